Source: an optimization exercise on an open RTL-to-GDS flow (aim: a short achievable clock period and few clock cycles per item). Production flows keep margins and buffers that such runs may drop.
Function was checked by simulation only, so behaviour that the tests miss may differ from the original.
Runs are listed by start time; runs that overlapped did not see each other's results, and the first one shown may already differ from the original design.
Not every run is shown, and edits may drop behaviour that the tests do not exercise.
Power figures rest on the tool's default switching activity, not on a simulated workload.

## flow/design.v

```verilog
`timescale 1ns/1ps
`default_nettype none
package core_isa_pkg;
	typedef logic [32-1:0]      word_t;      
	typedef logic [4-1:0] reg_idx_t;   
	typedef logic [5-1:0]   shamt_t;     
	typedef enum logic [2:0] {
		ALU_ADD = 3'd0,   
		ALU_SUB = 3'd1,   
		ALU_RSB = 3'd2,   
		ALU_AND = 3'd3,
		ALU_ORR = 3'd4,
		ALU_EOR = 3'd5,
		ALU_MOV = 3'd6,   
		ALU_MVN = 3'd7    
	} alu_op_e;
	typedef enum logic [1:0] {
		OPND_REG_SHIFT = 2'd0,   
		OPND_IMM8_S    = 2'd1,
		OPND_IMM12_U   = 2'd2,
		OPND_ZERO      = 2'd3    
	} opnd_kind_e;
	typedef struct packed {
		alu_op_e    op;      
		opnd_kind_e kind;    
		logic [6:0] rsvd;    
		reg_idx_t   rn;      
		reg_idx_t   rd;      
		logic [12-1:0] imm12;   
	} instr_t;
endpackage
`default_nettype wire
`timescale 1ns/1ps
`default_nettype none
package core_pipe_pkg;
	typedef struct packed {
		logic       valid;   
		logic [2:0]                op;      
		logic [1:0]                kind;    
		logic [5-1:0]  shamt;
		logic [4-1:0] rd;
	} issue_ctl_t;
	typedef struct packed {
		logic     valid;
		logic [4-1:0] rd;
	} dst_tag_t;
	typedef struct packed {
		logic [4-1:0] rd;
		logic [32-1:0]    value;
	} retire_t;
endpackage
`default_nettype wire
`timescale 1ns/1ps
`default_nettype none
module reg_file (
	input  logic                   clk,
	input  logic                   reset,
	input  logic [15:0]            rd_oh_a,    
	input  logic [15:0]            rd_oh_b,
	output core_isa_pkg::word_t    rd_data_a,
	output core_isa_pkg::word_t    rd_data_b,
	input  logic                   wr_en,
	input  core_isa_pkg::reg_idx_t wr_idx,
	input  core_isa_pkg::word_t    wr_data
);
	core_isa_pkg::word_t regs [16];
	logic [15:0]         vld;
	always_ff @(posedge clk or posedge reset) begin
		if (reset) begin
			vld <= '0;
		end else if (wr_en) begin
			vld[wr_idx] <= 1'b1;
		end
	end
	always_ff @(posedge clk) begin
		if (wr_en) regs[wr_idx] <= wr_data;
	end
	always_comb begin
		rd_data_a = '0;
		rd_data_b = '0;
		for (int i = 0; i < 16; i++) begin
			rd_data_a = rd_data_a | ({32{rd_oh_a[i] & vld[i]}} & regs[i]);
			rd_data_b = rd_data_b | ({32{rd_oh_b[i] & vld[i]}} & regs[i]);
		end
	end
endmodule
`default_nettype wire
`timescale 1ns/1ps
`default_nettype none
module operand_extend (
	input  core_isa_pkg::instr_t instr,
	output core_isa_pkg::word_t  imm
);
	always_comb begin
		case (instr.kind)
			core_isa_pkg::OPND_IMM8_S:  imm = {{24{instr.imm12[7]}}, instr.imm12[7:0]};
			core_isa_pkg::OPND_IMM12_U: imm = {20'd0, instr.imm12};
			default:                    imm = '0;
		endcase
	end
endmodule
module shl32 (
	input  core_isa_pkg::word_t d,
	input  logic [7:0]          lo,
	input  logic [3:0]          hi,
	input  core_isa_pkg::word_t extra,   
	output core_isa_pkg::word_t q
);
	core_isa_pkg::word_t t;
	always_comb begin
		t = '0;
		for (int k = 0; k < 8; k++) t = t | ({32{lo[k]}} & (d << k));
	end
	shl32_hi h (.t (t), .hi (hi), .extra (extra), .q (q));
endmodule
module shl32_hi (
	input  core_isa_pkg::word_t t,
	input  logic [3:0]          hi,
	input  core_isa_pkg::word_t extra,
	output core_isa_pkg::word_t q
);
	always_comb begin
		q = extra;
		for (int k = 0; k < 4; k++) q = q | ({32{hi[k]}} & (t << (8 * k)));
	end
endmodule
module lmux #(
	parameter int W = 1
) (
	input  logic         s,
	input  logic [W-1:0] a,   
	input  logic [W-1:0] b,   
	output logic [W-1:0] o
);
	assign o = s ? a : b;
endmodule
`default_nettype wire
`default_nettype none
module shl32x3 (
	input  core_isa_pkg::word_t d0,
	input  core_isa_pkg::word_t d1,
	input  core_isa_pkg::word_t d2,
	input  logic [23:0]         sel,
	input  logic [3:0]          hi,
	input  core_isa_pkg::word_t extra,   
	output core_isa_pkg::word_t q
);
	core_isa_pkg::word_t t;
	always_comb begin
		t = '0;
		for (int k = 0; k < 8; k++) begin
			t = t | ({32{sel[k]}}      & (d0 << k))
			      | ({32{sel[8 + k]}}  & (d1 << k))
			      | ({32{sel[16 + k]}} & (d2 << k));
		end
	end
	shl32_hi h (.t (t), .hi (hi), .extra (extra), .q (q));
endmodule
`default_nettype wire
`timescale 1ns/1ps
`default_nettype none
module issue_stage (
	input  logic m1n, m2n, mwn,    
	input  logic m1m, m2m, mwm,    
	input  logic shz,              
	input  logic q1_late,          
	input  logic q2_late,
	output logic fa1,     
	output logic fa2,     
	output logic f2a,     
	output logic a_e1,    
	output logic a_w,     
	output logic a_rf,    
	output logic fa0,     
	output logic fb1,
	output logic fb2,
	output logic f2b,
	output logic b_e1,
	output logic b_w,
	output logic b_sh,    
	output logic fb0,
	output logic sl_e1,   
	output logic sl_w,    
	output logic sl_w2,   
	output logic keepb,   
	output logic late
);
	logic q2n, q3n, q2m, q3m;
	assign q2n = m2n && !m1n;
	assign q3n = mwn && !m1n && !m2n;
	assign q2m = m2m && !m1m;
	assign q3m = mwm && !m1m && !m2m;
	assign fa1  = m1n && !q1_late;
	assign f2a  = m1n && q1_late;
	assign fa2  = q2n && q2_late;
	assign a_e1 = q2n && !q2_late;
	assign a_w  = q3n;
	assign a_rf = !a_e1 && !a_w;
	assign fa0  = !fa1 && !fa2;
	assign fb1   = m1m && shz && !q1_late;
	assign f2b   = m1m && shz && q1_late;
	assign fb2   = q2m && shz && q2_late;
	assign b_e1  = q2m && shz && !q2_late;
	assign b_w   = q3m && shz;
	assign b_sh  = !b_e1 && !b_w;
	assign fb0   = !fb1 && !fb2;
	assign sl_e1 = m1m && !shz && !q1_late;
	assign sl_w  = q2m && !shz;
	assign sl_w2 = q3m && !shz;
	assign keepb = !f2b && !sl_e1 && !sl_w && !sl_w2;
	assign late = (m1n && q1_late) || (m1m && (q1_late || !shz)) || sl_w || sl_w2;
endmodule
`default_nettype wire
`timescale 1ns/1ps
`default_nettype none
module add_xor (
	input  core_isa_pkg::word_t x,
	input  core_isa_pkg::word_t y,
	output core_isa_pkg::word_t p
);
	assign p = x ^ y;
endmodule
module add_pg (
	input  core_isa_pkg::word_t x,
	input  core_isa_pkg::word_t y,
	input  logic                cin,
	output core_isa_pkg::word_t gn,
	output core_isa_pkg::word_t tn
);
	assign gn[0]    = ~((x[0] & y[0]) | (x[0] & cin) | (y[0] & cin));
	assign gn[31:1] = ~(x[31:1] & y[31:1]);
	assign tn       = ~(x | y);
endmodule
module pfx_lvl #(
	parameter int SPAN   = 1,
	parameter bit INV_IN = 1'b1
) (
	input  core_isa_pkg::word_t g_in,
	input  core_isa_pkg::word_t t_in,
	output core_isa_pkg::word_t g_out,
	output core_isa_pkg::word_t t_out
);
	for (genvar i = 0; i < 32; i++) begin : g_bit
		if (i < SPAN) begin : g_done
			assign g_out[i] = ~g_in[i];
			assign t_out[i] = 1'b0;
		end else if (INV_IN) begin : g_oai
			assign g_out[i] = ~(g_in[i] & (t_in[i] | g_in[i-SPAN]));
			assign t_out[i] = ~(t_in[i] | t_in[i-SPAN]);
		end else begin : g_aoi
			assign g_out[i] = ~(g_in[i] | (t_in[i] & g_in[i-SPAN]));
			assign t_out[i] = ~(t_in[i] & t_in[i-SPAN]);
		end
	end
endmodule
module add_carry (
	input  core_isa_pkg::word_t x,
	input  core_isa_pkg::word_t y,
	input  logic                cin,
	output core_isa_pkg::word_t c
);
	core_isa_pkg::word_t g0, t0, g1, t1, g2, t2, g3, t3, g4, t4, g5, t5;
	add_pg pg0 (.x (x), .y (y), .cin (cin), .gn (g0), .tn (t0));
	pfx_lvl #(.SPAN (1),  .INV_IN (1'b1)) l1 (.g_in (g0), .t_in (t0), .g_out (g1), .t_out (t1));
	pfx_lvl #(.SPAN (2),  .INV_IN (1'b0)) l2 (.g_in (g1), .t_in (t1), .g_out (g2), .t_out (t2));
	pfx_lvl #(.SPAN (4),  .INV_IN (1'b1)) l3 (.g_in (g2), .t_in (t2), .g_out (g3), .t_out (t3));
	pfx_lvl #(.SPAN (8),  .INV_IN (1'b0)) l4 (.g_in (g3), .t_in (t3), .g_out (g4), .t_out (t4));
	pfx_lvl #(.SPAN (16), .INV_IN (1'b1)) l5 (.g_in (g4), .t_in (t4), .g_out (g5), .t_out (t5));
	assign c = {g5[30:0], cin};
endmodule
module lsel2 (
	input  core_isa_pkg::word_t c1,
	input  core_isa_pkg::word_t a1,
	input  core_isa_pkg::word_t a0,
	input  core_isa_pkg::word_t c2,
	input  core_isa_pkg::word_t b1,
	input  core_isa_pkg::word_t b0,
	input  core_isa_pkg::word_t d,
	output core_isa_pkg::word_t o
);
	for (genvar i = 0; i < 32; i++) begin : g_bit
		assign o[i] = (c1[i] ? a1[i] : a0[i]) | (c2[i] ? b1[i] : b0[i]) | d[i];
	end
endmodule
module lsel1 (
	input  core_isa_pkg::word_t c,
	input  core_isa_pkg::word_t a1,
	input  core_isa_pkg::word_t a0,
	input  core_isa_pkg::word_t d,
	output core_isa_pkg::word_t o
);
	for (genvar i = 0; i < 32; i++) begin : g_bit
		assign o[i] = (c[i] ? a1[i] : a0[i]) | d[i];
	end
endmodule
module execute_stage (
	input  core_isa_pkg::word_t  x,
	input  core_isa_pkg::word_t  y,
	input  logic                 cin,
	input  logic                 s_add,    
	input  logic                 s_subn,   
	input  logic                 s_and,
	input  logic                 s_or,
	input  logic                 s_xor,
	input  logic                 s_b,
	input  logic                 s_bn,
	input  logic                 s_e,      
	input  core_isa_pkg::word_t  e,
	output core_isa_pkg::word_t  c,
	output core_isa_pkg::word_t  r1,
	output core_isa_pkg::word_t  r0
);
	core_isa_pkg::word_t p, other;
	add_xor   px (.x (x), .y (y), .p (p));
	add_carry ac (.x (x), .y (y), .cin (cin), .c (c));
	assign other = ({32{s_and}} & (x & y)) |
	               ({32{s_or}}  & (x | y)) |
	               ({32{s_xor}} & p) |
	               ({32{s_b}}   & y) |
	               ({32{s_bn}}  & ~y) |
	               ({32{s_e}}   & e);
	assign r1 = ({32{s_add}} & ~p) | ({32{s_subn}} &  p) | other;
	assign r0 = ({32{s_add}} &  p) | ({32{s_subn}} & ~p) | other;
endmodule
`default_nettype wire
`timescale 1ns/1ps
`default_nettype none
module core_top (
	input  logic                   clk,
	input  logic                   reset,
	input  logic                   instr_valid,
	output logic                   instr_ready,
	input  core_isa_pkg::word_t    instr,
	output logic                   retire_valid,
	input  logic                   retire_ready,
	output core_pipe_pkg::retire_t retire
);
	localparam int CAP = 10;   
	localparam int RQN = 16;   
	core_isa_pkg::word_t  iq [2];
	logic                 iq_wp, iq_rp;
	logic [1:0]           iq_cnt;
	logic [CAP-1:0]       outst;
	logic                 pop_iq;
	core_isa_pkg::instr_t iq_head;
	logic                 d1_v;
	core_isa_pkg::instr_t d1;
	logic [15:0]          d1_oh_n, d1_oh_m;    
	logic                 d1_wm_n, d1_wm_m;    
	core_isa_pkg::word_t  rf_a, rf_b, d1_a, d1_b;
	logic                 d2_v;
	core_isa_pkg::reg_idx_t d2_rd;
	logic [1:0]           d2_kind;
	logic [11:0]          d2_imm;
	logic [7:0]           d2_sh_lo;
	logic [3:0]           d2_sh_hi;
	logic                 d2_shz, d2_useb;
	logic                 d2_inv_a, d2_cin;
	logic                 d2_s_add, d2_s_subn, d2_s_and, d2_s_or, d2_s_xor, d2_s_b, d2_s_bn;
	core_isa_pkg::word_t  d2_ra, d2_rb;
	logic                 m1n, m2n, mwn, m1m, m2m, mwm;
	logic                 stall;
	logic                 x_v, x_late;
	core_isa_pkg::reg_idx_t x_rd;
	core_isa_pkg::word_t  x_a, x_b;
	logic                 x_cin, x_s_add, x_s_subn, x_s_and, x_s_or, x_s_xor, x_s_b, x_s_bn;
	logic [23:0]          x_sh_sel;   
	logic [3:0]           x_sh_hi;
	logic                 x_keepb, x_inv_a, x_f2a, x_f2b;
	core_isa_pkg::word_t  e1;   
	logic                 x2_v, x2_late;
	core_isa_pkg::reg_idx_t x2_rd;
	core_isa_pkg::word_t  x2_a, x2_b;
	logic                 x2_cin, x2_s_add, x2_s_subn, x2_s_and, x2_s_or, x2_s_xor, x2_s_b, x2_s_bn;
	logic                 w_v;
	core_isa_pkg::reg_idx_t w_rd;
	core_isa_pkg::word_t  w_val;
	core_isa_pkg::word_t  w2_val;   
	logic [35:0]          rq [RQN];   
	logic [RQN-1:0]       rq_wp, rq_rp;   
	logic [CAP-1:0]       rq_cnt;
	logic                 o_v;
	core_pipe_pkg::retire_t o_data;
	typedef struct packed {
		logic           iq_wp;
		logic [1:0]     iq_cnt;
		logic [CAP-1:0] outst;
		logic           ready;
		logic [RQN-1:0] rq_wp;
		logic [RQN-1:0] rq_rp;
		logic [CAP-1:0] rq_cnt;
		logic           o_v;
	} fc_t;
	localparam int FCW = 1 + 2 + CAP + 1 + RQN + RQN + CAP + 1;
	fc_t fc_c0, fc_c1, fc_c2, fc_c3;   
	fc_t fc_v0, fc_v1, fc_nx;
	logic rq_empty, stall_q;
	assign pop_iq   = iq_cnt[0] && !stall_q;
	assign rq_empty = !rq_cnt[0];
	for (genvar k = 0; k < 4; k++) begin : g_fc
		logic push, adv, rx, pop, rpush;
		fc_t f;
		assign push  = (k / 2 == 1) && instr_ready;
		assign adv   = !o_v || (k % 2 == 1);
		assign rx    = o_v && (k % 2 == 1);
		assign pop   = adv && !rq_empty;
		assign rpush = w_v && !(adv && rq_empty);
		assign f.iq_wp  = iq_wp ^ push;
		assign f.iq_cnt = (push && !pop_iq) ? {iq_cnt[0], 1'b1} :
		                  (pop_iq && !push) ? {1'b0, iq_cnt[1]} : iq_cnt;
		assign f.outst  = (push && !rx) ? {outst[CAP-2:0], 1'b1} :
		                  (rx && !push) ? {1'b0, outst[CAP-1:1]} : outst;
		assign f.ready  = !f.iq_cnt[1] && !f.outst[CAP-1];
		assign f.rq_wp  = rpush ? {rq_wp[RQN-2:0], rq_wp[RQN-1]} : rq_wp;
		assign f.rq_rp  = pop ? {rq_rp[RQN-2:0], rq_rp[RQN-1]} : rq_rp;
		assign f.rq_cnt = (rpush && !pop) ? {rq_cnt[CAP-2:0], 1'b1} :
		                  (pop && !rpush) ? {1'b0, rq_cnt[CAP-1:1]} : rq_cnt;
		assign f.o_v    = adv ? (!rq_empty || w_v) : o_v;
	end
	assign fc_c0 = g_fc[0].f;
	assign fc_c1 = g_fc[1].f;
	assign fc_c2 = g_fc[2].f;
	assign fc_c3 = g_fc[3].f;
	lmux #(.W (FCW)) fc_m0 (.s (retire_ready), .a (fc_c1), .b (fc_c0), .o (fc_v0));
	lmux #(.W (FCW)) fc_m1 (.s (retire_ready), .a (fc_c3), .b (fc_c2), .o (fc_v1));
	lmux #(.W (FCW)) fc_m2 (.s (instr_valid),  .a (fc_v1), .b (fc_v0), .o (fc_nx));
	always_ff @(posedge clk or posedge reset) begin
		if (reset) begin
			iq_wp       <= 1'b0;
			iq_rp       <= 1'b0;
			iq_cnt      <= 2'd0;
			outst       <= '0;
			instr_ready <= 1'b1;
			rq_wp       <= {{(RQN-1){1'b0}}, 1'b1};
			rq_rp       <= {{(RQN-1){1'b0}}, 1'b1};
			rq_cnt      <= '0;
			o_v         <= 1'b0;
		end else begin
			iq_wp       <= fc_nx.iq_wp;
			iq_rp       <= iq_rp ^ pop_iq;
			iq_cnt      <= fc_nx.iq_cnt;
			outst       <= fc_nx.outst;
			instr_ready <= fc_nx.ready;
			rq_wp       <= fc_nx.rq_wp;
			rq_rp       <= fc_nx.rq_rp;
			rq_cnt      <= fc_nx.rq_cnt;
			o_v         <= fc_nx.o_v;
		end
	end
	always_ff @(posedge clk) begin
		if (instr_ready) iq[iq_wp] <= instr;
	end
	assign iq_head = core_isa_pkg::instr_t'(iq[iq_rp]);
	reg_file regs0 (
		.clk       (clk),
		.reset     (reset),
		.rd_oh_a   (d1_oh_n),
		.rd_oh_b   (d1_oh_m),
		.rd_data_a (rf_a),
		.rd_data_b (rf_b),
		.wr_en     (w_v),
		.wr_idx    (w_rd),
		.wr_data   (w_val)
	);
	assign d1_a = d1_wm_n ? w_val : rf_a;
	assign d1_b = d1_wm_m ? w_val : rf_b;
	core_isa_pkg::instr_t d1_nx;
	assign d1_nx = stall_q ? d1 : iq_head;
	always_ff @(posedge clk or posedge reset) begin
		if (reset) begin
			d1_v <= 1'b0;
			d2_v <= 1'b0;
		end else if (!stall) begin
			d1_v <= iq_cnt[0];
			d2_v <= d1_v;
		end
	end
	always_ff @(posedge clk) begin
		d1      <= d1_nx;
		d1_wm_n <= x2_v && (x2_rd == d1_nx.rn);
		d1_wm_m <= x2_v && (x2_rd == d1_nx.imm12[3:0]);
		for (int i = 0; i < 16; i++) begin
			d1_oh_n[i] <= (d1_nx.rn == i[3:0]);
			d1_oh_m[i] <= (d1_nx.imm12[3:0] == i[3:0]);
		end
	end
	logic late, shz, useb;
	logic fa1, fa2, f2a, a_e1, a_w, a_rf, fa0;
	logic fb1, fb2, f2b, b_e1, b_w, b_sh, fb0, sl_e1, sl_w, sl_w2, keepb;
	core_isa_pkg::word_t imm, b_sh_v, b_d2, a_d2, e1_inv, w_inv;
	assign shz  = d2_shz;
	assign useb = d2_useb;
	logic d1_useb, d1_shz, d1_inv_a;
	assign d1_useb  = (d1.kind == core_isa_pkg::OPND_REG_SHIFT);
	assign d1_shz   = (d1.imm12[11:7] == 5'd0);
	assign d1_inv_a = (d1.op == core_isa_pkg::ALU_SUB) || (d1.op == core_isa_pkg::ALU_RSB);
	logic m1n_nx, m2n_nx, mwn_nx, m1m_nx, m2m_nx, mwm_nx, shz_nx, q1l_nx;
	always_comb begin
		if (!stall) begin
			m1n_nx = d2_v && (d2_rd == d1.rn);
			m2n_nx = x_v  && (x_rd  == d1.rn);
			mwn_nx = x2_v && (x2_rd == d1.rn);
			m1m_nx = d1_useb && d2_v && (d2_rd == d1.imm12[3:0]);
			m2m_nx = d1_useb && x_v  && (x_rd  == d1.imm12[3:0]);
			mwm_nx = d1_useb && x2_v && (x2_rd == d1.imm12[3:0]);
			shz_nx = d1_shz;
			q1l_nx = d2_v && late;
		end else begin
			m1n_nx = 1'b0;
			m2n_nx = m1n;
			mwn_nx = m2n;
			m1m_nx = 1'b0;
			m2m_nx = m1m;
			mwm_nx = m2m;
			shz_nx = d2_shz;
			q1l_nx = 1'b0;
		end
	end
	logic n_fa1, n_fa2, n_f2a, n_a_e1, n_a_w, n_a_rf, n_fa0;
	logic n_fb1, n_fb2, n_f2b, n_b_e1, n_b_w, n_b_sh, n_fb0, n_sl_e1, n_sl_w, n_sl_w2, n_keepb, n_late;
	issue_stage sel_nx (
		.m1n (m1n_nx), .m2n (m2n_nx), .mwn (mwn_nx),
		.m1m (m1m_nx), .m2m (m2m_nx), .mwm (mwm_nx),
		.shz (shz_nx), .q1_late (q1l_nx), .q2_late (x_late),
		.fa1 (n_fa1), .fa2 (n_fa2), .f2a (n_f2a), .a_e1 (n_a_e1), .a_w (n_a_w), .a_rf (n_a_rf), .fa0 (n_fa0),
		.fb1 (n_fb1), .fb2 (n_fb2), .f2b (n_f2b), .b_e1 (n_b_e1), .b_w (n_b_w), .b_sh (n_b_sh), .fb0 (n_fb0),
		.sl_e1 (n_sl_e1), .sl_w (n_sl_w), .sl_w2 (n_sl_w2), .keepb (n_keepb), .late (n_late)
	);
	always_ff @(posedge clk) begin
		m1n <= m1n_nx; m2n <= m2n_nx; mwn <= mwn_nx;
		m1m <= m1m_nx; m2m <= m2m_nx; mwm <= mwm_nx;
		fa1 <= n_fa1; fa2 <= n_fa2; f2a <= n_f2a; a_e1 <= n_a_e1; a_w <= n_a_w; a_rf <= n_a_rf; fa0 <= n_fa0;
		fb1 <= n_fb1; fb2 <= n_fb2; f2b <= n_f2b; b_e1 <= n_b_e1; b_w <= n_b_w; b_sh <= n_b_sh; fb0 <= n_fb0;
		sl_e1 <= n_sl_e1; sl_w <= n_sl_w; sl_w2 <= n_sl_w2; keepb <= n_keepb; late <= n_late;
	end
	assign e1_inv = e1    ^ {32{d2_inv_a}};
	assign w_inv  = w_val ^ {32{d2_inv_a}};
	assign a_d2   = ({32{a_e1}} & e1_inv) | ({32{a_w}} & w_inv) | ({32{a_rf}} & d2_ra);
	core_isa_pkg::instr_t d2_instr;
	assign d2_instr = {3'd0, d2_kind, 7'd0, 4'd0, 4'd0, d2_imm};
	operand_extend ext0 (
		.instr (d2_instr),
		.imm   (imm)
	);
	shl32 sh_d2 (.d (d2_rb), .lo (d2_sh_lo), .hi (d2_sh_hi), .extra (imm), .q (b_sh_v));
	assign b_d2 = ({32{b_e1}} & e1) | ({32{b_w}} & w_val) | ({32{b_sh}} & b_sh_v);
	logic stall_cond;
	assign stall_cond = d1_v && d1_useb && !d1_shz && d2_v && (d2_rd == d1.imm12[3:0]) && late;
	always_ff @(posedge clk or posedge reset) begin
		if (reset) begin
			stall   <= 1'b0;
			stall_q <= 1'b0;
		end else begin
			stall   <= !stall && stall_cond;
			stall_q <= !stall_q && stall_cond;
		end
	end
	always_ff @(posedge clk) begin
		if (!stall) begin
			d2_rd     <= d1.rd;
			d2_kind   <= d1.kind;
			d2_imm    <= d1.imm12;
			for (int i = 0; i < 8; i++) d2_sh_lo[i] <= d1_useb && (d1.imm12[9:7] == i[2:0]);
			for (int i = 0; i < 4; i++) d2_sh_hi[i] <= (d1.imm12[11:10] == i[1:0]);
			d2_shz    <= d1_shz;
			d2_useb   <= d1_useb;
			d2_inv_a  <= d1_inv_a;
			d2_cin    <= (d1.op == core_isa_pkg::ALU_RSB);
			d2_s_add  <= (d1.op == core_isa_pkg::ALU_ADD) || (d1.op == core_isa_pkg::ALU_RSB);
			d2_s_subn <= (d1.op == core_isa_pkg::ALU_SUB);
			d2_s_and  <= (d1.op == core_isa_pkg::ALU_AND);
			d2_s_or   <= (d1.op == core_isa_pkg::ALU_ORR);
			d2_s_xor  <= (d1.op == core_isa_pkg::ALU_EOR);
			d2_s_b    <= (d1.op == core_isa_pkg::ALU_MOV);
			d2_s_bn   <= (d1.op == core_isa_pkg::ALU_MVN);
			d2_ra     <= d1_a ^ {32{d1_inv_a}};
			d2_rb     <= d1_b;
		end else begin
			if (mwn) d2_ra <= w_inv;
			if (mwm) d2_rb <= w_val;
		end
	end
	always_ff @(posedge clk or posedge reset) begin
		if (reset) begin
			x_v  <= 1'b0;
			x2_v <= 1'b0;
			w_v  <= 1'b0;
		end else begin
			x_v  <= d2_v && !stall;
			x2_v <= x_v;
			w_v  <= x2_v;
		end
	end
	core_isa_pkg::word_t c1, r1_1, r0_1, c2, r1_2, r0_2;
	core_isa_pkg::word_t x_a_nx, x_b_nx, x2_a_nx, x2_b_nx;
	lsel2 sel_xa (
		.c1 (c1), .a1 ({32{fa1}} & (r1_1 ^ {32{d2_inv_a}})), .a0 ({32{fa1}} & (r0_1 ^ {32{d2_inv_a}})),
		.c2 (c2), .b1 ({32{fa2}} & (r1_2 ^ {32{d2_inv_a}})), .b0 ({32{fa2}} & (r0_2 ^ {32{d2_inv_a}})),
		.d ({32{fa0}} & a_d2), .o (x_a_nx)
	);
	lsel2 sel_xb (
		.c1 (c1), .a1 ({32{fb1}} & r1_1), .a0 ({32{fb1}} & r0_1),
		.c2 (c2), .b1 ({32{fb2}} & r1_2), .b0 ({32{fb2}} & r0_2),
		.d ({32{fb0}} & b_d2), .o (x_b_nx)
	);
	always_ff @(posedge clk) begin
		x_rd     <= d2_rd;
		x_late   <= d2_v && !stall && late;
		x_f2a    <= f2a;
		x_f2b    <= f2b;
		x_keepb  <= keepb;
		for (int i = 0; i < 8; i++) begin
			x_sh_sel[i]      <= sl_e1 && d2_sh_lo[i];
			x_sh_sel[8 + i]  <= sl_w  && d2_sh_lo[i];
			x_sh_sel[16 + i] <= sl_w2 && d2_sh_lo[i];
		end
		x_sh_hi  <= d2_sh_hi;
		x_inv_a  <= d2_inv_a;
		x_a      <= x_a_nx;
		x_b      <= x_b_nx;
		x_cin    <= d2_cin;
		x_s_add  <= d2_s_add;
		x_s_subn <= d2_s_subn;
		x_s_and  <= d2_s_and;
		x_s_or   <= d2_s_or;
		x_s_xor  <= d2_s_xor;
		x_s_b    <= d2_s_b;
		x_s_bn   <= d2_s_bn;
	end
	core_isa_pkg::word_t res1, res2, x2_bd;
	execute_stage exec0 (
		.x (x_a), .y (x_b),
		.cin (x_cin), .s_add (x_s_add), .s_subn (x_s_subn), .s_and (x_s_and), .s_or (x_s_or),
		.s_xor (x_s_xor), .s_b (x_s_b), .s_bn (x_s_bn), .s_e (1'b0), .e ('0),
		.c (c1), .r1 (r1_1), .r0 (r0_1)
	);
	lsel1 sel_e1 (.c (c1), .a1 (r1_1), .a0 (r0_1), .d ('0), .o (res1));
	shl32x3 sh_x (
		.d0 (e1), .d1 (w_val), .d2 (w2_val), .sel (x_sh_sel), .hi (x_sh_hi),
		.extra ({32{x_keepb}} & x_b), .q (x2_bd)
	);
	lsel1 sel_x2a (
		.c (c2), .a1 ({32{x_f2a}} & (r1_2 ^ {32{x_inv_a}})), .a0 ({32{x_f2a}} & (r0_2 ^ {32{x_inv_a}})),
		.d ({32{!x_f2a}} & x_a), .o (x2_a_nx)
	);
	lsel1 sel_x2b (
		.c (c2), .a1 ({32{x_f2b}} & r1_2), .a0 ({32{x_f2b}} & r0_2),
		.d (x2_bd), .o (x2_b_nx)
	);
	always_ff @(posedge clk) begin
		e1        <= res1;
		x2_rd     <= x_rd;
		x2_late   <= x_late;
		x2_a      <= x2_a_nx;
		x2_b      <= x2_b_nx;
		x2_cin    <= x_cin;
		x2_s_add  <= x_s_add  && x_late;
		x2_s_subn <= x_s_subn && x_late;
		x2_s_and  <= x_s_and  && x_late;
		x2_s_or   <= x_s_or   && x_late;
		x2_s_xor  <= x_s_xor  && x_late;
		x2_s_b    <= x_s_b    && x_late;
		x2_s_bn   <= x_s_bn   && x_late;
	end
	execute_stage exec1 (
		.x (x2_a), .y (x2_b),
		.cin (x2_cin), .s_add (x2_s_add), .s_subn (x2_s_subn), .s_and (x2_s_and), .s_or (x2_s_or),
		.s_xor (x2_s_xor), .s_b (x2_s_b), .s_bn (x2_s_bn), .s_e (!x2_late), .e (e1),
		.c (c2), .r1 (r1_2), .r0 (r0_2)
	);
	lsel1 sel_w (.c (c2), .a1 (r1_2), .a0 (r0_2), .d ('0), .o (res2));
	always_ff @(posedge clk) begin
		w_rd   <= x2_rd;
		w_val  <= res2;
		w2_val <= w_val;
	end
	always_ff @(posedge clk) begin
		for (int i = 0; i < RQN; i++) begin
			if (w_v && rq_wp[i]) rq[i] <= {w_rd, w_val};
		end
	end
	core_pipe_pkg::retire_t rq_head, o_next, o_hold, o_data_nx;
	always_comb begin
		rq_head = '0;
		for (int i = 0; i < RQN; i++) rq_head = rq_head | ({36{rq_rp[i]}} & rq[i]);
	end
	assign o_next = rq_empty ? {w_rd, w_val} : rq_head;
	assign o_hold = o_v ? o_data : o_next;
	lmux #(.W (36)) o_m (.s (retire_ready), .a (o_next), .b (o_hold), .o (o_data_nx));
	always_ff @(posedge clk) begin
		o_data <= o_data_nx;
	end
	assign retire_valid = o_v;
	assign retire       = o_data;
endmodule
`default_nettype wire
```

## flow/run.sh

```bash
#!/bin/bash
# synth_recipe.tcl (not shown) runs the flow's synth.tcl, then flattens the netlist and writes it again
# the make line also repeats each setting of config.mk as NAME=value (left out here)
make -C /OpenROAD-flow-scripts/flow DESIGN_CONFIG=/design/flow/config.mk WORK_HOME=/design/flow/orfs CLKGATE_MAP_FILE= SYNTH_SCRIPT=/design/flow/synth_recipe.tcl finish
```

## flow/config.mk

```make
export PLATFORM = sky130hd
export DESIGN_NAME = core_top
export DESIGN_NICKNAME = core_top
export VERILOG_FILES = /design/flow/design.v
export SDC_FILE = /design/flow/constraint.sdc
export NUM_CORES = 4
export LEC_CHECK = 0
export ABC_CLOCK_PERIOD_IN_PS = 2000
export CAP_MARGIN = 20
export CORE_MARGIN = 2
export CORE_UTILIZATION = 40
export SETUP_SLACK_MARGIN = 3.0
export SLEW_MARGIN = 20
export SYNTH_HIERARCHICAL = 1
```

## flow/constraint.sdc

```tcl
create_clock -name core_clock -period 5.5 [get_ports {clk}]
set_input_delay 1.1000 -clock core_clock [delete_from_list [all_inputs] [get_ports {clk}]]
set_output_delay 1.1000 -clock core_clock [all_outputs]
set_load 0.01 [all_outputs]
```

==> reports/qor.yml, run 1 <==
outcome: "finished clean"
critical_path.startpoint_type: "register"
placedCellCount: 11300
synth-warning-count: 14
numCtsBuffers: 178
fin_tns_setup_ns: 0
drv.max_cap_violation_count: 0
count_of_endpoints_failing_hold_in_the_final_timing_report: 0
maxClockFrequency_mhz: 356
p_leak_nw: 38.3
path_cells: "buf_12, a22oi_2, nand4_1, a222oi_1, nand2_1, a222oi_1, nor2b_1, nand3b_1"
final-setup-viol-count: 0
irDropWorstVdd_mv: 0.464
combined_area_of_the_multi_input_logic_cells_um2: 42400
root_buffer: "clkbuf_16"
count_of_unresolved_drc_violations_after_routing: 0
final-max-slew-violation-count: 0
rsz0062_at_grt: "true"
syn_to_final_growth_pct: 14.1
place.detailed.hpwl_um: 228000
syn_area_um2: 93000
netlist_instances: 8630
gpl.final_weighted_congestion: 1.00
port_buffers: 66
r2r.worst_path.cells: 8
critical-path-top-cell-by-count: "a222oi_1"
timing.final.crit_period_ns: 2.81
core_area_um2: 232000
critical_path_sink_type: "register"
clock_skew_ns: 0.0492
cts_htree_levels: 4
clkTransAtPathRegs_ns: 0.06
syn-mean-instance-area_um2: 10.8
fin_cells: 11900
total_routing_usage_reported_by_global_routing_pct: 31.2
timing.final.crit_share_pct: 51.1
dieWidth_um: 486
fill_cells: 20900
path_max_fanout: 17
drt_pre_antenna_iters: 22
design.die.area_um2: 236000
final_core_util_pct: 45.8
cts_buffer_depth: 3
postRouteWirelength_um: 390000
initialDrtViolationCount: 14100
number_of_antenna_violations_at_the_first_check_in_global_routing: 18
ant_nets: 0
maximum_number_of_pins_on_one_net_before_global_route_repair: 85
grt_first_pass_wirelength_um: 537000
critical_path_class: "reg -> reg"
first_global_vias: 73800
globalRouteOverflowTotal: 0
timing.critical_path.required_ns: 6.23
area.sequential_um2: 48000
routed_wire_length_per_instance_um: 32.9
grtUsageMet3_pct: 9.12
power.density_nw_per_um2: 579
relative_slew_margins_pct: 20.3
start_util_pct: 40.1
cts_num_sinks: 1729
holdPathStages: 0
num_rows: 177
cts_hold_repair.buffers: 0
finish.net_count: 8686
worst_hold_path_type: "reg -> reg"
slew_at_the_pin_closest_to_its_max_slew_limit_ns: 1.19
vertical_extent_of_the_die_um: 486
drt-vias-per-instance: 6.68
detailroute.via_count: 79300
cp_slowest_stage_delay_ns: 0.66
slowest_stage: "a222oi_1"
grtUsageMet1_pct: 41.1
drive_above_1_share_pct: 17.5
critPathArrivalTime_ns: 3.54
io_pins: 74
clk-insertion-delay-late_ns: 0.88
routing_layer_with_the_top_usage_in_global_route: "met2"
grt.met2_usage_pct: 46.3
cts_tree: "done"
power breakdown:
group / total [mW] / internal [mW] / switching, mW
Sequential: 22.0 / 17.6 / 4.32
Clock: 12.7 / 7.15 / 5.55
Combinational: 26.8 / 9.46 / 17.3
area by class of cell:
cell class / count / area share [%]
diodes: 20 / 0.0471
clock buffers: 234 / 4.65
clock inverters: 103 / 1.08
inverters: 98 / 0.361
multi-input cells: 6145 / 39.9
flip-flops and latches: 1729 / 45.2
well taps: 3043 / 3.59
repair buffers: 489 / 5.11
what timing repair did:
item	CTS	global route
gates resized for setup	506	252
gates cloned	7	17
setup endpoints to repair	689	294
pin swaps	36	105
setup buffers	67	105
through the flow:
| step | hold WS (ns) | total power [mW] | instance area [µm²] | setup WS, ns |
|---|---|---|---|---|
| final | 0.326 | 61.4 | 106000 | 2.69 |
| after global routing | 0.335 | 62.6 | 106000 | 2.70 |
| after CTS | 0.326 | 58.3 | 104000 | 2.72 |
| after detailed placement | 0.315 | 43.8 | 95700 | 2.23 |
| after global placement | 0.313 | 43.3 | 95600 | 2.26 |
| after floorplan | 0.310 | 34.2 | 93400 | 2.68 |
worst paths after layout:
check | startpoint | end | slack [ns]
min | f2b | x_f2b | 0.33
max reg2reg | d2_sh_lo[2] | x_b[25] | 2.69
min in group asynchronous | reset | rq_wp[11] | 0.83
min reg2reg | f2b | x_f2b | 0.33
max | d2_sh_lo[2] | x_b[25] | 2.69
max in group asynchronous | reset | rq_cnt[0] | 4.10
placed cells by master (no fill, tap or decap), drive strengths merged, types with 215 or more instances in the layout:
master and n:
clkbuf 251, dfxtp 390, mux2 347, o21ai 239
nor2 328, nand3 1161, nor2b 271, edfxtp 1258
xor2 378, nand4 399, nand2 442, a22oi 613
mux2i 303, and2 490, buf 441, a21oi 215
metal layers:
| metal | part of all wire, % | wire (µm) |
|---|---|---|
| met2 | 42 | 163000 |
| met3 | 14 | 52800 |
| met5 | 0.11 | 437 |
| met1 | 38 | 147000 |
| met4 | 6.8 | 26600 |
registers in the layout (all words and copies together) (netlist names), 24 cells and up:
| register | cells |
|---|---|
| d2_rb | 32 |
| iq | 50 |
| o_data | 36 |
| regs0.regs | 512 |
| rq | 576 |
| w2_val | 32 |
| x_b | 32 |
| x_a | 32 |
| x2_b | 32 |
| x_sh_sel | 24 |
| w_val | 32 |
| x2_a | 32 |
| e1 | 32 |
| d1 | 25 |
| d2_ra | 32 |
critical path: cells and delay by family (launching register included):
kind	cells	cell delay (ns)
AOI/OAI and AO/OA	3	1.35
buffers and inverters	1	0.19
and+or+nand+nor	4	0.68
DFF	1	0.43
Testbench counts, summed over its fixed seeds: cycles 16,659, items 16,000.
==> inputs of run 2 (changes only) <==
--- a/flow/design.v
+++ b/flow/design.v
@@ -61,4 +61,7 @@
 	output core_isa_pkg::word_t    rd_data_b,
-	input  logic                   wr_en,
-	input  core_isa_pkg::reg_idx_t wr_idx,
+	input  logic                   x_sel_a,
+	input  logic                   x_sel_b,
+	input  core_isa_pkg::word_t    x_data,
+	output logic [15:0]            vld,
+	input  logic [15:0]            wr_oh,      
 	input  core_isa_pkg::word_t    wr_data
@@ -66,3 +69,2 @@
 	core_isa_pkg::word_t regs [16];
-	logic [15:0]         vld;
 	always_ff @(posedge clk or posedge reset) begin
@@ -70,4 +72,4 @@
 			vld <= '0;
-		end else if (wr_en) begin
-			vld[wr_idx] <= 1'b1;
+		end else begin
+			vld <= vld | wr_oh;
 		end
@@ -75,10 +77,12 @@
 	always_ff @(posedge clk) begin
-		if (wr_en) regs[wr_idx] <= wr_data;
+		for (int i = 0; i < 16; i++) begin
+			if (wr_oh[i]) regs[i] <= wr_data;
+		end
 	end
 	always_comb begin
-		rd_data_a = '0;
-		rd_data_b = '0;
+		rd_data_a = {32{x_sel_a}} & x_data;
+		rd_data_b = {32{x_sel_b}} & x_data;
 		for (int i = 0; i < 16; i++) begin
-			rd_data_a = rd_data_a | ({32{rd_oh_a[i] & vld[i]}} & regs[i]);
-			rd_data_b = rd_data_b | ({32{rd_oh_b[i] & vld[i]}} & regs[i]);
+			rd_data_a = rd_data_a | ({32{rd_oh_a[i]}} & regs[i]);
+			rd_data_b = rd_data_b | ({32{rd_oh_b[i]}} & regs[i]);
 		end
@@ -337,4 +341,4 @@
 );
-	localparam int CAP = 10;   
-	localparam int RQN = 16;   
+	localparam int CAP = 8;   
+	localparam int RQN = 8;   
 	core_isa_pkg::word_t  iq [2];
@@ -349,3 +353,4 @@
 	logic                 d1_wm_n, d1_wm_m;    
-	core_isa_pkg::word_t  rf_a, rf_b, d1_a, d1_b;
+	core_isa_pkg::word_t  d1_a, d1_b;
+	logic [15:0]          rf_vld;
 	logic                 d2_v;
@@ -356,2 +361,3 @@
 	logic [3:0]           d2_sh_hi;
+	logic [3:0]           d2_hi_g;    
 	logic                 d2_shz, d2_useb;
@@ -378,2 +384,3 @@
 	core_isa_pkg::word_t  w2_val;   
+	logic [15:0]          w_we;     
 	logic [35:0]          rq [RQN];   
@@ -383,66 +390,68 @@
 	core_pipe_pkg::retire_t o_data;
-	typedef struct packed {
-		logic           iq_wp;
-		logic [1:0]     iq_cnt;
-		logic [CAP-1:0] outst;
-		logic           ready;
-		logic [RQN-1:0] rq_wp;
-		logic [RQN-1:0] rq_rp;
-		logic [CAP-1:0] rq_cnt;
-		logic           o_v;
-	} fc_t;
-	localparam int FCW = 1 + 2 + CAP + 1 + RQN + RQN + CAP + 1;
-	fc_t fc_c0, fc_c1, fc_c2, fc_c3;   
-	fc_t fc_v0, fc_v1, fc_nx;
-	logic rq_empty, stall_q;
+	logic rdy, ov, rq_empty, stall_q;
 	assign pop_iq   = iq_cnt[0] && !stall_q;
 	assign rq_empty = !rq_cnt[0];
-	for (genvar k = 0; k < 4; k++) begin : g_fc
-		logic push, adv, rx, pop, rpush;
-		fc_t f;
-		assign push  = (k / 2 == 1) && instr_ready;
-		assign adv   = !o_v || (k % 2 == 1);
-		assign rx    = o_v && (k % 2 == 1);
+	logic [2:0] iqs_1, iqs_0, iqs_nx;    
+	assign iqs_1 = {iq_wp ^ rdy,
+	                (rdy && !pop_iq) ? {iq_cnt[0], 1'b1} : (pop_iq && !rdy) ? {1'b0, iq_cnt[1]} : iq_cnt};
+	assign iqs_0 = {iq_wp, pop_iq ? {1'b0, iq_cnt[1]} : iq_cnt};
+	lmux #(.W (3)) iq_m (.s (instr_valid), .a (iqs_1), .b (iqs_0), .o (iqs_nx));
+	localparam int RSW = RQN + RQN + CAP + 2;
+	logic [RSW-1:0] rqs_1, rqs_0, rqs_nx;   
+	for (genvar k = 0; k < 2; k++) begin : g_rq
+		logic adv, pop, rpush, v, vo;
+		logic [RQN-1:0] wp, rp;
+		logic [CAP-1:0] cnt;
+		assign adv   = !ov || (k == 1);
 		assign pop   = adv && !rq_empty;
 		assign rpush = w_v && !(adv && rq_empty);
-		assign f.iq_wp  = iq_wp ^ push;
-		assign f.iq_cnt = (push && !pop_iq) ? {iq_cnt[0], 1'b1} :
-		                  (pop_iq && !push) ? {1'b0, iq_cnt[1]} : iq_cnt;
-		assign f.outst  = (push && !rx) ? {outst[CAP-2:0], 1'b1} :
-		                  (rx && !push) ? {1'b0, outst[CAP-1:1]} : outst;
-		assign f.ready  = !f.iq_cnt[1] && !f.outst[CAP-1];
-		assign f.rq_wp  = rpush ? {rq_wp[RQN-2:0], rq_wp[RQN-1]} : rq_wp;
-		assign f.rq_rp  = pop ? {rq_rp[RQN-2:0], rq_rp[RQN-1]} : rq_rp;
-		assign f.rq_cnt = (rpush && !pop) ? {rq_cnt[CAP-2:0], 1'b1} :
-		                  (pop && !rpush) ? {1'b0, rq_cnt[CAP-1:1]} : rq_cnt;
-		assign f.o_v    = adv ? (!rq_empty || w_v) : o_v;
-	end
-	assign fc_c0 = g_fc[0].f;
-	assign fc_c1 = g_fc[1].f;
-	assign fc_c2 = g_fc[2].f;
-	assign fc_c3 = g_fc[3].f;
-	lmux #(.W (FCW)) fc_m0 (.s (retire_ready), .a (fc_c1), .b (fc_c0), .o (fc_v0));
-	lmux #(.W (FCW)) fc_m1 (.s (retire_ready), .a (fc_c3), .b (fc_c2), .o (fc_v1));
-	lmux #(.W (FCW)) fc_m2 (.s (instr_valid),  .a (fc_v1), .b (fc_v0), .o (fc_nx));
+		assign wp    = rpush ? {rq_wp[RQN-2:0], rq_wp[RQN-1]} : rq_wp;
+		assign rp    = pop ? {rq_rp[RQN-2:0], rq_rp[RQN-1]} : rq_rp;
+		assign cnt   = (rpush && !pop) ? {rq_cnt[CAP-2:0], 1'b1} :
+		               (pop && !rpush) ? {1'b0, rq_cnt[CAP-1:1]} : rq_cnt;
+		assign v     = adv ? (!rq_empty || w_v) : ov;
+		assign vo    = (!o_v || (k == 1)) ? (!rq_empty || w_v) : o_v;
+	end
+	assign rqs_1 = {g_rq[1].wp, g_rq[1].rp, g_rq[1].cnt, g_rq[1].vo, g_rq[1].v};
+	assign rqs_0 = {g_rq[0].wp, g_rq[0].rp, g_rq[0].cnt, g_rq[0].vo, g_rq[0].v};
+	lmux #(.W (RSW)) rq_m (.s (retire_ready), .a (rqs_1), .b (rqs_0), .o (rqs_nx));
+	localparam int OSW = CAP + 2;
+	logic [OSW-1:0] os_c [4];   
+	logic [OSW-1:0] os_v0, os_v1, os_nx;
+	for (genvar k = 0; k < 4; k++) begin : g_os
+		logic push, push_o, rx, r, r_o;
+		logic [CAP-1:0] oc, oc_o;
+		logic [1:0] ic, ic_o;
+		assign push = (k / 2 == 1) && rdy;
+		assign rx   = ov && (k % 2 == 1);
+		assign ic   = push ? iqs_1[1:0] : iqs_0[1:0];
+		assign oc   = (push && !rx) ? {outst[CAP-2:0], 1'b1} :
+		              (rx && !push) ? {1'b0, outst[CAP-1:1]} : outst;
+		assign r    = !ic[1] && !oc[CAP-1];
+		assign push_o = (k / 2 == 1) && instr_ready;
+		assign ic_o   = push_o ? (pop_iq ? iq_cnt : {iq_cnt[0], 1'b1}) : iqs_0[1:0];
+		assign oc_o   = (push_o && !rx) ? {outst[CAP-2:0], 1'b1} :
+		                (rx && !push_o) ? {1'b0, outst[CAP-1:1]} : outst;
+		assign r_o    = !ic_o[1] && !oc_o[CAP-1];
+		assign os_c[k] = {oc, r_o, r};
+	end
+	lmux #(.W (OSW)) os_m0 (.s (retire_ready), .a (os_c[1]), .b (os_c[0]), .o (os_v0));
+	lmux #(.W (OSW)) os_m1 (.s (retire_ready), .a (os_c[3]), .b (os_c[2]), .o (os_v1));
+	lmux #(.W (OSW)) os_m2 (.s (instr_valid),  .a (os_v1),   .b (os_v0),   .o (os_nx));
 	always_ff @(posedge clk or posedge reset) begin
 		if (reset) begin
-			iq_wp       <= 1'b0;
-			iq_rp       <= 1'b0;
-			iq_cnt      <= 2'd0;
-			outst       <= '0;
-			instr_ready <= 1'b1;
-			rq_wp       <= {{(RQN-1){1'b0}}, 1'b1};
-			rq_rp       <= {{(RQN-1){1'b0}}, 1'b1};
-			rq_cnt      <= '0;
-			o_v         <= 1'b0;
+			iq_wp  <= 1'b0;
+			iq_rp  <= 1'b0;
+			iq_cnt <= 2'd0;
+			outst  <= '0;
+			rq_wp  <= {{(RQN-1){1'b0}}, 1'b1};
+			rq_rp  <= {{(RQN-1){1'b0}}, 1'b1};
+			rq_cnt <= '0;
+			o_v    <= 1'b0;
+			ov     <= 1'b0;
 		end else begin
-			iq_wp       <= fc_nx.iq_wp;
-			iq_rp       <= iq_rp ^ pop_iq;
-			iq_cnt      <= fc_nx.iq_cnt;
-			outst       <= fc_nx.outst;
-			instr_ready <= fc_nx.ready;
-			rq_wp       <= fc_nx.rq_wp;
-			rq_rp       <= fc_nx.rq_rp;
-			rq_cnt      <= fc_nx.rq_cnt;
-			o_v         <= fc_nx.o_v;
+			{iq_wp, iq_cnt}                  <= iqs_nx;
+			iq_rp                            <= iq_rp ^ pop_iq;
+			outst                            <= os_nx[OSW-1:2];
+			{rq_wp, rq_rp, rq_cnt, o_v, ov} <= rqs_nx;
 		end
@@ -450,3 +459,7 @@
 	always_ff @(posedge clk) begin
-		if (instr_ready) iq[iq_wp] <= instr;
+		instr_ready <= os_nx[1];
+		rdy         <= os_nx[0];
+	end
+	always_ff @(posedge clk) begin
+		if (rdy) iq[iq_wp] <= instr;
 	end
@@ -458,12 +471,20 @@
 		.rd_oh_b   (d1_oh_m),
-		.rd_data_a (rf_a),
-		.rd_data_b (rf_b),
-		.wr_en     (w_v),
-		.wr_idx    (w_rd),
+		.rd_data_a (d1_a),
+		.rd_data_b (d1_b),
+		.x_sel_a   (d1_wm_n),
+		.x_sel_b   (d1_wm_m),
+		.x_data    (w_val),
+		.vld       (rf_vld),
+		.wr_oh     (w_we),
 		.wr_data   (w_val)
 	);
-	assign d1_a = d1_wm_n ? w_val : rf_a;
-	assign d1_b = d1_wm_m ? w_val : rf_b;
 	core_isa_pkg::instr_t d1_nx;
 	assign d1_nx = stall_q ? d1 : iq_head;
+	logic        wm_n_nx, wm_m_nx;
+	logic [15:0] vld_nx;
+	assign wm_n_nx = x2_v && (x2_rd == d1_nx.rn);
+	assign wm_m_nx = x2_v && (x2_rd == d1_nx.imm12[3:0]);
+	for (genvar i = 0; i < 16; i++) begin : g_vld
+		assign vld_nx[i] = rf_vld[i] || w_we[i];
+	end
 	always_ff @(posedge clk or posedge reset) begin
@@ -479,7 +500,7 @@
 		d1      <= d1_nx;
-		d1_wm_n <= x2_v && (x2_rd == d1_nx.rn);
-		d1_wm_m <= x2_v && (x2_rd == d1_nx.imm12[3:0]);
+		d1_wm_n <= wm_n_nx;
+		d1_wm_m <= wm_m_nx;
 		for (int i = 0; i < 16; i++) begin
-			d1_oh_n[i] <= (d1_nx.rn == i[3:0]);
-			d1_oh_m[i] <= (d1_nx.imm12[3:0] == i[3:0]);
+			d1_oh_n[i] <= (d1_nx.rn == i[3:0]) && vld_nx[i] && !wm_n_nx;
+			d1_oh_m[i] <= (d1_nx.imm12[3:0] == i[3:0]) && vld_nx[i] && !wm_m_nx;
 		end
@@ -487,5 +508,5 @@
 	logic late, shz, useb;
-	logic fa1, fa2, f2a, a_e1, a_w, a_rf, fa0;
-	logic fb1, fb2, f2b, b_e1, b_w, b_sh, fb0, sl_e1, sl_w, sl_w2, keepb;
-	core_isa_pkg::word_t imm, b_sh_v, b_d2, a_d2, e1_inv, w_inv;
+	logic fa1, fa2, f2a, a_e1, a_w, a_rf;
+	logic fb1, fb2, f2b, b_e1, b_w, b_sh, sl_e1, sl_w, sl_w2, keepb;
+	core_isa_pkg::word_t imm, b_d2, a_d2, e1_inv, w_inv;
 	assign shz  = d2_shz;
@@ -531,4 +552,8 @@
 		m1m <= m1m_nx; m2m <= m2m_nx; mwm <= mwm_nx;
-		fa1 <= n_fa1; fa2 <= n_fa2; f2a <= n_f2a; a_e1 <= n_a_e1; a_w <= n_a_w; a_rf <= n_a_rf; fa0 <= n_fa0;
-		fb1 <= n_fb1; fb2 <= n_fb2; f2b <= n_f2b; b_e1 <= n_b_e1; b_w <= n_b_w; b_sh <= n_b_sh; fb0 <= n_fb0;
+		fa1 <= n_fa1; fa2 <= n_fa2; f2a <= n_f2a; a_e1 <= n_a_e1; a_w <= n_a_w; a_rf <= n_a_rf && n_fa0;
+		fb1 <= n_fb1; fb2 <= n_fb2; f2b <= n_f2b; b_e1 <= n_b_e1; b_w <= n_b_w; b_sh <= n_b_sh && n_fb0;
+		for (int i = 0; i < 4; i++) begin
+			d2_hi_g[i] <= n_b_sh && n_fb0 &&
+			              (stall ? d2_sh_hi[i] : (d1.imm12[11:10] == i[1:0]));
+		end
 		sl_e1 <= n_sl_e1; sl_w <= n_sl_w; sl_w2 <= n_sl_w2; keepb <= n_keepb; late <= n_late;
@@ -537,3 +562,3 @@
 	assign w_inv  = w_val ^ {32{d2_inv_a}};
-	assign a_d2   = ({32{a_e1}} & e1_inv) | ({32{a_w}} & w_inv) | ({32{a_rf}} & d2_ra);
+	assign a_d2   = ({32{a_e1}} & e1_inv) | ({32{a_w}} & w_inv) | ({32{a_rf}} & (d2_ra ^ {32{d2_inv_a}}));
 	core_isa_pkg::instr_t d2_instr;
@@ -544,4 +569,6 @@
 	);
-	shl32 sh_d2 (.d (d2_rb), .lo (d2_sh_lo), .hi (d2_sh_hi), .extra (imm), .q (b_sh_v));
-	assign b_d2 = ({32{b_e1}} & e1) | ({32{b_w}} & w_val) | ({32{b_sh}} & b_sh_v);
+	shl32 sh_d2 (
+		.d (d2_rb), .lo (d2_sh_lo), .hi (d2_hi_g),
+		.extra (imm | ({32{b_e1}} & e1) | ({32{b_w}} & w_val)), .q (b_d2)
+	);
 	logic stall_cond;
@@ -575,6 +602,6 @@
 			d2_s_bn   <= (d1.op == core_isa_pkg::ALU_MVN);
-			d2_ra     <= d1_a ^ {32{d1_inv_a}};
+			d2_ra     <= d1_a;
 			d2_rb     <= d1_b;
 		end else begin
-			if (mwn) d2_ra <= w_inv;
+			if (mwn) d2_ra <= w_val;
 			if (mwm) d2_rb <= w_val;
@@ -598,3 +625,3 @@
 		.c2 (c2), .b1 ({32{fa2}} & (r1_2 ^ {32{d2_inv_a}})), .b0 ({32{fa2}} & (r0_2 ^ {32{d2_inv_a}})),
-		.d ({32{fa0}} & a_d2), .o (x_a_nx)
+		.d (a_d2), .o (x_a_nx)
 	);
@@ -603,3 +630,3 @@
 		.c2 (c2), .b1 ({32{fb2}} & r1_2), .b0 ({32{fb2}} & r0_2),
-		.d ({32{fb0}} & b_d2), .o (x_b_nx)
+		.d (b_d2), .o (x_b_nx)
 	);
@@ -672,2 +699,5 @@
 	always_ff @(posedge clk) begin
+		for (int i = 0; i < 16; i++) w_we[i] <= x2_v && (x2_rd == i[3:0]);
+	end
+	always_ff @(posedge clk) begin
 		w_rd   <= x2_rd;
@@ -687,3 +717,3 @@
 	assign o_next = rq_empty ? {w_rd, w_val} : rq_head;
-	assign o_hold = o_v ? o_data : o_next;
+	assign o_hold = ov ? o_data : o_next;
 	lmux #(.W (36)) o_m (.s (retire_ready), .a (o_next), .b (o_hold), .o (o_data_nx));
--- a/flow/config.mk
+++ b/flow/config.mk
@@ -10,4 +10,6 @@
 export CORE_MARGIN = 2
-export CORE_UTILIZATION = 40
-export SETUP_SLACK_MARGIN = 3.0
+export CORE_UTILIZATION = 45
+export CTS_CLUSTER_DIAMETER = 80
+export CTS_CLUSTER_SIZE = 30
+export SETUP_SLACK_MARGIN = 3.2
 export SLEW_MARGIN = 20
==> run 2 against run 1 <==
Effect of this change:
- still clean
- design area fell by 17%
- clock skew rose by 0.061 ns
- maximum frequency rose by 2.8%
- via count fell by 18%
- sequential share of layout area fell by 0.73 points
- global-route usage rose by 4.1 points
- clock-buffer cell count fell by 129
- die area fell by 26%
- wire length fell by 17%
- synthesized cell count fell by 19%
- synthesized area fell by 17%
- highest routed layer unchanged
==> reports/qor.yml, run 2 <==
start_util_pct: 45.4  # was 40.1%
routed_wire_length_per_instance_um: 34.5  # was 32.9 µm
maximum_number_of_pins_on_one_net_before_global_route_repair: 97  # was 85
place.detailed.hpwl_um: 191000  # was 228000 µm
io_pins: 74  # unchanged
clkPwrFrac_pct: 16.0  # was 20.7%
maxClockFrequency_mhz: 365  # was 356 MHz
cp_num_buf_inv: 1  # unchanged
vertical_extent_of_the_die_um: 418  # was 486 µm
final.setup.worst_slack_ns: 2.76  # was 2.69 ns
port_buffers: 66  # unchanged
final-setup-viol-count: 0  # unchanged
crit_family: "compound AO/OA/AOI/OAI gates"  # unchanged
critPathArrivalTime_ns: 3.42  # was 3.54 ns
power.density_nw_per_um2: 558  # was 579 nW/µm²
clkTransAtPathRegs_ns: 0.10  # was 0.06 ns
dp_worst_setup_slack_ns: 2.20  # was 2.23 ns
count_of_endpoints_failing_hold_in_the_final_timing_report: 0  # unchanged
irDropWorstVdd_mv: 0.345  # was 0.464 mV
final-max-slew-violation-count: 0  # unchanged
path_max_fanout: 39  # was 17
cts_buffer_depth: 3  # unchanged
fin_tns_setup_ns: 0  # unchanged
finish.net_count: 7123  # was 8686
timing.reg2reg.setup_slack_ns: 2.76  # was 2.69 ns
cts_htree_levels: 3  # was 4
outcome: "finished clean"  # unchanged
cts_tree: "done"  # unchanged
drive_above_1_share_pct: 21.0  # was 17.5%
total_routing_usage_reported_by_global_routing_pct: 35.3  # was 31.2%
p_int_mw: 26.5  # was 34.2 mW
critical_path_sink_type: "register"  # unchanged
largest_reg_flops: 512  # was 576
power_switching_mw: 22.6  # was 27.2 mW
syn-mean-instance-area_um2: 11.1  # was 10.8 µm²
drt-vias-per-instance: 6.94  # was 6.68
core_area_um2: 170000  # was 232000 µm²
startpoint: "w_val[22]"  # was d2_sh_lo[2]
fin_cells: 9387  # was 11.9k
netlist_instances: 6966  # was 8630
cts_hold_repair.buffers: 0  # unchanged
detailroute.via_count: 65200  # was 79.3k
first_global_vias: 60400  # was 73.8k
min-delay-start: "f2a"  # was f2b
worst_hold_path_type: "reg -> reg"  # unchanged
clk-insertion-delay-late_ns: 0.82  # was 0.88 ns
ant_nets: 0  # unchanged
initialDrtViolationCount: 10600  # was 14.1k
syn_area_um2: 77200  # was 93000 µm²
worst_r2r_startpoint: "w_val[22]"  # was d2_sh_lo[2]
number_of_antenna_violations_at_the_first_check_in_global_routing: 39  # was 18
path_cells: "buf_8, a22oi_1, nand4_1, nor2_1, nand4_1, a222oi_1, nand2_1, a211o_1"  # was buf_12, a22oi_2, nand4_1, a222oi_1, nand2_1, a222oi_1, nor2b_1, nand3b_1
timing.critical_path.required_ns: 6.18  # was 6.23 ns
syn_to_final_growth_pct: 14.1  # about the same
final_core_util_pct: 51.8  # was 45.8%
placedCellCount: 8980  # was 11.3k
numCtsBuffers: 89  # was 178
largest_registers: "regs0.regs x512, rq x288, iq x50"  # was rq x576, regs0.regs x512, iq x50
critical_path_class: "reg -> reg"  # unchanged
registers.top_by_ff_count: "regs0.regs"  # was rq
gpl.final_weighted_congestion: 1.03  # was 1.00
rsz0062_at_grt: "true"  # unchanged
root_buffer: "clkbuf_16"  # unchanged
synth-warning-count: 17  # was 14
slowest_stage: "a222oi_1"  # unchanged
share_comb_of_total_power_pct: 45.8  # was 43.6%
clock_skew_ns: 0.110  # was 0.0492 ns
critical_path.startpoint_type: "register"  # unchanged
drt_pre_antenna_iters: 17  # was 22
p_leak_nw: 32.2  # was 38.3 nW
slew_at_the_pin_closest_to_its_max_slew_limit_ns: 1.13  # was 1.19 ns
fin_total_pwr_mw: 49.2  # was 61.4 mW
critical-path-top-cell-by-count: "nand4_1"  # was a222oi_1
layout_commonest_cell: "edfxtp_1"  # unchanged
cts_num_sinks: 1440  # was 1729
dieWidth_um: 418  # was 486 µm
sequentialPowerShare_pct: 38.3  # was 35.7%
design.die.area_um2: 175000  # was 236000 µm²
cp_slowest_stage_delay_ns: 0.76  # was 0.66 ns
num_rows: 151  # was 177
netSwitchingFraction_pct: 46.0  # was 44.3%
most-common-layout-cells: "edfxtp_1 (966), a22oi_1 (572), and2_1 (462)"  # was edfxtp_1 (1258), nand3_1 (1146), a22oi_1 (596)
timing.final.crit_period_ns: 2.74  # was 2.81 ns
grt_first_pass_wirelength_um: 446000  # was 537000 µm
count_of_unresolved_drc_violations_after_routing: 0  # unchanged
postRouteWirelength_um: 324000  # was 390000 µm
relative_slew_margins_pct: 24.5  # was 20.3%
globalRouteOverflowTotal: 0  # unchanged
drv.max_cap_violation_count: 0  # unchanged
timing.final.crit_share_pct: 49.8  # was 51.1%
## run 2: changes by cell type in the layout (fill, tap and decap cells not counted), moves of 62 or more
| cell | before | now |
|---|---|---|
| nand3_1 | 1146 | 171 |
| nand4_1 | 399 | 106 |
| edfxtp_1 | 1258 | 966 |
| a221oi_1 | 29 | 180 |
| a22o_1 | 69 | 219 |
| clkbuf_16 | 198 | 105 |
| nand2_1 | 434 | 359 |
| xor2_1 | 368 | 295 |
| dfxtp_2 | 69 | 137 |
| mux2_2 | 196 | 131 |
| a22oi_2 | 17 | 80 |
| and3_1 | 5 | 67 |
## run 2: worst paths after layout
path	end	depth (start not counted)
worst max-delay path	x2_b[25]	8
worst min-delay path	x_f2a	0
worst max register to register	x2_b[25]	8
worst min register to register	x_f2a	0
max in group asynchronous	outst[1]	3
min in group asynchronous	regs0.vld[1]	2
## run 2: per-stage QoR
stage | hold slack [ns] | cell area (µm²)
6_report | 0.333 | 88000
5_1_grt | 0.340 | 88000
4_1_cts | 0.334 | 85800
3_5_place_dp | 0.313 | 79600
3_3_place_gp | 0.316 | 79600
2_1_floorplan | 0.310 | 77500
## run 2: what timing repair did
| item | 4_1_cts | 5_1_grt |
|---|---|---|
| resized for setup | 652 | 307 |
| cloned | 19 | 12 |
| setup endpoints to repair | 381 | 223 |
| setup buffers | 106 | 92 |
| pin swaps | 95 | 153 |
## run 2: final cells by class
type,instances,area [µm²]
clock inverter,63,866
clock buffer,105,2390
timing repair buffer,513,5720
antenna,9,22.5
fill,14700,81800
inverter,162,626
multi-input combinational,4877,36500
tap,2218,2780
sequential,1440,39200
## run 2: metal layers
layer | vias to the layer above | routed length (µm) | track usage, % | part of all wire (%)
met5 | - | 199 | 0 | 0.061
met4 | 32 | 26900 | 22.1 | 8.3
met3 | 1537 | 38200 | 10.5 | 12
met2 | 4683 | 141000 | 53.9 | 43
met1 | 32100 | 118000 | 43.7 | 36
li1 | 26900 | - | - | -
## run 2: power by group through the flow
stage	registers [mW]	logic [mW]	clock network, mW
3_5_place_dp	18.6	19.7	0
6_report	18.8	22.5	7.86
3_3_place_gp	18.6	19.4	0
4_1_cts	18.4	20.8	7.92
2_1_floorplan	16.9	12.8	0
5_1_grt	18.9	23.4	8.26
Testbench counts for the RTL of run 2, summed over its fixed seeds: cycles 16,659, items 16,000.
==> inputs of run 3 (changes only) <==
--- a/flow/design.v
+++ b/flow/design.v
@@ -81,10 +81,45 @@
 	end
-	always_comb begin
-		rd_data_a = {32{x_sel_a}} & x_data;
-		rd_data_b = {32{x_sel_b}} & x_data;
-		for (int i = 0; i < 16; i++) begin
-			rd_data_a = rd_data_a | ({32{rd_oh_a[i]}} & regs[i]);
-			rd_data_b = rd_data_b | ({32{rd_oh_b[i]}} & regs[i]);
-		end
-	end
+	logic [511:0] regs_flat;
+	for (genvar i = 0; i < 16; i++) begin : g_flat
+		assign regs_flat[32 * i +: 32] = regs[i];
+	end
+	rf_read ra (.sel (rd_oh_a), .regs (regs_flat), .x_sel (x_sel_a), .x_data (x_data), .q (rd_data_a));
+	rf_read rb (.sel (rd_oh_b), .regs (regs_flat), .x_sel (x_sel_b), .x_data (x_data), .q (rd_data_b));
+endmodule
+module rf_read (
+	input  logic [15:0]         sel,
+	input  logic [511:0]        regs,     
+	input  logic                x_sel,
+	input  core_isa_pkg::word_t x_data,
+	output core_isa_pkg::word_t q
+);
+	logic [255:0] n;   
+	core_isa_pkg::word_t y0, y1;
+	for (genvar j = 0; j < 8; j++) begin : g_pair
+		aoi22v p (
+			.a ({32{sel[2 * j]}}), .b (regs[64 * j +: 32]), .c ({32{sel[2 * j + 1]}}), .d (regs[64 * j + 32 +: 32]),
+			.y (n[32 * j +: 32])
+		);
+	end
+	nand4v q0 (.a (n[31:0]), .b (n[63:32]), .c (n[95:64]), .d (n[127:96]), .y (y0));
+	nand4v q1 (.a (n[159:128]), .b (n[191:160]), .c (n[223:192]), .d (n[255:224]), .y (y1));
+	or2and v (.a (y0), .b (y1), .c ({32{x_sel}}), .d (x_data), .y (q));
+endmodule
+module nand4v (
+	input  core_isa_pkg::word_t a,
+	input  core_isa_pkg::word_t b,
+	input  core_isa_pkg::word_t c,
+	input  core_isa_pkg::word_t d,
+	output core_isa_pkg::word_t y
+);
+	assign y = ~(a & b & c & d);
+endmodule
+module or2and (
+	input  core_isa_pkg::word_t a,
+	input  core_isa_pkg::word_t b,
+	input  core_isa_pkg::word_t c,
+	input  core_isa_pkg::word_t d,
+	output core_isa_pkg::word_t y
+);
+	assign y = a | b | (c & d);
 endmodule
@@ -125,6 +160,23 @@
 );
-	always_comb begin
-		q = extra;
-		for (int k = 0; k < 4; k++) q = q | ({32{hi[k]}} & (t << (8 * k)));
-	end
+	core_isa_pkg::word_t y01, y23;
+	aoi22v h01 (.a ({32{hi[0]}}), .b (t),         .c ({32{hi[1]}}), .d (t << 8),  .y (y01));
+	aoi22v h23 (.a ({32{hi[2]}}), .b (t << 16),   .c ({32{hi[3]}}), .d (t << 24), .y (y23));
+	nand3v hq  (.a (y01), .b (y23), .c (~extra), .y (q));
+endmodule
+module aoi22v (
+	input  core_isa_pkg::word_t a,
+	input  core_isa_pkg::word_t b,
+	input  core_isa_pkg::word_t c,
+	input  core_isa_pkg::word_t d,
+	output core_isa_pkg::word_t y
+);
+	assign y = ~((a & b) | (c & d));
+endmodule
+module nand3v (
+	input  core_isa_pkg::word_t a,
+	input  core_isa_pkg::word_t b,
+	input  core_isa_pkg::word_t c,
+	output core_isa_pkg::word_t y
+);
+	assign y = ~(a & b & c);
 endmodule
@@ -163,2 +215,46 @@
 `default_nettype wire
+`default_nettype none
+module shl32x2 (
+	input  core_isa_pkg::word_t d0,
+	input  core_isa_pkg::word_t d1,
+	input  logic [15:0]         sel,
+	input  logic [3:0]          hi,
+	input  core_isa_pkg::word_t extra,   
+	output core_isa_pkg::word_t q
+);
+	core_isa_pkg::word_t t;
+	always_comb begin
+		t = '0;
+		for (int k = 0; k < 8; k++) begin
+			t = t | ({32{sel[k]}}     & (d0 << k))
+			      | ({32{sel[8 + k]}} & (d1 << k));
+		end
+	end
+	shl32_hi h (.t (t), .hi (hi), .extra (extra), .q (q));
+endmodule
+`default_nettype wire
+`default_nettype none
+module shl32x4 (
+	input  core_isa_pkg::word_t d0,
+	input  core_isa_pkg::word_t d1,
+	input  core_isa_pkg::word_t d2,
+	input  core_isa_pkg::word_t d3,
+	input  logic [31:0]         sel,
+	input  logic [3:0]          hi,
+	input  core_isa_pkg::word_t extra,   
+	output core_isa_pkg::word_t q
+);
+	core_isa_pkg::word_t t;
+	always_comb begin
+		t = '0;
+		for (int k = 0; k < 8; k++) begin
+			t = t | ({32{sel[k]}}      & (d0 << k))
+			      | ({32{sel[8 + k]}}  & (d1 << k))
+			      | ({32{sel[16 + k]}} & (d2 << k))
+			      | ({32{sel[24 + k]}} & (d3 << k));
+		end
+	end
+	shl32_hi h (.t (t), .hi (hi), .extra (extra), .q (q));
+endmodule
+`default_nettype wire
 `timescale 1ns/1ps
@@ -181,4 +277,4 @@
 	output logic f2b,
-	output logic b_e1,
-	output logic b_w,
+	output logic b_e1,    
+	output logic b_w,     
 	output logic b_sh,    
@@ -187,3 +283,2 @@
 	output logic sl_w,    
-	output logic sl_w2,   
 	output logic keepb,   
@@ -206,4 +301,4 @@
 	assign fb2   = q2m && shz && q2_late;
-	assign b_e1  = q2m && shz && !q2_late;
-	assign b_w   = q3m && shz;
+	assign b_e1  = q2m && !q2_late;
+	assign b_w   = q3m;
 	assign b_sh  = !b_e1 && !b_w;
@@ -211,6 +306,5 @@
 	assign sl_e1 = m1m && !shz && !q1_late;
-	assign sl_w  = q2m && !shz;
-	assign sl_w2 = q3m && !shz;
-	assign keepb = !f2b && !sl_e1 && !sl_w && !sl_w2;
-	assign late = (m1n && q1_late) || (m1m && (q1_late || !shz)) || sl_w || sl_w2;
+	assign sl_w  = q2m && !shz && q2_late;
+	assign keepb = !f2b && !sl_e1 && !sl_w;
+	assign late = (m1n && q1_late) || (m1m && (q1_late || !shz)) || sl_w;
 endmodule
@@ -341,10 +435,6 @@
 );
-	localparam int CAP = 8;   
-	localparam int RQN = 8;   
-	core_isa_pkg::word_t  iq [2];
-	logic                 iq_wp, iq_rp;
-	logic [1:0]           iq_cnt;
+	localparam int CAP = 7;   
+	localparam int RQN = 6;   
 	logic [CAP-1:0]       outst;
-	logic                 pop_iq;
-	core_isa_pkg::instr_t iq_head;
+	logic                 stall_nx;   
 	logic                 d1_v;
@@ -362,2 +452,3 @@
 	logic [3:0]           d2_hi_g;    
+	logic [23:0]          d2_sel;     
 	logic                 d2_shz, d2_useb;
@@ -372,3 +463,3 @@
 	logic                 x_cin, x_s_add, x_s_subn, x_s_and, x_s_or, x_s_xor, x_s_b, x_s_bn;
-	logic [23:0]          x_sh_sel;   
+	logic [15:0]          x_sh_sel;   
 	logic [3:0]           x_sh_hi;
@@ -383,3 +474,2 @@
 	core_isa_pkg::word_t  w_val;
-	core_isa_pkg::word_t  w2_val;   
 	logic [15:0]          w_we;     
@@ -390,10 +480,4 @@
 	core_pipe_pkg::retire_t o_data;
-	logic rdy, ov, rq_empty, stall_q;
-	assign pop_iq   = iq_cnt[0] && !stall_q;
+	logic rdy, ov, rq_empty, stall_q, stall_p;
 	assign rq_empty = !rq_cnt[0];
-	logic [2:0] iqs_1, iqs_0, iqs_nx;    
-	assign iqs_1 = {iq_wp ^ rdy,
-	                (rdy && !pop_iq) ? {iq_cnt[0], 1'b1} : (pop_iq && !rdy) ? {1'b0, iq_cnt[1]} : iq_cnt};
-	assign iqs_0 = {iq_wp, pop_iq ? {1'b0, iq_cnt[1]} : iq_cnt};
-	lmux #(.W (3)) iq_m (.s (instr_valid), .a (iqs_1), .b (iqs_0), .o (iqs_nx));
 	localparam int RSW = RQN + RQN + CAP + 2;
@@ -423,14 +507,11 @@
 		logic [CAP-1:0] oc, oc_o;
-		logic [1:0] ic, ic_o;
 		assign push = (k / 2 == 1) && rdy;
 		assign rx   = ov && (k % 2 == 1);
-		assign ic   = push ? iqs_1[1:0] : iqs_0[1:0];
 		assign oc   = (push && !rx) ? {outst[CAP-2:0], 1'b1} :
 		              (rx && !push) ? {1'b0, outst[CAP-1:1]} : outst;
-		assign r    = !ic[1] && !oc[CAP-1];
+		assign r    = !stall_nx && !oc[CAP-1];
 		assign push_o = (k / 2 == 1) && instr_ready;
-		assign ic_o   = push_o ? (pop_iq ? iq_cnt : {iq_cnt[0], 1'b1}) : iqs_0[1:0];
 		assign oc_o   = (push_o && !rx) ? {outst[CAP-2:0], 1'b1} :
 		                (rx && !push_o) ? {1'b0, outst[CAP-1:1]} : outst;
-		assign r_o    = !ic_o[1] && !oc_o[CAP-1];
+		assign r_o    = !stall_nx && !oc_o[CAP-1];
 		assign os_c[k] = {oc, r_o, r};
@@ -442,5 +523,2 @@
 		if (reset) begin
-			iq_wp  <= 1'b0;
-			iq_rp  <= 1'b0;
-			iq_cnt <= 2'd0;
 			outst  <= '0;
@@ -452,4 +530,2 @@
 		end else begin
-			{iq_wp, iq_cnt}                  <= iqs_nx;
-			iq_rp                            <= iq_rp ^ pop_iq;
 			outst                            <= os_nx[OSW-1:2];
@@ -462,6 +538,2 @@
 	end
-	always_ff @(posedge clk) begin
-		if (rdy) iq[iq_wp] <= instr;
-	end
-	assign iq_head = core_isa_pkg::instr_t'(iq[iq_rp]);
 	reg_file regs0 (
@@ -481,3 +553,3 @@
 	core_isa_pkg::instr_t d1_nx;
-	assign d1_nx = stall_q ? d1 : iq_head;
+	assign d1_nx = stall_q ? d1 : core_isa_pkg::instr_t'(instr);
 	logic        wm_n_nx, wm_m_nx;
@@ -494,3 +566,3 @@
 		end else if (!stall) begin
-			d1_v <= iq_cnt[0];
+			d1_v <= instr_valid && rdy;
 			d2_v <= d1_v;
@@ -509,3 +581,3 @@
 	logic fa1, fa2, f2a, a_e1, a_w, a_rf;
-	logic fb1, fb2, f2b, b_e1, b_w, b_sh, sl_e1, sl_w, sl_w2, keepb;
+	logic fb1, fb2, f2b, b_e1, b_w, b_sh, sl_e1, sl_w, keepb;
 	core_isa_pkg::word_t imm, b_d2, a_d2, e1_inv, w_inv;
@@ -519,3 +591,3 @@
 	always_comb begin
-		if (!stall) begin
+		if (!stall_p) begin
 			m1n_nx = d2_v && (d2_rd == d1.rn);
@@ -539,4 +611,8 @@
 	end
+	logic [7:0] lo_nx;   
+	for (genvar i = 0; i < 8; i++) begin : g_lo
+		assign lo_nx[i] = stall_p ? d2_sh_lo[i] : (d1_useb && (d1.imm12[9:7] == i));
+	end
 	logic n_fa1, n_fa2, n_f2a, n_a_e1, n_a_w, n_a_rf, n_fa0;
-	logic n_fb1, n_fb2, n_f2b, n_b_e1, n_b_w, n_b_sh, n_fb0, n_sl_e1, n_sl_w, n_sl_w2, n_keepb, n_late;
+	logic n_fb1, n_fb2, n_f2b, n_b_e1, n_b_w, n_b_sh, n_fb0, n_sl_e1, n_sl_w, n_keepb, n_late;
 	issue_stage sel_nx (
@@ -547,3 +623,3 @@
 		.fb1 (n_fb1), .fb2 (n_fb2), .f2b (n_f2b), .b_e1 (n_b_e1), .b_w (n_b_w), .b_sh (n_b_sh), .fb0 (n_fb0),
-		.sl_e1 (n_sl_e1), .sl_w (n_sl_w), .sl_w2 (n_sl_w2), .keepb (n_keepb), .late (n_late)
+		.sl_e1 (n_sl_e1), .sl_w (n_sl_w), .keepb (n_keepb), .late (n_late)
 	);
@@ -555,6 +631,11 @@
 		for (int i = 0; i < 4; i++) begin
-			d2_hi_g[i] <= n_b_sh && n_fb0 &&
-			              (stall ? d2_sh_hi[i] : (d1.imm12[11:10] == i[1:0]));
+			d2_hi_g[i] <= ((n_b_sh && n_fb0) || n_b_e1 || n_b_w) &&
+			              (stall_p ? d2_sh_hi[i] : (d1.imm12[11:10] == i[1:0]));
+		end
+		for (int i = 0; i < 8; i++) begin
+			d2_sel[i]      <= n_b_sh && n_fb0 && lo_nx[i];
+			d2_sel[8 + i]  <= n_b_e1 && lo_nx[i];
+			d2_sel[16 + i] <= n_b_w  && lo_nx[i];
 		end
-		sl_e1 <= n_sl_e1; sl_w <= n_sl_w; sl_w2 <= n_sl_w2; keepb <= n_keepb; late <= n_late;
+		sl_e1 <= n_sl_e1; sl_w <= n_sl_w; keepb <= n_keepb; late <= n_late;
 	end
@@ -569,5 +650,5 @@
 	);
-	shl32 sh_d2 (
-		.d (d2_rb), .lo (d2_sh_lo), .hi (d2_hi_g),
-		.extra (imm | ({32{b_e1}} & e1) | ({32{b_w}} & w_val)), .q (b_d2)
+	shl32x3 sh_d2 (
+		.d0 (d2_rb), .d1 (e1), .d2 (w_val), .sel (d2_sel), .hi (d2_hi_g),
+		.extra (imm), .q (b_d2)
 	);
@@ -575,10 +656,7 @@
 	assign stall_cond = d1_v && d1_useb && !d1_shz && d2_v && (d2_rd == d1.imm12[3:0]) && late;
-	always_ff @(posedge clk or posedge reset) begin
-		if (reset) begin
-			stall   <= 1'b0;
-			stall_q <= 1'b0;
-		end else begin
-			stall   <= !stall && stall_cond;
-			stall_q <= !stall_q && stall_cond;
-		end
+	assign stall_nx = !stall && stall_cond;
+	always_ff @(posedge clk) begin
+		stall   <= !stall && stall_cond;
+		stall_q <= !stall_q && stall_cond;
+		stall_p <= !stall_p && stall_cond;
 	end
@@ -641,3 +719,2 @@
 			x_sh_sel[8 + i]  <= sl_w  && d2_sh_lo[i];
-			x_sh_sel[16 + i] <= sl_w2 && d2_sh_lo[i];
 		end
@@ -664,4 +741,4 @@
 	lsel1 sel_e1 (.c (c1), .a1 (r1_1), .a0 (r0_1), .d ('0), .o (res1));
-	shl32x3 sh_x (
-		.d0 (e1), .d1 (w_val), .d2 (w2_val), .sel (x_sh_sel), .hi (x_sh_hi),
+	shl32x2 sh_x (
+		.d0 (e1), .d1 (w_val), .sel (x_sh_sel), .hi (x_sh_hi),
 		.extra ({32{x_keepb}} & x_b), .q (x2_bd)
@@ -704,3 +781,2 @@
 		w_val  <= res2;
-		w2_val <= w_val;
 	end
--- a/flow/config.mk
+++ b/flow/config.mk
@@ -10,5 +10,5 @@
 export CORE_MARGIN = 2
-export CORE_UTILIZATION = 45
-export CTS_CLUSTER_DIAMETER = 80
-export CTS_CLUSTER_SIZE = 30
+export CORE_UTILIZATION = 50
+export CTS_CLUSTER_DIAMETER = 70
+export CTS_CLUSTER_SIZE = 25
 export SETUP_SLACK_MARGIN = 3.2
==> run 3 against run 2 <==
Effect of this change:
- critical endpoint is now retire_valid
- flip-flop and latch count shrank 150
- non-clock buffer count shrank 160
- synthesized cell count decreased by 0.90%
- combinational power is 58% lower
- critical path type is now reg -> out
- clock power barely moved
- utilization grew 4.5 points
- clock skew shrank 0.036 ns
- wire length fell by 13%
- still clean on timing, DRC and antenna
- first-iteration DRC count decreased by 13%
- sequential share of layout area fell by 3.6 points
- hold slack lost 0.0033 ns
- design area shrank 2.9%
==> reports/qor.yml, run 3 <==
fill_cells: 13100  # was 14.7k
core_area_um2: 152000  # was 170000 µm²
clk-insertion-delay-late_ns: 0.77  # was 0.82 ns
registers.top_by_ff_count: "regs0.regs"  # unchanged
synth-warning-count: 16  # was 17
cts_tree: "done"  # unchanged
num_rows: 143  # was 151
cts_num_sinks: 1290  # was 1440
maximum_number_of_pins_on_one_net_before_global_route_repair: 113  # was 97
drv.max_cap_violation_count: 0  # unchanged
place.detailed.hpwl_um: 178000  # was 191000 µm
power.density_nw_per_um2: 359  # was 558 nW/µm²
final_design_area_no_fill_um2: 85500  # was 88000 µm²
syn_to_final_growth_pct: 12.1  # was 14.1%
largest_reg_flops: 512  # unchanged
cts_hold_repair.buffers: 0  # unchanged
path_cells: "buf_2"  # was buf_8, a22oi_1, nand4_1, nor2_1, nand4_1, a222oi_1, nand2_1, a211o_1
dieWidth_um: 395  # was 418 µm
count_of_unresolved_drc_violations_after_routing: 0  # unchanged
final-setup-viol-count: 0  # unchanged
path_max_fanout: 2  # was 39
worst_hold_path_type: "reg -> reg"  # unchanged
share_comb_of_total_power_pct: 30.6  # was 45.8%
start_util_pct: 50.3  # was 45.4%
timing.final.crit_period_ns: 2.37  # was 2.74 ns
critical_path_sink_type: "output port"  # was register
drive_above_1_share_pct: 26.9  # was 21.0%
count_of_endpoints_failing_hold_in_the_final_timing_report: 0  # unchanged
p_int_mw: 19.1  # was 26.5 mW
outcome: "finished clean"  # unchanged
port_buffers: 66  # unchanged
ant_nets: 0  # unchanged
critical_path_class: "reg -> out"  # was reg -> reg
dpl_cell_area_um2: 79100  # was 79600 µm²
timing.critical_path.required_ns: 4.40  # was 6.18 ns
power_switching_mw: 11.6  # was 22.6 mW
cp_num_buf_inv: 1  # unchanged
clkTransAtPathRegs_ns: 0.08  # was 0.10 ns
final_core_util_pct: 56.3  # was 51.8%
total_routing_usage_reported_by_global_routing_pct: 34.6  # was 35.3%
globalRouteOverflowTotal: 0  # unchanged
cp_slowest_stage_delay_ns: 0.38  # was 0.76 ns
numCtsBuffers: 97  # was 89
number_of_antenna_violations_at_the_first_check_in_global_routing: 10  # was 39
drt_pre_antenna_iters: 9  # was 17
postRouteWirelength_um: 281000  # was 324000 µm
slowest_stage: "dfrtp_1"  # was a222oi_1
sequentialPowerShare_pct: 43.9  # was 38.3%
netSwitchingFraction_pct: 37.8  # was 46.0%
grt_first_pass_wirelength_um: 404000  # was 446000 µm
cts_buffer_depth: 3  # unchanged
detailroute.via_count: 62800  # was 65.2k
design.die.area_um2: 156000  # was 175000 µm²
timing.final.crit_share_pct: 43.1  # was 49.8%
most-common-layout-cells: "edfxtp_1 (849), a22oi_2 (643), and2_1 (469)"  # was edfxtp_1 (966), a22oi_1 (572), and2_1 (462)
syn_area_um2: 76300  # was 77200 µm²
netlist_instances: 6903  # was 6966
root_buffer: "clkbuf_16"  # unchanged
p_leak_nw: 30.5  # was 32.2 nW
cts_htree_levels: 3  # unchanged
drt-vias-per-instance: 6.86  # was 6.94
io_pins: 74  # unchanged
finish.net_count: 7081  # was 7123
final.setup.worst_slack_ns: 3.13  # was 2.76 ns
irDropWorstVdd_mv: 0.262  # was 0.345 mV
largest_registers: "regs0.regs x512, rq x216, o_data x36"  # was regs0.regs x512, rq x288, iq x50
syn-mean-instance-area_um2: 11.1  # about the same
critPathArrivalTime_ns: 1.27  # was 3.42 ns
final-max-slew-violation-count: 0  # unchanged
slew_at_the_pin_closest_to_its_max_slew_limit_ns: 1.12  # was 1.13 ns
gpl.final_weighted_congestion: 1.00  # was 1.03
relative_slew_margins_pct: 25.1  # was 24.5%
maxClockFrequency_mhz: 421  # was 365 MHz
vertical_extent_of_the_die_um: 395  # was 418 µm
crit_family: "flip-flops"  # was compound AO/OA/AOI/OAI gates
initialDrtViolationCount: 9182  # was 10.6k
layout_commonest_cell: "edfxtp_1"  # unchanged
critical_path.startpoint_type: "register"  # unchanged
clkPwrFrac_pct: 25.5  # was 16.0%
clock_skew_ns: 0.0742  # was 0.110 ns
routed_wire_length_per_instance_um: 30.7  # was 34.5 µm
rsz0062_at_grt: "true"  # unchanged
dp_worst_setup_slack_ns: 2.26  # was 2.20 ns
first_global_vias: 59500  # was 60.4k
fin_tns_setup_ns: 0  # unchanged
## run 3: per-layer routing
metal | up-vias | GRT usage [%] | part of all wire, %
met5 | - | 0.0924 | 0.053
met3 | 787 | 8.24 | 12
li1 | 26700 | - | -
met1 | 31200 | 50.5 | 43
met2 | 4084 | 49.4 | 41
met4 | 13 | 12.9 | 4.2
## run 3: layout make-up
| cell class | count | area (µm²) | share of cell area (%) |
|---|---|---|---|
| timing repair buffer | 353 | 3350 | 3.92 |
| timing repair inverter | 2 | 10.0 | 0.0117 |
| antenna | 2 | 5.00 | 0.00585 |
| tap | 2030 | 2540 | 2.97 |
| inverter | 227 | 886 | 1.04 |
| clock inverter | 74 | 935 | 1.09 |
| clock buffer | 110 | 2590 | 3.03 |
| multi-input combinational | 5072 | 40200 | 47.0 |
| sequential | 1290 | 35000 | 40.9 |
## run 3: worst paths after layout
kind,end,slack [ns],from,cells after the start
max,retire_valid,3.13,o_v,1
min,x_keepb,0.33,keepb,0
max reg2reg,x2_b[27],3.18,w_val[6],7
min reg2reg,x_keepb,0.33,keepb,0
max in group asynchronous,ov,4.31,reset,3
min in group asynchronous,regs0.vld[15],0.73,reset,2
## run 3: through the flow
stage	total power, mW	hold WS (ns)	instances
3_5_place_dp	21.9	0.315	8866
6_report	30.7	0.329	9160
5_1_grt	31.8	0.332	9158
4_1_cts	30.1	0.331	9104
2_1_floorplan	18.5	0.310	7097
3_3_place_gp	21.7	0.314	8866
## run 3: what timing repair did
action / in CTS / in global routing
gates cloned: 4 / 1
resized for setup: 437 / 319
endpoints found under the setup margin: 326 / 246
setup buffers: 50 / 53
pin swaps: 32 / 60
## run 3: power groups by stage
stage | clock network [mW] | registers [mW] | logic [mW]
4_1_cts | 7.98 | 13.4 | 8.74
3_5_place_dp | 0 | 13.5 | 8.38
3_3_place_gp | 0 | 13.5 | 8.25
2_1_floorplan | 0 | 13.0 | 5.48
6_report | 7.85 | 13.5 | 9.40
5_1_grt | 8.32 | 13.5 | 9.90
Testbench counts for the RTL of run 3, summed over its fixed seeds: cycles 16,523, items 16,000.
==> inputs of run 4 (changes only) <==
--- a/flow/config.mk
+++ b/flow/config.mk
@@ -10,6 +10,6 @@
 export CORE_MARGIN = 2
-export CORE_UTILIZATION = 50
-export CTS_CLUSTER_DIAMETER = 70
-export CTS_CLUSTER_SIZE = 25
-export SETUP_SLACK_MARGIN = 3.2
+export CORE_UTILIZATION = 55
+export CTS_CLUSTER_DIAMETER = 80
+export CTS_CLUSTER_SIZE = 30
+export SETUP_SLACK_MARGIN = 3.3
 export SLEW_MARGIN = 20
==> run 4 against run 3 <==
Effect of this change:
- still clean on timing, DRC and antenna
- design area up 2.9%
- maximum frequency about the same
- sequential power about the same
- power down 0.57%
- clock-buffer cell count down 19
- clock skew down 0.013 ns
- flip-flop and latch count unchanged
- register-to-register slack worse by 0.02 ns
==> reports/qor.yml, run 4 <==
power.density_nw_per_um2: 347  # was 359 nW/µm²
finish.net_count: 7244  # was 7081
relative_slew_margins_pct: 27.8  # was 25.1%
synth-warning-count: 16  # unchanged
slew_at_the_pin_closest_to_its_max_slew_limit_ns: 1.08  # was 1.12 ns
path_max_fanout: 2  # unchanged
syn_to_final_growth_pct: 15.3  # was 12.1%
irDropWorstVdd_mv: 0.335  # was 0.262 mV
largest_registers: "regs0.regs x512, rq x216, o_data x36"  # unchanged
cts_num_sinks: 1290  # unchanged
detailroute.via_count: 64400  # was 62.8k
gpl.final_weighted_congestion: 1.07  # was 1.00
critical_path_sink_type: "output port"  # unchanged
drv.max_cap_violation_count: 0  # unchanged
min-delay-start: "keepb"  # unchanged
startpoint: "o_v"  # unchanged
cp_slowest_stage_delay_ns: 0.41  # was 0.38 ns
area.sequential_um2: 35100  # was 35000 µm²
cts_htree_levels: 3  # unchanged
routed_wire_length_per_instance_um: 32.3  # was 30.7 µm
timing.reg2reg.setup_slack_ns: 3.16  # was 3.18 ns
vertical_extent_of_the_die_um: 376  # was 395 µm
grtUsageMet3_pct: 10.6  # was 8.24%
clkTransAtPathRegs_ns: 0.10  # was 0.08 ns
fill_cells: 10900  # was 13.1k
design.die.area_um2: 142000  # was 156000 µm²
final-setup-viol-count: 0  # unchanged
netlist_instances: 6903  # unchanged
cts_hold_repair.buffers: 0  # unchanged
cts_buffer_depth: 3  # unchanged
place.detailed.hpwl_um: 179000  # was 178000 µm
routing_layer_with_the_top_usage_in_global_route: "met1"  # unchanged
timing.final.crit_share_pct: 43.1  # about the same
maxClockFrequency_mhz: 422  # was 421 MHz
num_rows: 136  # was 143
clk-insertion-delay-late_ns: 0.74  # was 0.77 ns
grtUsageMet1_pct: 57.2  # was 50.5%
io_pins: 74  # unchanged
drt_pre_antenna_iters: 14  # was 9
worst_hold_path_type: "reg -> reg"  # unchanged
grt_first_pass_wirelength_um: 406000  # was 404000 µm
count_of_endpoints_failing_hold_in_the_final_timing_report: 0  # unchanged
drive_above_1_share_pct: 31.3  # was 26.9%
total_routing_usage_reported_by_global_routing_pct: 38.5  # was 34.6%
start_util_pct: 55.5  # was 50.3%
syn_area_um2: 76300  # unchanged
port_buffers: 66  # unchanged
final-max-slew-violation-count: 0  # unchanged
postRouteWirelength_um: 292000  # was 281000 µm
cts_tree: "done"  # unchanged
path_cells: "buf_6"  # was buf_2
cp_num_buf_inv: 1  # unchanged
number_of_antenna_violations_at_the_first_check_in_global_routing: 12  # was 10
root_buffer: "clkbuf_16"  # unchanged
timing.final.crit_period_ns: 2.37  # about the same
critPathArrivalTime_ns: 1.27  # about the same
first_global_vias: 59300  # was 59.5k
critical_path_class: "reg -> out"  # unchanged
worst_r2r_startpoint: "x_sh_sel[14]"  # was w_val[6]
numCtsBuffers: 72  # was 97
most-common-layout-cells: "edfxtp_1 (849), a22oi_2 (647), and2_1 (469)"  # was edfxtp_1 (849), a22oi_2 (643), and2_1 (469)
core_area_um2: 137000  # was 152000 µm²
p_leak_nw: 31.7  # was 30.5 nW
maximum_number_of_pins_on_one_net_before_global_route_repair: 111  # was 113
layout_commonest_cell: "edfxtp_1"  # unchanged
rsz0062_at_grt: "true"  # unchanged
grt.met2_usage_pct: 53.4  # was 49.4%
fin_tns_setup_ns: 0  # unchanged
crit_family: "flip-flops"  # unchanged
outcome: "finished clean"  # unchanged
combined_area_of_the_multi_input_logic_cells_um2: 41400  # was 40200 µm²
slowest_stage: "dfrtp_1"  # unchanged
syn-mean-instance-area_um2: 11.1  # unchanged
critical_path.startpoint_type: "register"  # unchanged
clock_skew_ns: 0.0608  # was 0.0742 ns
initialDrtViolationCount: 11100  # was 9182
timing.critical_path.required_ns: 4.40  # about the same
final_core_util_pct: 64.0  # was 56.3%
registers.top_by_ff_count: "regs0.regs"  # unchanged
count_of_unresolved_drc_violations_after_routing: 0  # unchanged
ant_nets: 0  # unchanged
largest_reg_flops: 512  # unchanged
dieWidth_um: 376  # was 395 µm
globalRouteOverflowTotal: 0  # unchanged
drt-vias-per-instance: 7.11  # was 6.86
[run 4: metrics by stage]
stage | hold slack [ns] | area [µm²] | std cells | setup slack (ns) | power (mW)
2_1_floorplan | 0.310 | 77000 | 7097 | 3.31 | 18.5
3_5_place_dp | 0.312 | 78800 | 8634 | 2.24 | 21.9
4_1_cts | 0.333 | 84100 | 8877 | 3.08 | 29.2
5_1_grt | 0.337 | 88000 | 9058 | 3.07 | 31.4
6_report | 0.333 | 88000 | 9060 | 3.13 | 30.6
3_3_place_gp | 0.314 | 78800 | 8634 | 2.29 | 21.8
[run 4: worst paths after layout]
path / to / depth (start not counted)
max: retire_valid / 1
min: x_keepb / 0
max reg2reg: x2_b[14] / 8
min reg2reg: x_keepb / 0
max in group asynchronous: rq_wp[0] / 3
min in group asynchronous: d1_v / 2
[run 4: cell type report]
cell class / instances / area share [%]
Clock buffer: 91 / 2.24
Multi-Input combinational cell: 5072 / 47.1
Timing Repair Buffer: 540 / 6.54
Timing Repair inverter: 3 / 0.0171
Clock inverter: 40 / 0.639
Tap cell: 1794 / 2.55
Sequential cell: 1290 / 39.9
Antenna cell: 3 / 0.00853
Inverter: 227 / 1.00
[run 4: report_power, final]
part	leakage [nW]	internal, mW	switching (mW)
Clock	1.23	2.84	3.69
Combinational	18.8	4.17	6.35
Sequential	11.6	11.8	1.75
[run 4: worst reg2reg max path: stages, from the launching register on]
cell	delay (ns)
dfxtp_1	0.34
buf_8	0.18
a22o_1	0.24
a221oi_1	0.30
nand4_1	0.15
buf_4	0.20
a22oi_2	0.36
nand3_2	0.16
a211o_1	0.28
[run 4: routing by layer]
metal / wire, µm / share of wire, %
met1: 122000 / 42
met2: 118000 / 40
met3: 39000 / 13
met4: 13200 / 4.5
met5: 222 / 0.076
[run 4: timing repair]
item                       in CTS  in global routing
pin swaps                      77                241
setup buffers                 104                164
setup endpoints to repair     343                259
gates resized for setup       640                562
gates cloned                    8                 16
hold endpoints to repair        0                  0
==> inputs of run 5 (changes only) <==
--- a/flow/config.mk
+++ b/flow/config.mk
@@ -10,5 +10,5 @@
 export CORE_MARGIN = 2
-export CORE_UTILIZATION = 55
-export CTS_CLUSTER_DIAMETER = 80
-export CTS_CLUSTER_SIZE = 30
+export CORE_UTILIZATION = 45
+export CTS_CLUSTER_DIAMETER = 70
+export CTS_CLUSTER_SIZE = 25
 export SETUP_SLACK_MARGIN = 3.3
==> run 5 against run 4 <==
Effect of this change:
- still clean
- sequential power about the same
- clock-buffer cell count up 15
- global-route usage down 7.9 points
- wire length down 4.8%
- critical endpoint unchanged
- highest routed layer unchanged
==> reports/qor.yml, run 5 <==
outcome: "finished clean"  # unchanged
maxClockFrequency_mhz: 417  # was 422 MHz
worst_r2r_startpoint: "x2_b[3]"  # was x_sh_sel[14]
maximum_number_of_pins_on_one_net_before_global_route_repair: 97  # was 111
vertical_extent_of_the_die_um: 416  # was 376 µm
clk-insertion-delay-late_ns: 0.78  # was 0.74 ns
port_buffers: 66  # unchanged
timing.reg2reg.setup_slack_ns: 3.28  # was 3.16 ns
critical_path_sink_type: "output port"  # unchanged
irDropWorstVdd_mv: 0.270  # was 0.335 mV
min-delay-start: "keepb"  # unchanged
r2r.worst_path.cells: 8  # unchanged
power.density_nw_per_um2: 359  # was 347 nW/µm²
placedCellCount: 9050  # was 8634
number_of_antenna_violations_at_the_first_check_in_global_routing: 10  # was 12
io_pins: 74  # unchanged
sequentialPowerShare_pct: 42.9  # was 44.2%
timing.critical_path.required_ns: 4.40  # about the same
share_comb_of_total_power_pct: 31.0  # was 34.4%
globalRouteOverflowTotal: 0  # unchanged
count_of_unresolved_drc_violations_after_routing: 0  # unchanged
start_util_pct: 45.2  # was 55.5%
detailroute.via_count: 62700  # was 64.4k
registers.top_by_ff_count: "regs0.regs"  # unchanged
drive_above_1_share_pct: 29.8  # was 31.3%
critical_path.startpoint_type: "register"  # unchanged
netSwitchingFraction_pct: 37.9  # was 38.6%
fin_tns_setup_ns: 0  # unchanged
dpl_cell_area_um2: 79300  # was 78800 µm²
crit_family: "flip-flops"  # unchanged
worst_hold_path_type: "reg -> reg"  # unchanged
routed_wire_length_per_instance_um: 29.5  # was 32.3 µm
timing.final.crit_period_ns: 2.40  # was 2.37 ns
path_max_fanout: 2  # unchanged
syn-mean-instance-area_um2: 11.1  # unchanged
critical_path_class: "reg -> out"  # unchanged
layout_commonest_cell: "edfxtp_1"  # unchanged
hold-path-endpoint: "x_keepb"  # unchanged
fin_total_pwr_mw: 31.4  # was 30.6 mW
numCtsBuffers: 99  # was 72
slew_at_the_pin_closest_to_its_max_slew_limit_ns: 1.11  # was 1.08 ns
netlist_instances: 6903  # unchanged
final-max-slew-violation-count: 0  # unchanged
first_global_vias: 59100  # was 59.3k
drv.max_cap_violation_count: 0  # unchanged
grt_first_pass_wirelength_um: 399000  # was 406000 µm
finish.net_count: 7148  # was 7244
path_cells: "buf_2"  # was buf_6
cts_tree: "done"  # unchanged
largest_reg_flops: 512  # unchanged
largest_registers: "regs0.regs x512, rq x216, o_data x36"  # unchanged
syn_to_final_growth_pct: 14.7  # was 15.3%
dieWidth_um: 416  # was 376 µm
startpoint: "o_v"  # unchanged
clock_skew_ns: 0.0624  # was 0.0608 ns
fill_cells: 14900  # was 10.9k
relative_slew_margins_pct: 26.0  # was 27.8%
timing.final.crit_share_pct: 43.6  # was 43.1%
final_design_area_no_fill_um2: 87500  # was 88000 µm²
postRouteWirelength_um: 278000  # was 292000 µm
gpl.final_weighted_congestion: 1.02  # was 1.07
worstReg2RegEnd: "x2_a[10]"  # was x2_b[14]
final-setup-viol-count: 0  # unchanged
ant_nets: 0  # unchanged
clkTransAtPathRegs_ns: 0.09  # was 0.10 ns
synth-warning-count: 16  # unchanged
power_switching_mw: 11.9  # was 11.8 mW
place.detailed.hpwl_um: 176000  # was 179000 µm
cp_num_buf_inv: 1  # unchanged
rsz0062_at_grt: "true"  # unchanged
fin_cells: 9417  # was 9060
holdPathStages: 0  # unchanged
p_leak_nw: 31.2  # was 31.7 nW
design.die.area_um2: 173000  # was 142000 µm²
total_routing_usage_reported_by_global_routing_pct: 30.6  # was 38.5%
slowest_stage: "dfrtp_1"  # unchanged
root_buffer: "clkbuf_16"  # unchanged
critPathArrivalTime_ns: 1.30  # was 1.27 ns
num_rows: 151  # was 136
drt-vias-per-instance: 6.66  # was 7.11
syn_area_um2: 76300  # unchanged
initialDrtViolationCount: 8963  # was 11.1k
core_area_um2: 169000  # was 137000 µm²
count_of_endpoints_failing_hold_in_the_final_timing_report: 0  # unchanged
cp_slowest_stage_delay_ns: 0.39  # was 0.41 ns
p_int_mw: 19.5  # was 18.8 mW
drt_pre_antenna_iters: 13  # was 14
cts_num_sinks: 1290  # unchanged
most-common-layout-cells: "edfxtp_1 (849), a22oi_2 (649), and2_1 (469)"  # was edfxtp_1 (849), a22oi_2 (647), and2_1 (469)
cts_buffer_depth: 3  # unchanged
cts_htree_levels: 3  # unchanged
clkPwrFrac_pct: 26.1  # was 21.4%
[run 5: power groups by stage]
| stage | clock network (mW) | registers, mW | logic [mW] |
|---|---|---|---|
| 2_1_floorplan | 0 | 13.0 | 5.48 |
| 3_3_place_gp | 0 | 13.4 | 8.20 |
| 6_report | 8.18 | 13.5 | 9.74 |
| 5_1_grt | 8.66 | 13.5 | 10.3 |
| 4_1_cts | 8.31 | 13.3 | 8.92 |
| 3_5_place_dp | 0 | 13.4 | 8.35 |
[run 5: final cells by class]
| class | instances | area (µm²) | share of cell area [%] |
|---|---|---|---|
| Multi-Input combinational cell | 5071 | 40900 | 46.7 |
| Clock buffer | 106 | 2570 | 2.93 |
| Antenna cell | 5 | 12.5 | 0.0143 |
| Tap cell | 2218 | 2780 | 3.17 |
| Clock inverter | 79 | 1130 | 1.29 |
| Inverter | 227 | 885 | 1.01 |
| Sequential cell | 1290 | 35100 | 40.1 |
| Timing Repair Buffer | 419 | 4150 | 4.74 |
| Timing Repair inverter | 2 | 12.5 | 0.0143 |
[run 5: timing repair]
item                                    4_1_cts  5_1_grt
hold buffers                                  0        0
cloned                                        3        1
endpoints found under the setup margin      339      241
pin swaps                                    69      130
gates resized for setup                     577      483
setup buffers                                85       88
[run 5: how the worst max path moves through the flow]
stage                   end  slack (ns)  cells past startpoint
6_report       retire_valid        3.10                      1
5_1_grt        retire_valid        3.07                      1
4_1_cts        retire_valid        3.06                      1
3_5_place_dp       x2_a[27]        2.44                      7
3_3_place_gp      w_val[27]        2.43                      7
2_1_floorplan   instr_ready        3.31                      7
[run 5: worst reg2reg max path, cell delays in order, from the launching register on]
cell and delay [ns]:
dfxtp_4 0.38, nor2_4 0.23, o21ai_4 0.14, a21oi_2 0.23, o21ai_2 0.11, a21oi_4 0.34
clkinvlp_4 0.25, buf_6 0.18, a211o_1 0.28
[run 5: metrics by stage]
step	hold WS, ns	util (%)	setup slack [ns]
floorplan	0.310	-	3.31
global placement	0.315	46.9	2.43
detailed placement	0.312	46.9	2.44
CTS	0.334	50.4	3.06
global route	0.348	51.8	3.07
finish	0.331	51.8	3.10
[run 5: metal layers]
| metal | global-route usage [%] | routed length, µm | vias up |
|---|---|---|---|
| met2 | 44.7 | 118000 | 3781 |
| li1 | - | - | 26900 |
| met5 | 0.0556 | 69 | - |
| met1 | 44.3 | 118000 | 31200 |
| met4 | 12.1 | 12700 | 10 |
| met3 | 5.93 | 29300 | 772 |
==> inputs of run 6 (changes only) <==
--- a/flow/config.mk
+++ b/flow/config.mk
@@ -10,5 +10,5 @@
 export CORE_MARGIN = 2
-export CORE_UTILIZATION = 45
-export CTS_CLUSTER_DIAMETER = 70
-export CTS_CLUSTER_SIZE = 25
+export CORE_UTILIZATION = 50
+export CTS_CLUSTER_DIAMETER = 60
+export CTS_CLUSTER_SIZE = 20
 export SETUP_SLACK_MARGIN = 3.3
==> run 6 against run 5 <==
Effect of this change:
- die area is 9.9% lower
- utilization is 6.7 points higher
- wire length is 4.1% higher
- power is 4.1% higher
- worst setup slack better by 0.0074 ns
- largest power group unchanged
- largest cell class unchanged
- hold slack hardly changed
- cell count is 0.98% lower
==> reports/qor.yml, run 6 <==
outcome: "finished clean"  # unchanged
dp_worst_setup_slack_ns: 2.33  # was 2.44 ns
timing.final.crit_share_pct: 43.5  # was 43.6%
syn_area_um2: 76300  # unchanged
grt_first_pass_wirelength_um: 408000  # was 399000 µm
critPathArrivalTime_ns: 1.29  # was 1.30 ns
critical_path_sink_type: "output port"  # unchanged
final.setup.worst_slack_ns: 3.11  # was 3.10 ns
postRouteWirelength_um: 289000  # was 278000 µm
io_pins: 74  # unchanged
netlist_instances: 6903  # unchanged
port_buffers: 66  # unchanged
syn-mean-instance-area_um2: 11.1  # unchanged
fin_tns_setup_ns: 0  # unchanged
cts_hold_repair.buffers: 0  # unchanged
rsz0062_at_grt: "true"  # unchanged
detailroute.via_count: 64200  # was 62.7k
cp_num_buf_inv: 1  # unchanged
worst_r2r_startpoint: "x2_s_bn"  # was x2_b[3]
start_util_pct: 50.3  # was 45.2%
maximum_number_of_pins_on_one_net_before_global_route_repair: 114  # was 97
worst_hold_path_type: "reg -> reg"  # unchanged
final-setup-viol-count: 0  # unchanged
globalRouteOverflowTotal: 0  # unchanged
path_max_fanout: 2  # unchanged
drt-vias-per-instance: 6.89  # was 6.66
min-delay-start: "keepb"  # unchanged
timing.critical_path.required_ns: 4.40  # about the same
design.die.area_um2: 156000  # was 173000 µm²
clock_skew_ns: 0.0778  # was 0.0624 ns
fill_cells: 12800  # was 14.9k
maxClockFrequency_mhz: 418  # was 417 MHz
largest_reg_flops: 512  # unchanged
ant_nets: 0  # unchanged
slowest_stage: "dfrtp_1"  # unchanged
registers.top_by_ff_count: "regs0.regs"  # unchanged
dieWidth_um: 395  # was 416 µm
slew_at_the_pin_closest_to_its_max_slew_limit_ns: 1.16  # was 1.11 ns
critical_path.startpoint_type: "register"  # unchanged
initialDrtViolationCount: 10500  # was 8963
p_leak_nw: 31.9  # was 31.2 nW
gpl.final_weighted_congestion: 1.03  # was 1.02
first_global_vias: 59700  # was 59.1k
num_rows: 143  # was 151
count_of_unresolved_drc_violations_after_routing: 0  # unchanged
clkTransAtPathRegs_ns: 0.08  # was 0.09 ns
drv.max_cap_violation_count: 0  # unchanged
finish.net_count: 7229  # was 7148
path_cells: "buf_2"  # unchanged
cp_slowest_stage_delay_ns: 0.37  # was 0.39 ns
count_of_endpoints_failing_hold_in_the_final_timing_report: 0  # unchanged
cts_num_sinks: 1290  # unchanged
cts_buffer_depth: 3  # unchanged
place.detailed.hpwl_um: 180000  # was 176000 µm
numCtsBuffers: 120  # was 99
fin_total_pwr_mw: 32.7  # was 31.4 mW
layout_commonest_cell: "edfxtp_1"  # unchanged
startpoint: "o_v"  # unchanged
cts_htree_levels: 3  # unchanged
irDropWorstVdd_mv: 0.305  # was 0.270 mV
timing.final.crit_period_ns: 2.39  # was 2.40 ns
power.density_nw_per_um2: 368  # was 359 nW/µm²
core_area_um2: 152000  # was 169000 µm²
largest_registers: "regs0.regs x512, rq x216, o_data x36"  # unchanged
most-common-layout-cells: "edfxtp_1 (849), a22oi_2 (651), and2_1 (469)"  # was edfxtp_1 (849), a22oi_2 (649), and2_1 (469)
clk-insertion-delay-late_ns: 0.80  # was 0.78 ns
cts_tree: "done"  # unchanged
synth-warning-count: 16  # unchanged
drt_pre_antenna_iters: 14  # was 13
vertical_extent_of_the_die_um: 395  # was 416 µm
crit_family: "flip-flops"  # unchanged
final-max-slew-violation-count: 0  # unchanged
relative_slew_margins_pct: 22.9  # was 26.0%
routed_wire_length_per_instance_um: 31.0  # was 29.5 µm
number_of_antenna_violations_at_the_first_check_in_global_routing: 6  # was 10
root_buffer: "clkbuf_16"  # unchanged
antenna_cells_inserted: 0  # was 5
drive_above_1_share_pct: 30.9  # was 29.8%
total_routing_usage_reported_by_global_routing_pct: 34.9  # was 30.6%
syn_to_final_growth_pct: 16.4  # was 14.7%
critical_path_class: "reg -> out"  # unchanged
[run 6: cell type report]
class | count | area, µm² | share of cell area (%)
Timing Repair Buffer | 478 | 4870 | 5.49
Timing Repair inverter | 3 | 17.5 | 0.0197
Inverter | 227 | 891 | 1.00
Sequential cell | 1290 | 35100 | 39.5
Tap cell | 2030 | 2540 | 2.86
Multi-Input combinational cell | 5071 | 41100 | 46.2
Clock buffer | 138 | 3180 | 3.58
Clock inverter | 88 | 1150 | 1.29
[run 6: worst paths after layout]
| check | cells after the start | slack (ns) | to |
|---|---|---|---|
| worst max register to register | 8 | 3.24 | x_b[28] |
| worst max-delay path | 1 | 3.11 | retire_valid |
| max in group asynchronous | 3 | 4.32 | ov |
| min in group asynchronous | 2 | 0.73 | regs0.vld[15] |
| worst min register to register | 0 | 0.33 | x_keepb |
| worst min-delay path | 0 | 0.33 | x_keepb |
[run 6: power breakdown]
group | total, mW | internal (mW) | switching, mW
registers | 13.6 | 11.8 | 1.84
clock network | 9.13 | 4.83 | 4.30
logic | 9.93 | 3.95 | 5.98
total | 32.7 | 20.6 | 12.1
[run 6: metrics by stage]
stage | hold slack (ns) | utilization [%] | instances | cell area, µm²
finish | 0.331 | 58.5 | 9325 | 88800
detailed placement | 0.322 | 52.1 | 8873 | 79100
CTS | 0.335 | 56.4 | 9181 | 85500
global route | 0.338 | 58.5 | 9325 | 88800
global placement | 0.316 | 52.1 | 8873 | 79100
floorplan | 0.310 | - | 7097 | 77000
[run 6: timing repair]
action,CTS,global route
pin swaps,65,168
setup buffers,77,133
endpoints found under the setup margin,396,276
gates resized for setup,568,544
endpoints found under the hold margin,0,0
cloned,5,11
[run 6: routing by layer]
layer / vias up / share of wire, % / GRT usage (%)
met5: - / 0.020 / 0.0308
met4: 8 / 4.5 / 12.3
met3: 876 / 12 / 8.69
met2: 4310 / 41 / 49.6
met1: 32000 / 42 / 51.2
li1: 27100 / - / -
==> inputs of run 7 (changes only) <==
--- a/flow/config.mk
+++ b/flow/config.mk
@@ -11,5 +11,6 @@
 export CORE_UTILIZATION = 50
-export CTS_CLUSTER_DIAMETER = 60
-export CTS_CLUSTER_SIZE = 20
-export SETUP_SLACK_MARGIN = 3.3
+export CTS_CLUSTER_DIAMETER = 70
+export CTS_CLUSTER_SIZE = 25
+export PLACE_DENSITY_LB_ADDON = 0.1
+export SETUP_SLACK_MARGIN = 3.4
 export SLEW_MARGIN = 20
==> run 7 against run 6 <==
Effect of this change:
- still clean on timing, DRC and antenna
- via count grew 2.3%
- utilization grew 2.4 points
- global-route usage grew 0.25 points
- register-to-register slack gained 0.02 ns
- die area is the same
- hold slack lost 0.00061 ns
- design area grew 4.1%
- non-clock buffer count grew 177
- critical path depth is the same
- critical endpoint unchanged
- largest power group unchanged
==> reports/qor.yml, run 7 <==
outcome: "finished clean"  # unchanged
maxClockFrequency_mhz: 414  # was 418 MHz
number_of_antenna_violations_at_the_first_check_in_global_routing: 13  # was 6
dieWidth_um: 395  # unchanged
clock_skew_ns: 0.0596  # was 0.0778 ns
placedCellCount: 8882  # was 8873
worstSetupPathDepth: 1  # unchanged
numCtsBuffers: 100  # was 120
timing.critical_path.required_ns: 4.40  # about the same
path_cells: "buf_2"  # unchanged
most-common-layout-cells: "edfxtp_1 (849), a22oi_2 (682), and2_1 (469)"  # was edfxtp_1 (849), a22oi_2 (651), and2_1 (469)
path_max_fanout: 2  # unchanged
root_buffer: "clkbuf_16"  # unchanged
power_switching_mw: 12.6  # was 12.1 mW
share_comb_of_total_power_pct: 34.1  # was 30.4%
critical_path.startpoint_type: "register"  # unchanged
ant_nets: 0  # unchanged
syn_area_um2: 76300  # unchanged
relative_slew_margins_pct: 21.1  # was 22.9%
power.density_nw_per_um2: 358  # was 368 nW/µm²
irDropWorstVdd_mv: 0.275  # was 0.305 mV
p_int_mw: 20.5  # was 20.6 mW
critical_path_sink_type: "output port"  # unchanged
timing.final.crit_share_pct: 43.9  # was 43.5%
sequentialPowerShare_pct: 40.8  # was 41.7%
worstReg2RegEnd: "x_a[24]"  # was x_b[28]
gpl.final_weighted_congestion: 1.02  # was 1.03
cts_hold_repair.buffers: 0  # unchanged
p_leak_nw: 33.4  # was 31.9 nW
worst_r2r_startpoint: "x2_s_bn"  # unchanged
cts_num_sinks: 1290  # unchanged
first_global_vias: 59800  # was 59.7k
grt_first_pass_wirelength_um: 410000  # was 408000 µm
final-setup-viol-count: 0  # unchanged
count_of_unresolved_drc_violations_after_routing: 0  # unchanged
maximum_number_of_pins_on_one_net_before_global_route_repair: 97  # was 114
cp_num_buf_inv: 1  # unchanged
r2r.worst_path.cells: 9  # was 8
cts_htree_levels: 3  # unchanged
cts_tree: "done"  # unchanged
postRouteWirelength_um: 299000  # was 289000 µm
routed_wire_length_per_instance_um: 31.6  # was 31.0 µm
largest_reg_flops: 512  # unchanged
min-delay-start: "keepb"  # unchanged
fill_cells: 12100  # was 12.8k
vertical_extent_of_the_die_um: 395  # unchanged
io_pins: 74  # unchanged
holdPathStages: 0  # unchanged
core_area_um2: 152000  # unchanged
clkTransAtPathRegs_ns: 0.09  # was 0.08 ns
drt_pre_antenna_iters: 13  # was 14
largest_registers: "regs0.regs x512, rq x216, o_data x36"  # unchanged
detailroute.via_count: 65700  # was 64.2k
clk-insertion-delay-late_ns: 0.80  # about the same
cts_buffer_depth: 3  # unchanged
hold-path-endpoint: "x_keepb"  # unchanged
synth-warning-count: 16  # unchanged
syn-mean-instance-area_um2: 11.1  # unchanged
drive_above_1_share_pct: 35.2  # was 30.9%
finish.net_count: 7386  # was 7229
fin_cells: 9471  # was 9325
slowest_stage: "dfrtp_1"  # unchanged
netSwitchingFraction_pct: 38.1  # was 37.1%
critical_path_class: "reg -> out"  # unchanged
drt-vias-per-instance: 6.94  # was 6.89
fin_tns_setup_ns: 0  # unchanged
initialDrtViolationCount: 10100  # was 10.5k
netlist_instances: 6903  # unchanged
critPathArrivalTime_ns: 1.32  # was 1.29 ns
timing.reg2reg.setup_slack_ns: 3.26  # was 3.24 ns
total_routing_usage_reported_by_global_routing_pct: 35.1  # was 34.9%
port_buffers: 66  # unchanged
layout_commonest_cell: "edfxtp_1"  # unchanged
slew_at_the_pin_closest_to_its_max_slew_limit_ns: 1.18  # was 1.16 ns
syn_to_final_growth_pct: 21.2  # was 16.4%
startpoint: "o_v"  # unchanged
crit_family: "flip-flops"  # unchanged
final-max-slew-violation-count: 0  # unchanged
worst_hold_path_type: "reg -> reg"  # unchanged
count_of_endpoints_failing_hold_in_the_final_timing_report: 0  # unchanged
cp_slowest_stage_delay_ns: 0.38  # was 0.37 ns
design.die.area_um2: 156000  # unchanged
rsz0062_at_grt: "true"  # unchanged
place.detailed.hpwl_um: 179000  # was 180000 µm
registers.top_by_ff_count: "regs0.regs"  # unchanged
globalRouteOverflowTotal: 0  # unchanged
timing.final.crit_period_ns: 2.42  # was 2.39 ns
start_util_pct: 50.3  # unchanged
clkPwrFrac_pct: 25.1  # was 27.9%
drv.max_cap_violation_count: 0  # unchanged
num_rows: 143  # unchanged
[run 7: area by class of cell]
type / instances / area, µm² / share of cell area (%)
sequential: 1290 / 35300 / 38.1
clock buffer: 110 / 2590 / 2.80
timing repair buffer: 655 / 7310 / 7.91
tap: 2030 / 2540 / 2.75
clock inverter: 79 / 1130 / 1.23
multi-input combinational: 5072 / 42700 / 46.2
antenna: 6 / 15.0 / 0.0162
inverter: 227 / 890 / 0.963
timing repair inverter: 2 / 10.0 / 0.0108
[run 7: per-layer routing]
metal	global-route usage [%]	part of all wire (%)	up-vias
li1	-	-	27400
met2	49.9	41	4719
met4	14.7	5.3	12
met3	7.90	13	1063
met5	0.0308	0.051	-
met1	51.3	41	32500
[run 7: per-stage QoR]
stage / utilization (%) / instance area [µm²] / hold WS, ns / setup slack [ns] / power, mW
final: 60.9 / 92400 / 0.331 / 3.08 / 33.0
after global placement: 52.2 / 79200 / 0.315 / 2.34 / 21.7
after floorplan: - / 77100 / 0.310 / 3.35 / 18.5
after CTS: 57.3 / 87000 / 0.331 / 3.05 / 31.4
after global routing: 60.9 / 92400 / 0.332 / 3.05 / 34.0
after detailed placement: 52.2 / 79200 / 0.315 / 2.27 / 21.9
[run 7: worst max path at each step]
stage | to | slack [ns]
after global routing | retire_valid | 3.05
final | retire_valid | 3.08
after floorplan | instr_ready | 3.35
after global placement | x_b[30] | 2.34
after CTS | retire_valid | 3.05
after detailed placement | x_a[30] | 2.27
[run 7: worst reg2reg max path, stage by stage, from the launching register on]
cell and delay (ns):
dfxtp_4 0.43, buf_4 0.19, buf_6 0.16, a222oi_1 0.35, nand3_1 0.20, buf_4 0.19, xor2_1 0.15, and2_1 0.17
mux2i_1 0.15, nand3b_1 0.11
[run 7: power by group through the flow]
stage                     registers, mW  logic, mW  clock network (mW)
after CTS                          13.3       9.64                8.41
final                              13.5       11.3                8.30
after global routing               13.5       11.7                8.76
after detailed placement           13.5       8.42                   0
after floorplan                    13.0       5.49                   0
after global placement             13.5       8.27                   0
[run 7: what timing repair did]
item / in CTS / in global routing
setup buffers: 148 / 212
pin swaps: 130 / 351
gates resized for setup: 879 / 763
cloned: 14 / 20
hold endpoints to repair: 0 / 0
setup endpoints to repair: 411 / 326
==> inputs of run 8 (changes only) <==
--- a/flow/config.mk
+++ b/flow/config.mk
@@ -10,7 +10,6 @@
 export CORE_MARGIN = 2
-export CORE_UTILIZATION = 50
-export CTS_CLUSTER_DIAMETER = 70
-export CTS_CLUSTER_SIZE = 25
-export PLACE_DENSITY_LB_ADDON = 0.1
-export SETUP_SLACK_MARGIN = 3.4
+export CORE_UTILIZATION = 52
+export CTS_CLUSTER_DIAMETER = 65
+export CTS_CLUSTER_SIZE = 22
+export SETUP_SLACK_MARGIN = 3.3
 export SLEW_MARGIN = 20
==> run 8 against run 7 <==
Effect of this change:
- still clean
- wire length shrank 4.9%
- non-clock buffer count shrank 193
- maximum frequency grew 1.6%
- power shrank 3.2%
- utilization shrank 0.42 points
- global-route usage grew 0.70 points
- sequential share of layout area grew 1.7 points
- combinational power shrank 9.7%
- critical path type unchanged
- critical endpoint unchanged
==> reports/qor.yml, run 8 <==
outcome: "finished clean"  # unchanged
port_buffers: 66  # unchanged
maxClockFrequency_mhz: 420  # was 414 MHz
min-delay-start: "f2a"  # was keepb
relative_slew_margins_pct: 23.1  # was 21.1%
numCtsBuffers: 108  # was 100
rsz0062_at_grt: "true"  # unchanged
critical_path_sink_type: "output port"  # unchanged
maximum_number_of_pins_on_one_net_before_global_route_repair: 102  # was 97
timing.final.crit_share_pct: 43.2  # was 43.9%
clk-insertion-delay-late_ns: 0.76  # was 0.80 ns
dieWidth_um: 387  # was 395 µm
power.density_nw_per_um2: 363  # was 358 nW/µm²
crit_family: "flip-flops"  # unchanged
io_pins: 74  # unchanged
cp_num_buf_inv: 1  # unchanged
largest_registers: "regs0.regs x512, rq x216, o_data x36"  # unchanged
timing.reg2reg.setup_slack_ns: 3.20  # was 3.26 ns
count_of_unresolved_drc_violations_after_routing: 0  # unchanged
largest_reg_flops: 512  # unchanged
ant_nets: 0  # unchanged
count_of_endpoints_failing_hold_in_the_final_timing_report: 0  # unchanged
holdPathStages: 0  # unchanged
design.die.area_um2: 150000  # was 156000 µm²
detailroute.via_count: 63200  # was 65.7k
core_area_um2: 146000  # was 152000 µm²
globalRouteOverflowTotal: 0  # unchanged
critical_path_class: "reg -> out"  # unchanged
place.detailed.hpwl_um: 180000  # was 179000 µm
grt_first_pass_wirelength_um: 404000  # was 410000 µm
worst_r2r_startpoint: "e1[21]"  # was x2_s_bn
hold-path-endpoint: "x_f2a"  # was x_keepb
synth-warning-count: 16  # unchanged
drt-vias-per-instance: 6.89  # was 6.94
cts_buffer_depth: 3  # unchanged
start_util_pct: 52.4  # was 50.3%
timing.final.crit_period_ns: 2.38  # was 2.42 ns
syn-mean-instance-area_um2: 11.1  # unchanged
num_rows: 140  # was 143
initialDrtViolationCount: 9478  # was 10.1k
final.setup.worst_slack_ns: 3.12  # was 3.08 ns
postRouteWirelength_um: 284000  # was 299000 µm
dp_worst_setup_slack_ns: 2.32  # was 2.27 ns
cp_slowest_stage_delay_ns: 0.40  # was 0.38 ns
p_leak_nw: 31.6  # was 33.4 nW
drive_above_1_share_pct: 30.3  # was 35.2%
slowest_stage: "dfrtp_1"  # unchanged
slew_at_the_pin_closest_to_its_max_slew_limit_ns: 1.15  # was 1.18 ns
syn_area_um2: 76300  # unchanged
critPathArrivalTime_ns: 1.28  # was 1.32 ns
number_of_antenna_violations_at_the_first_check_in_global_routing: 11  # was 13
final-max-slew-violation-count: 0  # unchanged
total_routing_usage_reported_by_global_routing_pct: 35.9  # was 35.1%
drt_pre_antenna_iters: 12  # was 13
layout_commonest_cell: "edfxtp_1"  # unchanged
fill_cells: 12000  # was 12.1k
root_buffer: "clkbuf_16"  # unchanged
routed_wire_length_per_instance_um: 31.0  # was 31.6 µm
vertical_extent_of_the_die_um: 387  # was 395 µm
r2r.worst_path.cells: 7  # was 9
first_global_vias: 58900  # was 59.8k
clkTransAtPathRegs_ns: 0.08  # was 0.09 ns
irDropWorstVdd_mv: 0.341  # was 0.275 mV
netlist_instances: 6903  # unchanged
path_cells: "buf_6"  # was buf_2
finish.net_count: 7199  # was 7386
syn_to_final_growth_pct: 15.4  # was 21.2%
most-common-layout-cells: "edfxtp_1 (849), a22oi_2 (648), and2_1 (469)"  # was edfxtp_1 (849), a22oi_2 (682), and2_1 (469)
cts_htree_levels: 3  # unchanged
clock_skew_ns: 0.0438  # was 0.0596 ns
fin_tns_setup_ns: 0  # unchanged
timing.critical_path.required_ns: 4.40  # about the same
gpl.final_weighted_congestion: 1.03  # was 1.02
final-setup-viol-count: 0  # unchanged
path_max_fanout: 2  # unchanged
critical_path.startpoint_type: "register"  # unchanged
cts_num_sinks: 1290  # unchanged
drv.max_cap_violation_count: 0  # unchanged
registers.top_by_ff_count: "regs0.regs"  # unchanged
final_core_util_pct: 60.5  # was 60.9%
cts_tree: "done"  # unchanged
worst_hold_path_type: "reg -> reg"  # unchanged
worstReg2RegEnd: "x2_b[21]"  # was x_a[24]
[run 8: report_power, final]
group          internal [mW]  switching (mW)  leakage (nW)
Sequential              11.8            1.63          11.6
Combinational           4.00            6.23          18.2
Clock                   4.13            4.22          1.83
Total                   19.9            12.1          31.6
[run 8: worst max path at each step]
stage | endpoint | slack (ns) | startpoint | depth (start not counted)
floorplan | instr_ready | 3.31 | stall | 7
global placement | x_b[31] | 2.36 | x2_cin | 9
detailed placement | x_a[31] | 2.32 | x2_cin | 9
CTS | retire_valid | 3.08 | o_v | 1
global route | retire_valid | 3.06 | o_v | 1
finish | retire_valid | 3.12 | o_v | 1
[run 8: area by class of cell]
type	count	area (µm²)	area share (%)
Tap cell	1917	2400	2.72
Clock inverter	90	1040	1.19
Antenna cell	5	12.5	0.0142
Inverter	227	890	1.01
Clock buffer	115	2770	3.15
Timing Repair inverter	1	5.00	0.00568
Timing Repair Buffer	462	4730	5.37
Sequential cell	1290	35000	39.8
Multi-Input combinational cell	5071	41200	46.7
[run 8: per-layer routing]
metal | vias up | global-route usage (%) | share of wire (%)
li1 | 27000 | - | -
met1 | 31600 | 53.6 | 43
met2 | 3798 | 50.2 | 41
met3 | 785 | 8.72 | 12
met4 | 12 | 12.5 | 4.4
met5 | - | 0.0957 | 0.032
[run 8: per-stage QoR]
stage,hold slack (ns),cell area (µm²),power (mW),cells
floorplan,0.310,77000,18.5,7097
global placement,0.313,79000,21.8,8772
detailed placement,0.316,79000,21.9,8772
CTS,0.331,85400,31.0,9078
global route,0.337,88000,33.0,9173
finish,0.331,88100,32.0,9178
[run 8: repair_timing]
action / 4_1_cts / 5_1_grt
resized for setup: 634 / 478
setup buffers: 98 / 88
pin swaps: 76 / 152
hold buffers: 0 / 0
setup endpoints to repair: 310 / 268
gates cloned: 3 / 7

[re-timing with driven ports]
How much do the figures lean on ideal ports? The routed layouts below were timed once more, with nothing changed but the port constraints.
Step 1 sets driving cells, clkbuf_16 on the clock port and buf_2 on the other inputs (assumed; they add their load-dependent delay and slew).
Step 2 adds t to the input delays and takes it off the output delays; t is the mean of the earliest and latest rising clock arrival at the registers after step 1. Input paths then give back, and output paths get back, about the clock's delay inside the block.
a / b / c = ideal / step 1 / step 2; a / b = the first two.
run	t (ns)	slack for setup (ns)	worst hold slack (ns)	worst setup path after step 2	pins driven straight from the clock port
run 1	0.941	2.687 / 2.684 / 2.376	0.326 / 0.326 / 0.326	input to register	1
run 2	0.855	2.763 / 2.763 / 2.580	0.333 / 0.333 / 0.333	input to register	1
run 3	0.812	3.127 / 3.047 / 2.510	0.329 / 0.329 / 0.329	input to register	1
run 4	0.792	3.129 / 3.048 / 2.563	0.333 / 0.333 / 0.333	input to register	1
run 5	0.839	3.101 / 3.014 / 2.607	0.331 / 0.331 / 0.331	input to register	1
run 6	0.842	3.108 / 3.025 / 2.542	0.331 / 0.331 / 0.331	input to register	1
run 7	0.841	3.083 / 3.003 / 2.642	0.331 / 0.331 / 0.331	input to register	1
run 8	0.822	3.122 / 3.039 / 2.530	0.331 / 0.331 / 0.331	input to register	1
After both steps every run listed still meets setup and hold. The setup slack of run 3, which loses most, moves by -0.080 ns with the drivers and by -0.617 ns with both steps.
